This is an optimization exercise on Yosys and OpenROAD, whose aim is small area, a short achievable clock period and few clock cycles per item, not a production implementation.
RTL that was checked went through simulation tests only; none was proved equivalent to the original.
The runs stand in the order in which they began. Some may have run side by side, so a run need not build on the results above it, and the first need not be the original design.
Not every run is shown, and edits may drop behaviour that the tests do not exercise.
Function not checked in runs 2 to 6 and 8: the RTL went through the layout flow alone.
No activity file was given, so power comes from the tool's default toggle rates.

==> flow/design.v <==
`default_nettype none
package muldiv_pkg;
	localparam int xlen = 32;
	localparam int half_len = xlen / 2;
	typedef enum logic [2:0]
	{
		op_slt  = 3'd0,
		op_sltu = 3'd1,
		op_mul  = 3'd2,
		op_div  = 3'd3,
		op_divu = 3'd4,
		op_rem  = 3'd5,
		op_remu = 3'd6
	} alu_op_e;
	typedef struct packed
	{
		logic [xlen-1:0] a;
		logic [xlen-1:0] b;
	} mul_cmd_t;
	typedef struct packed
	{
		logic [xlen-1:0] num;
		logic [xlen-1:0] denom;
		logic is_signed;
	} div_cmd_t;
	typedef struct packed
	{
		logic [xlen-1:0] quot;
		logic [xlen-1:0] rem;
	} div_rsp_t;
	typedef struct packed
	{
		alu_op_e op;
		logic [xlen-1:0] a;
		logic [xlen-1:0] b;
	} alu_cmd_t;
	typedef struct packed
	{
		logic lt_signed;
		logic lt_unsigned;
	} cmp_rsp_t;
	typedef enum logic [1:0]
	{
		st_mul_idle,
		st_mul_partial,
		st_mul_sum
	} mul_state_e;
	typedef enum logic [1:0]
	{
		st_div_idle,
		st_div_init,
		st_div_iter,
		st_div_fix
	} div_state_e;
endpackage
`default_nettype wire
`default_nettype none
import muldiv_pkg::*;
module operand_compare
(
	input logic [muldiv_pkg::xlen-1:0] a,
	input logic [muldiv_pkg::xlen-1:0] b,
	output muldiv_pkg::cmp_rsp_t cmp
);
	logic [xlen-1:0] diff;
	logic carry;
	logic ovf;
	always_comb
	begin
		{carry, diff} = {1'b0, a} + {1'b0, ~b} + {{xlen{1'b0}}, 1'b1};
		ovf = (a[xlen-1] ^ b[xlen-1]) & (a[xlen-1] ^ diff[xlen-1]);
		cmp.lt_unsigned = ~carry;
		cmp.lt_signed = diff[xlen-1] ^ ovf;
	end
endmodule
`default_nettype wire
`default_nettype none
import muldiv_pkg::*;
module mul_unit
(
	input logic clk,
	input logic rst,
	input logic start,
	input muldiv_pkg::mul_cmd_t cmd,
	output logic done,
	output logic [muldiv_pkg::xlen-1:0] prod
);
	muldiv_pkg::mul_state_e state;
	muldiv_pkg::mul_cmd_t opnd;
	logic [xlen-1:0] pp_ll;
	logic [xlen-1:0] pp_lh;
	logic [xlen-1:0] pp_hl;
	always_ff @(posedge clk)
	begin
		if (rst)
		begin
			state <= st_mul_idle;
			done <= 1'b0;
		end
		else
		begin
			done <= 1'b0;
			case (state)
				st_mul_idle:
				begin
					if (start)
					begin
						opnd <= cmd;
						state <= st_mul_partial;
					end
				end
				st_mul_partial:
				begin
					pp_ll <= xlen'(opnd.a[half_len-1:0]) * xlen'(opnd.b[half_len-1:0]);
					pp_lh <= xlen'(opnd.a[half_len-1:0]) * xlen'(opnd.b[xlen-1:half_len]);
					pp_hl <= xlen'(opnd.a[xlen-1:half_len]) * xlen'(opnd.b[half_len-1:0]);
					state <= st_mul_sum;
				end
				st_mul_sum:
				begin
					prod <= pp_ll + ((pp_lh + pp_hl) << half_len);
					done <= 1'b1;
					state <= st_mul_idle;
				end
				default:
				begin
					state <= st_mul_idle;
				end
			endcase
		end
	end
endmodule
`default_nettype wire
`default_nettype none
import muldiv_pkg::*;
module div_unit
#(
	parameter int width = muldiv_pkg::xlen,
	parameter int steps_per_cycle = 1
)
(
	input logic clk,
	input logic rst,
	input logic start,
	input muldiv_pkg::div_cmd_t cmd,
	output logic done,
	output muldiv_pkg::div_rsp_t rsp
);
	localparam int p_w = 2 * width + 1;
	localparam int cnt_w = $clog2(width + 1);
	muldiv_pkg::div_state_e state;
	logic [width-1:0] num_mag;
	logic [width-1:0] den_mag;
	logic quot_neg;
	logic rem_neg;
	logic [p_w-1:0] p;
	logic [p_w-1:0] d;
	logic [width-1:0] q;
	logic [cnt_w-1:0] cnt;
	logic [p_w-1:0] p_next;
	logic [width-1:0] q_next;
	logic [cnt_w-1:0] cnt_next;
	logic [width-1:0] q_conv;
	logic [width-1:0] quot_mag;
	logic [p_w-1:0] p_fix;
	logic [width-1:0] rem_mag;
	always_comb
	begin
		p_next = p;
		q_next = q;
		cnt_next = cnt;
		for (int i = 0; i < steps_per_cycle; i++)
		begin
			if (cnt_next != '0)
			begin
				if (!p_next[p_w-1])
				begin
					p_next = (p_next << 1) - d;
					q_next = {q_next[width-2:0], 1'b1};
				end
				else
				begin
					p_next = (p_next << 1) + d;
					q_next = {q_next[width-2:0], 1'b0};
				end
				cnt_next = cnt_next - cnt_w'(1);
			end
		end
	end
	always_comb
	begin
		q_conv = q - ~q;
		quot_mag = p[p_w-1] ? q_conv - width'(1) : q_conv;
		p_fix = p[p_w-1] ? p + d : p;
		rem_mag = p_fix[width +: width];
	end
	always_ff @(posedge clk)
	begin
		if (rst)
		begin
			state <= st_div_idle;
			done <= 1'b0;
		end
		else
		begin
			done <= 1'b0;
			case (state)
				st_div_idle:
				begin
					if (start)
					begin
						num_mag <= (cmd.is_signed && cmd.num[width-1]) ? -cmd.num : cmd.num;
						den_mag <= (cmd.is_signed && cmd.denom[width-1]) ? -cmd.denom : cmd.denom;
						quot_neg <= cmd.is_signed && (cmd.num[width-1] ^ cmd.denom[width-1]) && (cmd.denom != '0);
						rem_neg <= cmd.is_signed && cmd.num[width-1];
						state <= st_div_init;
					end
				end
				st_div_init:
				begin
					p <= {{(width + 1){1'b0}}, num_mag};
					d <= {1'b0, den_mag, {width{1'b0}}};
					q <= '0;
					cnt <= cnt_w'(width);
					state <= st_div_iter;
				end
				st_div_iter:
				begin
					p <= p_next;
					q <= q_next;
					cnt <= cnt_next;
					if (cnt_next == '0)
						state <= st_div_fix;
				end
				st_div_fix:
				begin
					rsp.quot <= quot_neg ? -quot_mag : quot_mag;
					rsp.rem <= rem_neg ? -rem_mag : rem_mag;
					done <= 1'b1;
					state <= st_div_idle;
				end
				default:
				begin
					state <= st_div_idle;
				end
			endcase
		end
	end
endmodule
`default_nettype wire
`default_nettype none
import muldiv_pkg::*;
module muldiv_unit
#(
	parameter int div_steps_per_cycle = 1
)
(
	input logic clk,
	input logic rst,
	input logic cmd_valid,
	input muldiv_pkg::alu_cmd_t cmd,
	output logic cmd_ready,
	output logic rsp_valid,
	output logic [muldiv_pkg::xlen-1:0] rsp_data
);
	logic busy;
	logic accept;
	logic cmp_pend;
	logic cmp_bit_q;
	muldiv_pkg::alu_op_e op_q;
	muldiv_pkg::cmp_rsp_t cmp;
	logic mul_start;
	logic mul_done;
	logic [xlen-1:0] mul_prod;
	logic div_start;
	logic div_done;
	muldiv_pkg::div_rsp_t div_rsp;
	assign cmd_ready = !busy;
	assign accept = cmd_valid && cmd_ready;
	assign mul_start = accept && (cmd.op == op_mul);
	assign div_start = accept && ((cmd.op == op_div) || (cmd.op == op_divu) || (cmd.op == op_rem) || (cmd.op == op_remu));
	operand_compare u_cmp (.a(cmd.a), .b(cmd.b), .cmp(cmp));
	mul_unit u_mul
	(
		.clk(clk), .rst(rst), .start(mul_start),
		.cmd({cmd.a, cmd.b}),
		.done(mul_done), .prod(mul_prod)
	);
	div_unit #(.width(xlen), .steps_per_cycle(div_steps_per_cycle)) u_div
	(
		.clk(clk), .rst(rst), .start(div_start),
		.cmd({cmd.a, cmd.b, (cmd.op == op_div) || (cmd.op == op_rem)}),
		.done(div_done), .rsp(div_rsp)
	);
	always_ff @(posedge clk)
	begin
		if (rst)
		begin
			busy <= 1'b0;
			cmp_pend <= 1'b0;
			rsp_valid <= 1'b0;
		end
		else
		begin
			rsp_valid <= 1'b0;
			if (accept)
			begin
				busy <= 1'b1;
				op_q <= cmd.op;
				case (cmd.op)
					op_slt:
					begin
						cmp_pend <= 1'b1;
						cmp_bit_q <= cmp.lt_signed;
					end
					op_sltu:
					begin
						cmp_pend <= 1'b1;
						cmp_bit_q <= cmp.lt_unsigned;
					end
					op_mul, op_div, op_divu, op_rem, op_remu:
						cmp_pend <= 1'b0;
					default:
					begin
						cmp_pend <= 1'b1;
						cmp_bit_q <= 1'b0;
					end
				endcase
			end
			else if (cmp_pend)
			begin
				cmp_pend <= 1'b0;
				busy <= 1'b0;
				rsp_valid <= 1'b1;
				rsp_data <= {{(xlen - 1){1'b0}}, cmp_bit_q};
			end
			else if (mul_done)
			begin
				busy <= 1'b0;
				rsp_valid <= 1'b1;
				rsp_data <= mul_prod;
			end
			else if (div_done)
			begin
				busy <= 1'b0;
				rsp_valid <= 1'b1;
				rsp_data <= ((op_q == op_rem) || (op_q == op_remu)) ? div_rsp.rem : div_rsp.quot;
			end
		end
	end
endmodule
`default_nettype wire
`default_nettype none
module muldiv_top
(
	input logic clk,
	input logic rst,
	input logic cmd_valid,
	input logic [2:0] cmd_op,
	input logic [31:0] cmd_a,
	input logic [31:0] cmd_b,
	output logic cmd_ready,
	output logic rsp_valid,
	output logic [31:0] rsp_data
);
	muldiv_unit #(.div_steps_per_cycle(1)) u_unit
	(
		.clk(clk),
		.rst(rst),
		.cmd_valid(cmd_valid),
		.cmd({cmd_op, cmd_a, cmd_b}),
		.cmd_ready(cmd_ready),
		.rsp_valid(rsp_valid),
		.rsp_data(rsp_data)
	);
endmodule
`default_nettype wire
==> flow/run.sh <==
#!/bin/bash
# synth_recipe.tcl (not shown) runs the flow's synth.tcl, then flattens the netlist and writes it again
# the make line also repeats each setting of config.mk as NAME=value (left out here)
make -C /OpenROAD-flow-scripts/flow DESIGN_CONFIG=/design/flow/config.mk WORK_HOME=/design/flow/orfs CLKGATE_MAP_FILE= SYNTH_SCRIPT=/design/flow/synth_recipe.tcl finish
==> flow/config.mk <==
export PLATFORM = sky130hd
export DESIGN_NAME = muldiv_top
export DESIGN_NICKNAME = muldiv_top
export VERILOG_FILES = /design/flow/design.v
export SDC_FILE = /design/flow/constraint.sdc
export NUM_CORES = 4
export LEC_CHECK = 0
export CAP_MARGIN = 20
export CORE_MARGIN = 2
export CORE_UTILIZATION = 40
export SLEW_MARGIN = 20
==> flow/constraint.sdc <==
create_clock -name core_clock -period 8.0 [get_ports {clk}]
set_input_delay 1.6000 -clock core_clock [delete_from_list [all_inputs] [get_ports {clk}]]
set_output_delay 1.6000 -clock core_clock [all_outputs]
set_load 0.01 [all_outputs]
==> results of run 1 <==
==> through the flow <==
step / cell area [sq um] / utilization [%] / setup WS, ps / hold slack (ps) / std cells
floorplan: 40900 / - / 848 / 400 / 3954
global placement: 43500 / 42.8 / 1240 / 403 / 5325
detailed placement: 43500 / 42.8 / 1140 / 405 / 5325
CTS: 45400 / 44.6 / 1130 / 402 / 5421
global route: 45400 / 44.7 / 866 / 423 / 5422
finish: 45400 / 44.7 / 1160 / 407 / 5424
==> metal layers <==
metal | vias up | track usage (%) | routed length (um)
met5 | - | 0 | 0
met4 | 0 | 5.59 | 2860
met3 | 126 | 2.86 | 6370
met2 | 794 | 33.3 | 48000
met1 | 13700 | 29.2 | 48900
li1 | 13200 | - | -
==> report_power, final <==
part           switching (mW)  internal (mW)
clock                    1.01           1.63
combinational            1.18          0.792
sequential             0.0627           2.85
total                    2.25           5.28
==> cells by family (layout without fill, tap and decap cells) <==
| logic type | after synthesis | after routing | synth area share, % |
|---|---|---|---|
| compound gates | 531 | 531 | 8.40 |
| xor+xnor | 341 | 341 | 7.31 |
| fa+ha+maj | 696 | 696 | 27.9 |
| buf+inv | 699 | 799 | 6.44 |
| flops | 469 | 469 | 34.2 |
| mux | 86 | 86 | 2.26 |
| other cells | 0 | 2 | 0 |
| simple gates | 1132 | 1132 | 13.4 |
==> layout by cell type (no fill, tap or decap), types with 17 or more instances in the layout <==
cell,instances
sky130_fd_sc_hd__a21oi_1,199
sky130_fd_sc_hd__inv_1,553
sky130_fd_sc_hd__o21ai_0,82
sky130_fd_sc_hd__mux2_2,37
sky130_fd_sc_hd__nor2_1,197
sky130_fd_sc_hd__nand2_1,417
sky130_fd_sc_hd__and2_1,281
sky130_fd_sc_hd__nor4_1,18
sky130_fd_sc_hd__nand2b_1,32
sky130_fd_sc_hd__clkdlybuf4s50_1,103
sky130_fd_sc_hd__o21a_1,18
sky130_fd_sc_hd__clkbuf_16,53
sky130_fd_sc_hd__mux2i_1,47
sky130_fd_sc_hd__ha_1,336
sky130_fd_sc_hd__nor2b_1,19
sky130_fd_sc_hd__fa_1,359
sky130_fd_sc_hd__a21o_1,58
sky130_fd_sc_hd__o31ai_1,21
sky130_fd_sc_hd__nand3_1,33
sky130_fd_sc_hd__and3_1,17
sky130_fd_sc_hd__buf_4,43
sky130_fd_sc_hd__o21bai_1,30
sky130_fd_sc_hd__edfxtp_1,460
sky130_fd_sc_hd__xor2_1,95
sky130_fd_sc_hd__nor3_1,42
sky130_fd_sc_hd__xnor2_1,246
==> area by class of cell <==
type,instances,area [sq um]
diodes,2,5.00
clock buffers,68,1410
clock inverters,28,475
fillers,9678,56200
inverters,555,2080
multi-input cells,2786,24300
flip-flops and latches,469,14000
well taps,1368,1710
repair buffers,148,1390
==> worst max-delay path: cells and delay by family, from the launching register on <==
kind	cells	cell delay (ps)
adder cells (fa/ha/maj)	7	3140
AND/OR/NAND/NOR	1	260
flip-flops	1	950
buffers and inverters	4	210
XOR/XNOR	1	90
AO/OA/AOI/OAI	9	1940
==> registers in the layout, indices dropped and copies added (netlist names), 31 cells and up <==
signal / flops
u_unit.u_div.p: 65
u_unit.u_div.rsp: 64
u_unit.u_mul.opnd: 64
u_unit.rsp_data: 32
u_unit.u_div.d: 32
u_unit.u_div.den_mag: 32
u_unit.u_div.num_mag: 32
u_unit.u_mul.pp_ll: 32
u_unit.u_mul.prod: 32
u_unit.u_div.q: 31
==> final timing paths <==
kind / startpoint / end / cells after the start
max: u_unit.u_mul.opnd[5]$_DFFE_PP_ / u_unit.u_mul.pp_ll[30]$_DFFE_PP_ / 22
min: u_unit.u_mul.pp_ll[14]$_DFFE_PP_ / u_unit.u_mul.prod[14]$_DFFE_PP_ / 0
max reg2reg: u_unit.u_mul.opnd[5]$_DFFE_PP_ / u_unit.u_mul.pp_ll[30]$_DFFE_PP_ / 22
min reg2reg: u_unit.u_mul.pp_ll[14]$_DFFE_PP_ / u_unit.u_mul.prod[14]$_DFFE_PP_ / 0
==> key figures, run 1 <==
Place
  – RePlAce Congestion: 0.877
  – Quantity of I/O buffers inserted on ports: 103
  – HPWL after DPL: 83,200 um

Routing
  – Drt total wl: 106,000 um
  – Via density: 5.13
  – Final antenna-violating net count: 0
  – Detailed-routing iteration count for the pre-antenna-repair pass: 5
  – Vias: 27,800
  – Post-route DRC violation count: 0
  – Routed wire per std cell: 19.6 um
  – Number of violations reported at the end of detailed-routing iteration 0: 2,010

Timing
  – Max-slew headroom at the worst pin: 26.6%
  – Fin crit share: 85.4%
  – TNS Setup: 0 ps
  – Slew at the pin with the worst max-slew slack: 1100 ps
  – Post-route clock skew: 23.3 ps
  – Maximum operating frequency: 0.146 GHz
  – Final Slew Violations: 0
  – Setup repair after global routing missed its margin: no
  – Minimum clock period: 6840 ps
  – Hold Vio Cnt, Final: 0
  – # setup viols final: 0

Flow run
  – Max Cap Viol: 0

Floorplanning
  – Boundary Pins: 104
  – Core area: 102,000 sq um
  – Standard-cell rows: 117
  – Starting density of the core: 40.2%
  – Horizontal die dimension: 324 um
  – Area of the die: 105,000 sq um
  – Die span in y: 324 um

Clocking
  – Cts repair resizes: 0
  – Max clock buf depth: 3
  – Clock Latency Late Sink: 610 ps
  – Total CTS buffers: 52
  – Clock-pin slew of the registers on the worst-case setup and hold paths: 60 ps
  – Number of hold buffers added after cts: 0
  – CTS tree: done
  – Library cell used as clock root buffer: sky130_fd_sc_hd__clkbuf_16
  – Post-CTS setup buffers: 0
  – Maximum level of the CTS H-tree: 2
  – Sinks on Clock Net: 469

GRT
  – First-pass GRT wire length: 165,000 um
  – Number of global-route vias before repair: 28,000
  – Total grt overflow: 0
  – Antenna violations before repair: 1
  – Maximum number of pins on one net before global-route repair: 97
  – Total routing resource utilization after global routing: 20.6%

Yosys
  – Count of flip-flops with a built-in enable after synthesis: 460
  – Most used DFF post-synth: sky130_fd_sc_hd__edfxtp_1
  – Number of cells produced by synthesis: 3,954
  – Flop and latch count out of synthesis: 469
  – Area fraction of the dominant cell type after synthesis: 33.8%
  – Cell with the most instances after synthesis: sky130_fd_sc_hd__inv_1
  – Most area-consuming cells after synthesis: sky130_fd_sc_hd__edfxtp_1 34%, sky130_fd_sc_hd__fa_1 18%, sky130_fd_sc_hd__ha_1 10%
  – Count of synthesis-stage warnings from yosys: 4
  – Count of distinct cell types in the synthesized netlist: 82
  – Avg Cell Area, Syn: 10.3 sq um
  – Net count after synthesis: 4,720
  – Proportion of synthesized flip-flops having asynchronous set or reset: 0%
  – Synth Cell Area: 40,900 sq um
  – Sequential share of the synthesized area: 34.2%
  – Most frequent cells after synthesis: 553 x sky130_fd_sc_hd__inv_1, 460 x sky130_fd_sc_hd__edfxtp_1, 418 x sky130_fd_sc_hd__nand2_1, 359 x sky130_fd_sc_hd__fa_1, 337 x sky130_fd_sc_hd__ha_1
  – Most area-hungry cell type in the Yosys netlist: sky130_fd_sc_hd__edfxtp_1

Power
  – Ratio of total power to cell area: 166 nW/um^2
  – Standby leakage power: 19.3 nW
  – Design Power: 7.53 mW
  – Worst vdd ir: 0.146 mV

Setup path
  – Worst path arrival time: 7180 ps
  – Worst setup path category: flop to flop
  – Setup crit start kind: flop
  – Worst setup slack for register-to-register paths: 1160 ps
  – Critical path cell sequence: and2_1 -> fa_1 -> inv_1 -> fa_1 -> fa_1 -> inv_1 -> fa_1 -> fa_1 -> inv_1 -> fa_1 -> inv_1 -> ha_1 -> a21oi_1 -> o21bai_1 -> a21oi_1 -> o22ai_1 -> a211o_1 -> a311oi_1 -> o21a_1 -> o31ai_1 -> a21boi_0 -> xnor2_1
  – Required time reported for the critical path endpoint: 8340 ps
  – Sort of element at the end of the critical path: flop
  – Largest stage delay, worst path: 950 ps
  – Critical path's slowest cell: sky130_fd_sc_hd__edfxtp_1
  – Cell mode on critical path: sky130_fd_sc_hd__fa_1
  – Highest fanout seen on the critical path: 27

Layout
  – NumNets Final: 4,778
  – Proportion of layout cells with a drive suffix above 1: 4.91%
  – Area added between synthesis and finish: 11.0%

Outcome
  – Run status: complete, no violations

Hold path
  – Class of the worst hold path: flop to flop
Testbench counts, summed over its fixed seeds: cycles 34,910, items 2,400.
==> run 2: changes to the inputs <==
==> flow/design.v (replaced) <==
`default_nettype none
package muldiv_pkg;
	localparam int xlen = 32;
	localparam int half_len = xlen / 2;
	localparam int mul_chunk = 8;
	localparam int div_steps = 2;
	localparam int dw = xlen + div_steps - 1;
	localparam int div_cycles_max = (xlen + div_steps - 1) / div_steps;
	localparam int cnt_w = $clog2(div_cycles_max + 1);
	typedef enum logic [2:0]
	{
		op_slt  = 3'd0,
		op_sltu = 3'd1,
		op_mul  = 3'd2,
		op_div  = 3'd3,
		op_divu = 3'd4,
		op_rem  = 3'd5,
		op_remu = 3'd6
	} alu_op_e;
	typedef struct packed
	{
		logic [xlen-1:0] a;
		logic [xlen-1:0] b;
	} mul_cmd_t;
	typedef struct packed
	{
		logic [xlen-1:0] num;
		logic [xlen-1:0] denom;
		logic is_signed;
	} div_cmd_t;
	typedef struct packed
	{
		logic [xlen-1:0] quot;
		logic [xlen-1:0] rem;
	} div_rsp_t;
	typedef struct packed
	{
		alu_op_e op;
		logic [xlen-1:0] a;
		logic [xlen-1:0] b;
	} alu_cmd_t;
	typedef struct packed
	{
		logic lt_signed;
		logic lt_unsigned;
	} cmp_rsp_t;
	typedef enum logic [1:0]
	{
		st_mul_idle,
		st_mul_partial,
		st_mul_sum
	} mul_state_e;
	typedef enum logic [1:0]
	{
		st_div_idle,
		st_div_init,
		st_div_iter,
		st_div_fix
	} div_state_e;
endpackage
`default_nettype wire
`default_nettype none
import muldiv_pkg::*;
module operand_compare
(
	input logic [muldiv_pkg::xlen-1:0] a,
	input logic [muldiv_pkg::xlen-1:0] b,
	output muldiv_pkg::cmp_rsp_t cmp
);
	logic [xlen-1:0] diff;
	logic carry;
	logic ovf;
	always_comb
	begin
		{carry, diff} = {1'b0, a} + {1'b0, ~b} + {{xlen{1'b0}}, 1'b1};
		ovf = (a[xlen-1] ^ b[xlen-1]) & (a[xlen-1] ^ diff[xlen-1]);
		cmp.lt_unsigned = ~carry;
		cmp.lt_signed = diff[xlen-1] ^ ovf;
	end
endmodule
`default_nettype wire
`default_nettype none
import muldiv_pkg::*;
module mul_unit
(
	input logic [muldiv_pkg::xlen-1:0] acc,
	input logic [muldiv_pkg::xlen-1:0] x,
	input logic [muldiv_pkg::mul_chunk-1:0] y,
	output logic [muldiv_pkg::xlen-1:0] sum
);
	assign sum = acc + x * y;
endmodule
`default_nettype wire
`default_nettype none
import muldiv_pkg::*;
module div_unit
(
	input logic [muldiv_pkg::xlen-1:0] r_in,
	input logic [muldiv_pkg::dw-1:0] d_in,
	input logic [muldiv_pkg::xlen-1:0] q_in,
	output logic [muldiv_pkg::xlen-1:0] r_out,
	output logic [muldiv_pkg::dw-1:0] d_out,
	output logic [muldiv_pkg::xlen-1:0] q_out
);
	logic [dw:0] t;
	always_comb
	begin
		r_out = r_in;
		d_out = d_in;
		q_out = q_in;
		t = '0;
		for (int i = 0; i < div_steps; i++)
		begin
			t = {{(dw - xlen + 1){1'b0}}, r_out} - {1'b0, d_out};
			if (!t[dw])
				r_out = t[xlen-1:0];
			q_out = {q_out[xlen-2:0], !t[dw]};
			d_out = d_out >> 1;
		end
	end
endmodule
`default_nettype wire
`default_nettype none
import muldiv_pkg::*;
module muldiv_unit
(
	input logic clk,
	input logic rst,
	input logic cmd_valid,
	input muldiv_pkg::alu_cmd_t cmd,
	output logic cmd_ready,
	output logic rsp_valid,
	output logic [muldiv_pkg::xlen-1:0] rsp_data
);
	localparam int n_chunks = (xlen + mul_chunk - 1) / mul_chunk;
	logic s_full;
	logic [xlen-1:0] s_a;
	logic [xlen-1:0] s_b;
	logic s_mul;
	logic s_div;
	logic s_rem;
	logic s_na;
	logic s_negq;
	logic s_lt;
	logic [2:0] op;
	logic [xlen-1:0] a;
	logic [xlen-1:0] b;
	muldiv_pkg::cmp_rsp_t cmp;
	logic is_mul;
	logic is_div;
	logic is_signed;
	logic na;
	logic nb;
	logic swap;
	assign op = cmd.op;
	assign a = cmd.a;
	assign b = cmd.b;
	operand_compare u_cmp (.a(a), .b(b), .cmp(cmp));
	always_comb
	begin
		is_mul = (op == op_mul);
		is_div = (op == op_div) || (op == op_divu) || (op == op_rem) || (op == op_remu);
		is_signed = (op == op_div) || (op == op_rem);
		na = is_signed && a[xlen-1];
		nb = is_signed && b[xlen-1];
		swap = 1'b0;
		for (int j = 1; j < n_chunks; j++)
			if (((a >> (j * mul_chunk)) == '0) && ((b >> (j * mul_chunk)) != '0))
				swap = 1'b1;
		swap = swap && is_mul;
	end
	logic busy;
	logic last;
	logic x_take;
	assign x_take = !busy || last;
	assign cmd_ready = !s_full || x_take;
	always_ff @(posedge clk)
	begin
		if (rst)
			s_full <= 1'b0;
		else if (cmd_ready)
			s_full <= cmd_valid;
	end
	always_ff @(posedge clk)
	begin
		if (cmd_ready)
		begin
			s_a <= swap ? b : (na ? -a : a);
			s_b <= swap ? a : (nb ? -b : b);
			s_mul <= is_mul;
			s_div <= is_div;
			s_rem <= (op == op_rem) || (op == op_remu);
			s_na <= na;
			s_negq <= (na ^ nb) && (b != '0);
			s_lt <= (op == op_slt) ? cmp.lt_signed : (op == op_sltu) ? cmp.lt_unsigned : 1'b0;
		end
	end
	logic [5:0] la;
	logic [5:0] lb;
	logic [6:0] ldiff;
	logic b_zero;
	logic no_steps;
	logic [cnt_w-1:0] ncyc_m1;
	always_comb
	begin
		la = '0;
		lb = '0;
		for (int i = 0; i < xlen; i++)
		begin
			if (s_a[i]) la = 6'(i + 1);
			if (s_b[i]) lb = 6'(i + 1);
		end
		ldiff = {1'b0, la} - {1'b0, lb};
		b_zero = (s_b == '0);
		no_steps = b_zero || ldiff[6];
		ncyc_m1 = no_steps ? '0 : cnt_w'(ldiff[5:0] / 6'(div_steps));
	end
	logic [xlen-1:0] imm_res;
	logic s_negrem;
	always_comb
	begin
		if (s_div)
			imm_res = s_rem ? s_a : (b_zero ? '1 : '0);
		else
			imm_res = {{(xlen - 1){1'b0}}, s_lt};
		s_negrem = s_div && no_steps && s_rem && s_na;
	end
	localparam logic [1:0] md_mul = 2'd0;
	localparam logic [1:0] md_div = 2'd1;
	localparam logic [1:0] md_neg = 2'd2;
	logic [1:0] mode;
	logic [xlen-1:0] r;
	logic [dw-1:0] d;
	logic [xlen-1:0] q;
	logic [cnt_w-1:0] cnt;
	logic sel_rem;
	logic neg;
	logic [xlen-1:0] res_q;
	assign rsp_data = res_q;
	always_comb
	begin
		case (mode)
			md_mul: last = (r >> mul_chunk) == '0;
			md_div: last = (cnt == cnt_w'(1)) && !neg;
			default: last = 1'b1;
		endcase
	end
	logic [xlen-1:0] m_acc;
	logic [xlen-1:0] m_x;
	logic [mul_chunk-1:0] m_y;
	logic [xlen-1:0] m_sum;
	assign m_acc = q;
	assign m_x = d[xlen-1:0];
	assign m_y = r[mul_chunk-1:0];
	mul_unit u_mul (.acc(m_acc), .x(m_x), .y(m_y), .sum(m_sum));
	logic [xlen-1:0] dv_r;
	logic [dw-1:0] dv_d;
	logic [xlen-1:0] dv_q;
	div_unit u_div
	(
		.r_in(r), .d_in(d), .q_in(q),
		.r_out(dv_r), .d_out(dv_d), .q_out(dv_q)
	);
	logic [xlen-1:0] rq;
	assign rq = sel_rem ? r : q;
	always_ff @(posedge clk)
	begin
		if (rst)
		begin
			busy <= 1'b0;
			rsp_valid <= 1'b0;
		end
		else
		begin
			rsp_valid <= busy && last;
			if (s_full && x_take)
				busy <= 1'b1;
			else if (last)
				busy <= 1'b0;
		end
	end
	always_ff @(posedge clk)
	begin
		case (mode)
			md_mul: res_q <= m_sum;
			md_div: res_q <= sel_rem ? dv_r : dv_q;
			default: res_q <= -rq;
		endcase
	end
	always_ff @(posedge clk)
	begin
		if (!x_take)
		begin
			if (mode == md_div)
			begin
				q <= dv_q;
				d <= dv_d;
				r <= dv_r;
				if (cnt == cnt_w'(1))
					mode <= md_neg;
			end
			else
			begin
				q <= m_sum;
				d <= d << mul_chunk;
				r <= r >> mul_chunk;
			end
			cnt <= cnt - cnt_w'(1);
		end
		else
		begin
			sel_rem <= s_rem;
			neg <= s_rem ? s_na : s_negq;
			cnt <= ncyc_m1 + cnt_w'(1);
			if (s_div && !no_steps)
			begin
				mode <= md_div;
				r <= s_a;
				d <= (dw'(s_b) << (div_steps - 1)) << (ncyc_m1 * div_steps);
				q <= '0;
			end
			else
			begin
				mode <= s_negrem ? md_neg : md_mul;
				q <= s_mul ? '0 : imm_res;
				d <= dw'(s_a);
				r <= s_mul ? s_b : (s_negrem ? s_a : '0);
			end
		end
	end
endmodule
`default_nettype wire
`default_nettype none
module muldiv_top
(
	input logic clk,
	input logic rst,
	input logic cmd_valid,
	input logic [2:0] cmd_op,
	input logic [31:0] cmd_a,
	input logic [31:0] cmd_b,
	output logic cmd_ready,
	output logic rsp_valid,
	output logic [31:0] rsp_data
);
	muldiv_unit u_unit
	(
		.clk(clk),
		.rst(rst),
		.cmd_valid(cmd_valid),
		.cmd({cmd_op, cmd_a, cmd_b}),
		.cmd_ready(cmd_ready),
		.rsp_valid(rsp_valid),
		.rsp_data(rsp_data)
	);
endmodule
`default_nettype wire
==> run 2 against run 1 <==
Against the previous run:
- sequential cell count is 258 lower
- highest routed layer is now met5
- synthesized cell count is 19% lower
- clock-buffer cell count is 42 lower
- fmax is 5.1% lower
- worst hold slack better by 77 ps
- synthesized area is 37% lower
- routed wire length is 14% lower
- critical endpoint is now u_unit.res_q[30]$_DFF_P_
- core utilization is 0.30 points lower
- global-route usage is 6.6 points higher
- non-clock buffer count is 3 higher
- register-to-register slack worse by 370 ps
==> key figures, run 2 <==
Outcome
  – Run status: complete, no violations

Floorplanning
  – Area of the die: 66,700 sq um
  – Boundary Pins: 104
  – Core area: 64,200 sq um
  – Horizontal die dimension: 258 um
  – Die span in y: 258 um
  – Starting density of the core: 40.3%
  – Standard-cell rows: 93

Routing
  – Final antenna-violating net count: 0
  – Vias: 23,800
  – Drt total wl: 91,700 um
  – Routed wire per std cell: 22.4 um
  – Post-route DRC violation count: 0
  – Via density: 5.82
  – Detailed-routing iteration count for the pre-antenna-repair pass: 7
  – Number of violations reported at the end of detailed-routing iteration 0: 2,296

Timing
  – Hold Vio Cnt, Final: 0
  – Minimum clock period: 7200 ps
  – Fin crit share: 90.0%
  – Final Slew Violations: 0
  – Slew at the pin with the worst max-slew slack: 1050 ps
  – Setup repair after global routing missed its margin: no
  – TNS Setup: 0 ps
  – Max-slew headroom at the worst pin: 30.1%
  – Maximum operating frequency: 0.139 GHz
  – # setup viols final: 0
  – Post-route clock skew: 20.0 ps

Clocking
  – Cts repair resizes: 0
  – Max clock buf depth: 3
  – Clock-pin slew of the registers on the worst-case setup and hold paths: 70 ps
  – Sinks on Clock Net: 211
  – Library cell used as clock root buffer: sky130_fd_sc_hd__clkbuf_16
  – Number of hold buffers added after cts: 0
  – Clock Latency Late Sink: 570 ps
  – Maximum level of the CTS H-tree: 1
  – Post-CTS setup buffers: 0
  – Total CTS buffers: 25
  – CTS tree: done

Hold path
  – Class of the worst hold path: flop to flop
  – Number of stages on the worst hold path: 1
  – Worst Hold Launch: u_unit.cnt[0]$_DFF_P_
  – Hold endpoint: u_unit.cnt[0]$_DFF_P_

Layout
  – Most frequent cells in the layout: 356 x sky130_fd_sc_hd__nand2_1, 333 x sky130_fd_sc_hd__inv_1, 234 x sky130_fd_sc_hd__a21oi_1, 214 x sky130_fd_sc_hd__nor2_1, 190 x sky130_fd_sc_hd__fa_1
  – Proportion of layout cells with a drive suffix above 1: 4.73%
  – Area added between synthesis and finish: 10.2%
  – Number of flip-flops under the largest register name: 33
  – Most frequent standard cell in the layout excluding fill and tap cells: sky130_fd_sc_hd__nand2_1
  – Diode count: 0
  – Register with the most flip-flops: u_unit.d
  – Filler Cell Count: 6,583
  – Finished Cell Area: 28,500 sq um
  – NumNets Final: 3,635

Setup path
  – Highest fanout seen on the critical path: 27
  – Worst Reg2Reg Path Length in Cells: 19
  – Origin of the critical flop-to-flop path: u_unit.d[12]$_DFF_P_
  – Worst path arrival time: 7590 ps
  – Largest stage delay, worst path: 820 ps
  – Largest delay contributor family on the critical path: compound AO/OA/AOI/OAI gates
  – Startpoint of the worst setup timing path: u_unit.d[12]$_DFF_P_
  – Critical path cell sequence: inv_1 -> ha_1 -> o211a_1 -> o21a_1 -> o211ai_1 -> or3_1 -> o21a_2 -> o21ai_4 -> mux2_2 -> ha_1 -> a21oi_1 -> o21ai_0 -> a211oi_1 -> o21ai_0 -> o21bai_2 -> a221o_1 -> buf_4 -> mux2i_1 -> o221ai_1
  – Setup crit start kind: flop
  – Worst setup path category: flop to flop
  – Worst setup slack for register-to-register paths: 800 ps
  – Critical path's slowest cell: sky130_fd_sc_hd__o21ai_4
  – Required time reported for the critical path endpoint: 8390 ps
  – Sort of element at the end of the critical path: flop
  – Count of buffering cells on the critical path with inverters included: 2
  – End of the worst register-to-register path: u_unit.res_q[30]$_DFF_P_

Place
  – Quantity of I/O buffers inserted on ports: 103
  – HPWL after DPL: 73,600 um
  – Post-place instance area: 27,700 sq um
  – RePlAce Congestion: 1.02

GRT
  – Maximum number of pins on one net before global-route repair: 85
  – Antenna violations before repair: 2
  – Total grt overflow: 0
  – Number of global-route vias before repair: 23,300
  – Total routing resource utilization after global routing: 27.2%
  – First-pass GRT wire length: 141,000 um

Yosys
  – Most area-consuming cells after synthesis: sky130_fd_sc_hd__fa_1 15%, sky130_fd_sc_hd__dfxtp_1 11%, sky130_fd_sc_hd__edfxtp_1 8.6%
  – Most used DFF post-synth: sky130_fd_sc_hd__dfxtp_1
  – Flop and latch count out of synthesis: 211
  – Most area-hungry cell type in the Yosys netlist: sky130_fd_sc_hd__fa_1
  – Count of flip-flops with a built-in enable after synthesis: 74
  – Cell with the most instances after synthesis: sky130_fd_sc_hd__nand2_1
  – Number of cells produced by synthesis: 3,210
  – Proportion of synthesized flip-flops having asynchronous set or reset: 0%
  – Count of synthesis-stage warnings from yosys: 3
  – Avg Cell Area, Syn: 8.06 sq um
  – Most frequent cells after synthesis: 358 x sky130_fd_sc_hd__nand2_1, 334 x sky130_fd_sc_hd__inv_1, 236 x sky130_fd_sc_hd__a21oi_1, 217 x sky130_fd_sc_hd__nor2_1, 190 x sky130_fd_sc_hd__fa_1
  – Net count after synthesis: 3,625
  – Count of distinct cell types in the synthesized netlist: 91
  – Sequential share of the synthesized area: 19.2%
  – Area fraction of the dominant cell type after synthesis: 14.7%
  – Synth Cell Area: 25,900 sq um

Flow run
  – Max Cap Viol: 0
## run 2: cell types whose count changed after synthesis, moves of 37 or more
cell / previous run / this run
sky130_fd_sc_hd__dfxtp_1: 9 / 137
sky130_fd_sc_hd__edfxtp_1: 460 / 74
sky130_fd_sc_hd__mux2i_1: 47 / 115
sky130_fd_sc_hd__xnor2_1: 246 / 119
sky130_fd_sc_hd__and2_1: 281 / 97
sky130_fd_sc_hd__xor2_1: 95 / 57
sky130_fd_sc_hd__ha_1: 337 / 155
sky130_fd_sc_hd__o22ai_1: 2 / 39
sky130_fd_sc_hd__a21oi_1: 199 / 236
sky130_fd_sc_hd__fa_1: 359 / 190
sky130_fd_sc_hd__inv_1: 553 / 334
sky130_fd_sc_hd__nand2_1: 418 / 358
sky130_fd_sc_hd__o21ai_0: 82 / 177
## run 2: layout make-up
type                    count  area [sq um]  area share (%)
inverters                 336          1260            4.43
repair buffers            151          1400            4.93
well taps                 855          1070            3.75
clock inverters            19           181           0.637
clock buffers              26           629            2.21
flip-flops and latches    211          4960            17.4
multi-input cells        2495         19000            66.6
## run 2: kinds of logic (layout without fill, tap and decap cells)
family                     after synthesis  in the layout  synth area share (%)
AOI/OAI and AO/OA                      847            847                  21.4
xor gates and xnor gates               176            176                  5.96
adders and majority gates              345            345                  22.2
buffers and inverters                  504            532                  7.60
DFF                                    211            211                  19.2
muxes                                  141            141                  5.59
and+or+nand+nor                        986            986                  18.1
## run 2: layer usage
| layer | track usage, % | up-vias | wire (um) |
|---|---|---|---|
| met5 | 0 | - | 13 |
| met4 | 8.93 | 2 | 3160 |
| met3 | 2.17 | 148 | 5600 |
| met2 | 45.4 | 866 | 42600 |
| met1 | 37.3 | 11600 | 40300 |
| li1 | - | 11200 | - |
## run 2: how the worst max path moves through the flow
| stage | to | cells after the start | slack (ps) |
|---|---|---|---|
| after floorplan | u_unit.res_q[31]$_DFF_P_ | 21 | 2490 |
| after global placement | u_unit.res_q[22]$_DFF_P_ | 19 | 1060 |
| after detailed placement | u_unit.res_q[30]$_DFF_P_ | 19 | 920 |
| after CTS | u_unit.res_q[30]$_DFF_P_ | 19 | 870 |
| after global routing | u_unit.res_q[30]$_DFF_P_ | 19 | 410 |
| final | u_unit.res_q[30]$_DFF_P_ | 19 | 800 |
## run 2: worst register-to-register path, delay by kind of cell, from the launching register on
| family | cells | cell delay, ps |
|---|---|---|
| AO/OA/AOI/OAI | 12 | 4130 |
| buffers and inverters | 2 | 400 |
| flip-flops | 1 | 570 |
| multiplexers | 2 | 750 |
| AND/OR/NAND/NOR | 1 | 420 |
| adder cells (fa/ha/maj) | 2 | 750 |
## run 2: stage by stage
stage	instances	util [%]	hold WS, ps	setup slack (ps)
after floorplan	3210	-	421	2490
after global placement	4048	43.1	469	1060
after detailed placement	4048	43.1	473	923
after CTS	4093	44.4	489	875
after global routing	4093	44.4	533	411
final	4093	44.4	484	798
Power of run 2 is not shown: the default activity estimate is doubtful for this run.
==> run 3: changes to the inputs <==
--- a/flow/design.v
+++ b/flow/design.v
@@ -141,21 +141,20 @@
 	logic s_rem;
 	logic s_na;
 	logic s_negq;
-	logic s_lt;
+	logic s_cmp;
 	logic [2:0] op;
 	logic [xlen-1:0] a;
 	logic [xlen-1:0] b;
-	muldiv_pkg::cmp_rsp_t cmp;
 	logic is_mul;
 	logic is_div;
 	logic is_signed;
 	logic na;
 	logic nb;
 	logic swap;
+	logic flip;
 	assign op = cmd.op;
 	assign a = cmd.a;
 	assign b = cmd.b;
-	operand_compare u_cmp (.a(a), .b(b), .cmp(cmp));
 	always_comb
 	begin
 		is_mul = (op == op_mul);
@@ -168,6 +167,7 @@
 			if (((a >> (j * mul_chunk)) == '0) && ((b >> (j * mul_chunk)) != '0))
 				swap = 1'b1;
 		swap = swap && is_mul;
+		flip = (op == op_slt);
 	end
 	logic busy;
 	logic last;
@@ -185,14 +185,14 @@
 	begin
 		if (cmd_ready)
 		begin
-			s_a <= swap ? b : (na ? -a : a);
-			s_b <= swap ? a : (nb ? -b : b);
+			s_a <= swap ? b : (na ? -a : {a[xlen-1] ^ flip, a[xlen-2:0]});
+			s_b <= swap ? a : (nb ? -b : {b[xlen-1] ^ flip, b[xlen-2:0]});
 			s_mul <= is_mul;
 			s_div <= is_div;
 			s_rem <= (op == op_rem) || (op == op_remu);
 			s_na <= na;
 			s_negq <= (na ^ nb) && (b != '0);
-			s_lt <= (op == op_slt) ? cmp.lt_signed : (op == op_sltu) ? cmp.lt_unsigned : 1'b0;
+			s_cmp <= (op == op_slt) || (op == op_sltu);
 		end
 	end
 	logic [5:0] la;
@@ -222,12 +222,13 @@
 		if (s_div)
 			imm_res = s_rem ? s_a : (b_zero ? '1 : '0);
 		else
-			imm_res = {{(xlen - 1){1'b0}}, s_lt};
+			imm_res = '0;
 		s_negrem = s_div && no_steps && s_rem && s_na;
 	end
 	localparam logic [1:0] md_mul = 2'd0;
 	localparam logic [1:0] md_div = 2'd1;
 	localparam logic [1:0] md_neg = 2'd2;
+	localparam logic [1:0] md_cmp = 2'd3;
 	logic [1:0] mode;
 	logic [xlen-1:0] r;
 	logic [dw-1:0] d;
@@ -284,7 +285,8 @@
 		case (mode)
 			md_mul: res_q <= m_sum;
 			md_div: res_q <= sel_rem ? dv_r : dv_q;
-			default: res_q <= -rq;
+			md_neg: res_q <= -rq;
+			default: res_q <= {{(xlen - 1){1'b0}}, !dv_q[div_steps-1]};
 		endcase
 	end
 	always_ff @(posedge clk)
@@ -319,6 +321,13 @@
 				d <= (dw'(s_b) << (div_steps - 1)) << (ncyc_m1 * div_steps);
 				q <= '0;
 			end
+			else if (s_cmp)
+			begin
+				mode <= md_cmp;
+				r <= s_a;
+				d <= dw'(s_b);
+				q <= '0;
+			end
 			else
 			begin
 				mode <= s_negrem ? md_neg : md_mul;
--- a/flow/config.mk
+++ b/flow/config.mk
@@ -8,4 +8,5 @@
 export CAP_MARGIN = 20
 export CORE_MARGIN = 2
 export CORE_UTILIZATION = 40
+export SETUP_SLACK_MARGIN = 1.5
 export SLEW_MARGIN = 20
==> run 3 against run 2 <==
Against the previous run:
- core utilization is 0.35 points higher
- worst setup slack improved by 830 ps
- worst hold slack lost 7.5 ps
- clock skew rose by 1.8 ps
- routed wire length rose by 1.2%
- cell area is 0.97% higher
- non-clock buffer count stayed put
- die area is 0.48% higher
- critical path type unchanged
- largest cell class unchanged
==> key figures, run 3 <==
Outcome
  – Run status: complete, no violations

GRT
  – Maximum number of pins on one net before global-route repair: 113
  – Total grt overflow: 0
  – Antenna violations before repair: 1
  – Number of global-route vias before repair: 22,900
  – Total routing resource utilization after global routing: 27.3%
  – First-pass GRT wire length: 141,000 um

Yosys
  – Count of synthesis-stage warnings from yosys: 2
  – Area fraction of the dominant cell type after synthesis: 14.6%
  – Largest family of logic cells by synthesized area: compound AO/OA/AOI/OAI gates
  – Number of cells produced by synthesis: 3,210
  – Avg Cell Area, Syn: 8.10 sq um
  – Arithmetic-cell share of the synthesized area counting full adders, half adders and majority gates: 20.5%
  – Count of flip-flops with a built-in enable after synthesis: 74
  – Cell with the most instances after synthesis: sky130_fd_sc_hd__nand2_1
  – Flop and latch count out of synthesis: 211
  – Most used DFF post-synth: sky130_fd_sc_hd__dfxtp_1
  – Simple logic cell fraction of the synthesized area: 18.1%
  – Most frequent cells after synthesis: 370 x sky130_fd_sc_hd__nand2_1, 301 x sky130_fd_sc_hd__inv_1, 250 x sky130_fd_sc_hd__o21ai_0, 213 x sky130_fd_sc_hd__nor2_1, 189 x sky130_fd_sc_hd__fa_1
  – Most area-hungry cell type in the Yosys netlist: sky130_fd_sc_hd__fa_1
  – Proportion of synthesized flip-flops having asynchronous set or reset: 0%
  – Most area-consuming cells after synthesis: sky130_fd_sc_hd__fa_1 15%, sky130_fd_sc_hd__dfxtp_1 11%, sky130_fd_sc_hd__edfxtp_1 8.5%
  – Complex-gate fraction of the synthesized area: 21.0%
  – Synth Cell Area: 26,000 sq um
  – Xor and xnor fraction of the mapped netlist area: 6.00%
  – Count of distinct cell types in the synthesized netlist: 97
  – Sequential share of the synthesized area: 19.1%
  – Net count after synthesis: 3,593
  – Fraction of synthesized area in multiplexers: 7.71%

Place
  – Quantity of I/O buffers inserted on ports: 103
  – Post-place instance area: 27,700 sq um
  – RePlAce Congestion: 1.00
  – HPWL after DPL: 74,400 um

Layout
  – Most frequent cells in the layout: 369 x sky130_fd_sc_hd__nand2_1, 300 x sky130_fd_sc_hd__inv_1, 247 x sky130_fd_sc_hd__o21ai_0, 209 x sky130_fd_sc_hd__nor2_1, 189 x sky130_fd_sc_hd__fa_1
  – Diode count: 0
  – Area added between synthesis and finish: 10.7%
  – Proportion of layout cells with a drive suffix above 1: 6.93%
  – Register with the most flip-flops: u_unit.d
  – NumNets Final: 3,578
  – Finished Cell Area: 28,800 sq um
  – Most frequent standard cell in the layout excluding fill and tap cells: sky130_fd_sc_hd__nand2_1
  – Number of flip-flops under the largest register name: 33
  – Utilization after layout: 44.7%

Hold path
  – Worst Hold Launch: u_unit.q[29]$_DFF_P_
  – Class of the worst hold path: flop to flop
  – Hold endpoint: u_unit.q[31]$_DFF_P_
  – Number of stages on the worst hold path: 2

Routing
  – Number of violations reported at the end of detailed-routing iteration 0: 2,184
  – Final antenna-violating net count: 0
  – Vias: 23,900
  – Detailed-routing iteration count for the pre-antenna-repair pass: 5
  – Via density: 5.86
  – Routed wire per std cell: 22.8 um
  – Post-route DRC violation count: 0
  – Drt total wl: 92,800 um

Clocking
  – Library cell used as clock root buffer: sky130_fd_sc_hd__clkbuf_16
  – Max clock buf depth: 3
  – Clock Latency Late Sink: 590 ps
  – Total CTS buffers: 28
  – Clock-pin slew of the registers on the worst-case setup and hold paths: 60 ps
  – Sinks on Clock Net: 211
  – Maximum level of the CTS H-tree: 1
  – CTS tree: done

Floorplanning
  – Standard-cell rows: 93
  – Area of the die: 67,000 sq um
  – Die span in y: 259 um
  – Boundary Pins: 104
  – Core area: 64,300 sq um
  – Horizontal die dimension: 259 um
  – Starting density of the core: 40.4%

Timing
  – Post-route clock skew: 21.8 ps
  – Fin crit share: 79.7%
  – Setup repair after global routing missed its margin: yes
  – Hold Vio Cnt, Final: 0
  – Maximum operating frequency: 0.157 GHz
  – Max-slew headroom at the worst pin: 32.4%
  – Minimum clock period: 6370 ps
  – Final Slew Violations: 0
  – TNS Setup: 0 ps
  – Slew at the pin with the worst max-slew slack: 1010 ps
  – # setup viols final: 0

Setup path
  – Origin of the critical flop-to-flop path: u_unit.s_a[3]$_DFFE_PP_
  – Worst setup slack for register-to-register paths: 1630 ps
  – Worst setup path category: flop to flop
  – End of the worst register-to-register path: u_unit.d[21]$_DFF_P_
  – Required time reported for the critical path endpoint: 8530 ps
  – Setup crit start kind: flop
  – Worst Reg2Reg Path Length in Cells: 21
  – Sort of element at the end of the critical path: flop
  – Worst path arrival time: 6900 ps
  – Highest fanout seen on the critical path: 31

Flow run
  – Max Cap Viol: 0
==> run 3: cell count changes in the layout (fill, tap and decap cells not counted), moves of 19 or more <==
cell	before	now
sky130_fd_sc_hd__ha_1	155	124
sky130_fd_sc_hd__a21oi_1	234	156
sky130_fd_sc_hd__o21ai_0	177	247
sky130_fd_sc_hd__xor2_1	57	82
sky130_fd_sc_hd__dfxtp_2	0	19
sky130_fd_sc_hd__xnor2_1	119	96
sky130_fd_sc_hd__inv_1	333	300
sky130_fd_sc_hd__mux2i_1	115	158
sky130_fd_sc_hd__dfxtp_1	137	118
==> run 3: worst max-delay path: stages, from the launching register on <==
cell                       delay [ps]
sky130_fd_sc_hd__edfxtp_1         470
sky130_fd_sc_hd__nor2_1           170
sky130_fd_sc_hd__o21ai_0          100
sky130_fd_sc_hd__a211oi_1         330
sky130_fd_sc_hd__o31ai_1          130
sky130_fd_sc_hd__a21boi_0         220
sky130_fd_sc_hd__nor3_1            90
sky130_fd_sc_hd__o31ai_1          300
sky130_fd_sc_hd__a21boi_0         240
sky130_fd_sc_hd__o311ai_0         530
sky130_fd_sc_hd__nand2_1          170
sky130_fd_sc_hd__fa_1             450
sky130_fd_sc_hd__nor2b_1          290
sky130_fd_sc_hd__o21a_1           180
sky130_fd_sc_hd__o21ai_0          100
sky130_fd_sc_hd__a211o_2          420
sky130_fd_sc_hd__nor2_4           760
sky130_fd_sc_hd__buf_4            320
sky130_fd_sc_hd__mux2i_1          310
sky130_fd_sc_hd__mux2i_1          110
sky130_fd_sc_hd__o21ai_0          410
sky130_fd_sc_hd__a21o_1           190
==> run 3: layout make-up <==
cell class,instances,area (sq um)
fillers,6449,35600
multi-input cells,2502,19200
flip-flops and latches,211,4990
repair buffers,151,1410
inverters,301,1130
well taps,855,1070
clock buffers,34,743
clock inverters,18,224
==> run 3: through the flow <==
step	hold WS, ps	std cells	setup WS, ps
floorplan	421	3210	2170
global placement	454	4018	1380
detailed placement	469	4018	1240
CTS	482	4072	1510
global route	513	4072	1460
finish	477	4072	1630
==> run 3: cells by family (layout without fill, tap and decap cells) <==
logic type      count (synthesis)  in the layout
compound gates                836            836
xor+xnor                      178            178
fa+ha+maj                     313            313
buf+inv                       497            504
flops                         211            211
mux                           193            193
simple gates                  982            982
==> run 3: repair_timing <==
item | in CTS | in global routing
setup endpoints to repair | 44 | 68
pin swaps | 1 | 0
setup buffers | 2 | 0
gates resized for setup | 4 | 34
hold buffers | 0 | 0
==> run 3: metal layers <==
layer	global-route usage [%]	vias to the layer above	share of wire (%)
li1	-	11100	-
met1	39.5	11600	45
met2	42.9	1014	44
met3	2.92	146	7.7
met4	8.12	0	3.3
met5	0	-	0
==> run 3: worst max path at each step <==
stage	startpoint	end	slack, ps
floorplan	u_unit.d[17]$_DFF_P_	u_unit.res_q[17]$_DFF_P_	2170
global placement	u_unit.d[18]$_DFF_P_	u_unit.res_q[25]$_DFF_P_	1380
detailed placement	u_unit.d[18]$_DFF_P_	u_unit.res_q[26]$_DFF_P_	1240
CTS	u_unit.d[18]$_DFF_P_	u_unit.res_q[26]$_DFF_P_	1510
global route	u_unit.s_a[3]$_DFFE_PP_	u_unit.d[21]$_DFF_P_	1460
finish	u_unit.s_a[3]$_DFFE_PP_	u_unit.d[21]$_DFF_P_	1630
Power of run 3 is not shown: the default activity estimate is doubtful for this run.
==> run 4: changes to the inputs <==
--- a/flow/config.mk
+++ b/flow/config.mk
@@ -8,5 +8,5 @@
 export CAP_MARGIN = 20
 export CORE_MARGIN = 2
 export CORE_UTILIZATION = 40
-export SETUP_SLACK_MARGIN = 1.5
+export SETUP_SLACK_MARGIN = 2.5
 export SLEW_MARGIN = 20
==> run 4 against run 3 <==
Against the previous run:
- synthesized area unchanged
- largest cell class unchanged
- non-clock buffer count grew 124
- via count grew 3.8%
- register-to-register slack better by 760 ps
- die area did not move
- worst hold slack gained 13 ps
- still clean
- sequential cell count did not move
- clock-buffer cell count decreased by 2
- worst setup slack gained 760 ps
==> key figures, run 4 <==
Floorplanning
  – Die span in y: 259 um
  – Standard-cell rows: 93
  – Horizontal die dimension: 259 um
  – Area of the die: 67,000 sq um
  – Starting density of the core: 40.4%
  – Core area: 64,300 sq um
  – Boundary Pins: 104

Place
  – Post-place instance area: 27,700 sq um
  – RePlAce Congestion: 0.981
  – HPWL after DPL: 75,600 um
  – Quantity of I/O buffers inserted on ports: 103

Clocking
  – Maximum level of the CTS H-tree: 1
  – Sinks on Clock Net: 211
  – Clock Latency Late Sink: 570 ps
  – Library cell used as clock root buffer: sky130_fd_sc_hd__clkbuf_16
  – CTS tree: done
  – Total CTS buffers: 25
  – Clock-pin slew of the registers on the worst-case setup and hold paths: 70 ps
  – Max clock buf depth: 3
  – Number of hold buffers added after cts: 0

Timing
  – Maximum operating frequency: 0.178 GHz
  – Post-route clock skew: 21.9 ps
  – Max-slew headroom at the worst pin: 23.5%
  – # setup viols final: 0
  – Setup repair after global routing missed its margin: yes
  – TNS Setup: 0 ps
  – Slew at the pin with the worst max-slew slack: 1150 ps
  – Final Slew Violations: 0
  – Hold Vio Cnt, Final: 0
  – Fin crit share: 70.1%
  – Minimum clock period: 5610 ps

Yosys
  – Count of distinct cell types in the synthesized netlist: 97
  – Area fraction of the dominant cell type after synthesis: 14.6%
  – Net count after synthesis: 3,593
  – Avg Cell Area, Syn: 8.10 sq um
  – Number of cells produced by synthesis: 3,210
  – Most frequent cells after synthesis: 370 x sky130_fd_sc_hd__nand2_1, 301 x sky130_fd_sc_hd__inv_1, 250 x sky130_fd_sc_hd__o21ai_0, 213 x sky130_fd_sc_hd__nor2_1, 189 x sky130_fd_sc_hd__fa_1
  – Flop and latch count out of synthesis: 211
  – Most area-hungry cell type in the Yosys netlist: sky130_fd_sc_hd__fa_1
  – Count of synthesis-stage warnings from yosys: 2
  – Cell with the most instances after synthesis: sky130_fd_sc_hd__nand2_1
  – Most used DFF post-synth: sky130_fd_sc_hd__dfxtp_1
  – Sequential share of the synthesized area: 19.1%
  – Synth Cell Area: 26,000 sq um
  – Proportion of synthesized flip-flops having asynchronous set or reset: 0%
  – Count of flip-flops with a built-in enable after synthesis: 74
  – Most area-consuming cells after synthesis: sky130_fd_sc_hd__fa_1 15%, sky130_fd_sc_hd__dfxtp_1 11%, sky130_fd_sc_hd__edfxtp_1 8.5%

Hold path
  – Class of the worst hold path: flop to flop

Setup path
  – Worst setup path category: flop to flop
  – Critical path's slowest cell: sky130_fd_sc_hd__o41a_1
  – Count of buffering cells on the critical path with inverters included: 6
  – Critical path cell sequence: buf_4 -> ha_1 -> nor2b_1 -> o31a_1 -> o41a_1 -> o21ba_4 -> o21ai_4 -> a21oi_4 -> buf_6 -> clkbuf_16 -> buf_6 -> mux2i_4 -> fa_2 -> nor2b_4 -> o31ai_4 -> a21oi_4 -> o41a_1 -> o211ai_4 -> o211a_4 -> nor2_4 -> buf_12 -> buf_12 -> mux2_4 -> a221o_1
  – Required time reported for the critical path endpoint: 8450 ps
  – Worst path arrival time: 6060 ps
  – Largest delay contributor family on the critical path: compound AO/OA/AOI/OAI gates
  – Sort of element at the end of the critical path: flop
  – Largest stage delay, worst path: 440 ps
  – Setup crit start kind: flop
  – Highest fanout seen on the critical path: 7

Routing
  – Drt total wl: 102,000 um
  – Number of violations reported at the end of detailed-routing iteration 0: 2,212
  – Post-route DRC violation count: 0
  – Via density: 5.91
  – Vias: 24,800
  – Routed wire per std cell: 24.3 um
  – Detailed-routing iteration count for the pre-antenna-repair pass: 5
  – Final antenna-violating net count: 0

GRT
  – First-pass GRT wire length: 150,000 um
  – Total routing resource utilization after global routing: 29.4%
  – Maximum number of pins on one net before global-route repair: 107
  – Total grt overflow: 0
  – Antenna violations before repair: 1
  – Number of global-route vias before repair: 23,900

Layout
  – Utilization after layout: 49.4%
  – Register with the most flip-flops: u_unit.d
  – Area added between synthesis and finish: 22.4%
  – Diode count: 0
  – NumNets Final: 3,703
  – Filler Cell Count: 6,126
  – Most frequent standard cell in the layout excluding fill and tap cells: sky130_fd_sc_hd__nand2_1
  – Finished Cell Area: 31,800 sq um
  – Most frequent cells in the layout: 359 x sky130_fd_sc_hd__nand2_1, 295 x sky130_fd_sc_hd__inv_1, 204 x sky130_fd_sc_hd__nor2_1, 204 x sky130_fd_sc_hd__o21ai_0, 183 x sky130_fd_sc_hd__fa_1
  – Number of flip-flops under the largest register name: 33
  – Proportion of layout cells with a drive suffix above 1: 16.6%

Flow run
  – Max Cap Viol: 0

Outcome
  – Run status: complete, no violations
## run 4: cell counts after synthesis
No cell type changed its count.
## run 4: metrics by stage
stage	hold slack, ps	setup slack (ps)	std cells
final	490	2390	4192
after global routing	518	2280	4192
after CTS	487	2380	4140
after detailed placement	468	1180	4019
after global placement	462	1260	4019
after floorplan	421	2500	3210
## run 4: cells by family (layout without fill, tap and decap cells)
logic type                 count (synthesis)  count (layout)  share of synthesized area [%]
and+or+nand+nor                          982             986                           18.1
AOI/OAI and AO/OA                        836             836                           21.0
adders and majority gates                313             313                           20.5
muxes                                    193             193                           7.71
buffers and inverters                    497             620                           7.48
xor gates and xnor gates                 178             178                           6.00
DFF                                      211             211                           19.1
## run 4: path summary, 6_finish.rpt
path / startpoint / to / slack (ps) / depth (start not counted)
worst max-delay path: u_unit.r[1]$_DFF_P_ / u_unit.res_q[25]$_DFF_P_ / 2390 / 24
worst min-delay path: u_unit.busy$_SDFFE_PP0P_ / u_unit.rsp_valid$_SDFF_PP0_ / 490 / 2
worst max register to register: u_unit.r[1]$_DFF_P_ / u_unit.res_q[25]$_DFF_P_ / 2390 / 24
worst min register to register: u_unit.busy$_SDFFE_PP0P_ / u_unit.rsp_valid$_SDFF_PP0_ / 490 / 2
## run 4: area by class of cell
class / instances / area, sq um / area share, %
clock buffers: 32 / 703 / 2.21
well taps: 855 / 1070 / 3.36
repair buffers: 275 / 2940 / 9.25
flip-flops and latches: 211 / 5060 / 15.9
multi-input cells: 2506 / 20800 / 65.3
inverters: 301 / 1130 / 3.56
clock inverters: 12 / 136 / 0.429
## run 4: timing repair
| item | CTS | global route |
|---|---|---|
| pin swaps | 32 | 83 |
| gates resized for setup | 209 | 232 |
| endpoints found under the setup margin | 112 | 104 |
| setup buffers | 66 | 47 |
| cloned | 11 | 5 |
## run 4: worst register-to-register path: stages (launching register included)
cell	delay, ps
sky130_fd_sc_hd__dfxtp_4	360
sky130_fd_sc_hd__buf_4	150
sky130_fd_sc_hd__ha_1	290
sky130_fd_sc_hd__nor2b_1	150
sky130_fd_sc_hd__o31a_1	300
sky130_fd_sc_hd__o41a_1	410
sky130_fd_sc_hd__o21ba_4	250
sky130_fd_sc_hd__o21ai_4	180
sky130_fd_sc_hd__a21oi_4	80
sky130_fd_sc_hd__buf_6	160
sky130_fd_sc_hd__clkbuf_16	160
sky130_fd_sc_hd__buf_6	120
sky130_fd_sc_hd__mux2i_4	230
sky130_fd_sc_hd__fa_2	290
sky130_fd_sc_hd__nor2b_4	60
sky130_fd_sc_hd__o31ai_4	310
sky130_fd_sc_hd__a21oi_4	120
sky130_fd_sc_hd__o41a_1	450
sky130_fd_sc_hd__o211ai_4	250
sky130_fd_sc_hd__o211a_4	270
sky130_fd_sc_hd__nor2_4	60
sky130_fd_sc_hd__buf_12	160
sky130_fd_sc_hd__buf_12	130
sky130_fd_sc_hd__mux2_4	300
sky130_fd_sc_hd__a221o_1	290
## run 4: per-layer routing
| metal | GRT usage, % | vias up | part of all wire (%) |
|---|---|---|---|
| met5 | 0 | - | 0 |
| met4 | 11.1 | 0 | 4.4 |
| met3 | 2.98 | 205 | 7.3 |
| met2 | 46.9 | 1087 | 45 |
| met1 | 41.0 | 12100 | 43 |
| li1 | - | 11400 | - |
Power of run 4 is left out: the tool's default activity adds up to more than one toggle a clock period on the data nets, which glitch-free logic cannot reach.
==> run 5: changes to the inputs <==
--- a/flow/design.v
+++ b/flow/design.v
@@ -227,8 +227,7 @@
 	end
 	localparam logic [1:0] md_mul = 2'd0;
 	localparam logic [1:0] md_div = 2'd1;
-	localparam logic [1:0] md_neg = 2'd2;
-	localparam logic [1:0] md_cmp = 2'd3;
+	localparam logic [1:0] md_cmp = 2'd2;
 	logic [1:0] mode;
 	logic [xlen-1:0] r;
 	logic [dw-1:0] d;
@@ -238,14 +237,8 @@
 	logic neg;
 	logic [xlen-1:0] res_q;
 	assign rsp_data = res_q;
-	always_comb
-	begin
-		case (mode)
-			md_mul: last = (r >> mul_chunk) == '0;
-			md_div: last = (cnt == cnt_w'(1)) && !neg;
-			default: last = 1'b1;
-		endcase
-	end
+	logic last_q;
+	assign last = last_q;
 	logic [xlen-1:0] m_acc;
 	logic [xlen-1:0] m_x;
 	logic [mul_chunk-1:0] m_y;
@@ -262,8 +255,8 @@
 		.r_in(r), .d_in(d), .q_in(q),
 		.r_out(dv_r), .d_out(dv_d), .q_out(dv_q)
 	);
-	logic [xlen-1:0] rq;
-	assign rq = sel_rem ? r : q;
+	logic [xlen-1:0] dv_res;
+	assign dv_res = sel_rem ? dv_r : dv_q;
 	always_ff @(posedge clk)
 	begin
 		if (rst)
@@ -284,8 +277,7 @@
 	begin
 		case (mode)
 			md_mul: res_q <= m_sum;
-			md_div: res_q <= sel_rem ? dv_r : dv_q;
-			md_neg: res_q <= -rq;
+			md_div: res_q <= dv_res;
 			default: res_q <= {{(xlen - 1){1'b0}}, !dv_q[div_steps-1]};
 		endcase
 	end
@@ -293,19 +285,27 @@
 	begin
 		if (!x_take)
 		begin
-			if (mode == md_div)
+			if ((mode == md_div) && (cnt == cnt_w'(1)))
+			begin
+				mode <= md_mul;
+				q <= xlen'(1);
+				d <= dw'(~dv_res);
+				r <= xlen'(1);
+				last_q <= 1'b1;
+			end
+			else if (mode == md_div)
 			begin
 				q <= dv_q;
 				d <= dv_d;
 				r <= dv_r;
-				if (cnt == cnt_w'(1))
-					mode <= md_neg;
+				last_q <= (cnt == cnt_w'(2)) && !neg;
 			end
 			else
 			begin
 				q <= m_sum;
 				d <= d << mul_chunk;
 				r <= r >> mul_chunk;
+				last_q <= (r >> (2 * mul_chunk)) == '0;
 			end
 			cnt <= cnt - cnt_w'(1);
 		end
@@ -317,6 +317,7 @@
 			if (s_div && !no_steps)
 			begin
 				mode <= md_div;
+				last_q <= (ncyc_m1 == '0) && !(s_rem ? s_na : s_negq);
 				r <= s_a;
 				d <= (dw'(s_b) << (div_steps - 1)) << (ncyc_m1 * div_steps);
 				q <= '0;
@@ -324,16 +325,18 @@
 			else if (s_cmp)
 			begin
 				mode <= md_cmp;
+				last_q <= 1'b1;
 				r <= s_a;
 				d <= dw'(s_b);
 				q <= '0;
 			end
 			else
 			begin
-				mode <= s_negrem ? md_neg : md_mul;
-				q <= s_mul ? '0 : imm_res;
-				d <= dw'(s_a);
-				r <= s_mul ? s_b : (s_negrem ? s_a : '0);
+				mode <= md_mul;
+				last_q <= !s_mul || ((s_b >> mul_chunk) == '0);
+				q <= s_negrem ? xlen'(1) : (s_mul ? '0 : imm_res);
+				d <= dw'(s_negrem ? ~s_a : s_a);
+				r <= s_negrem ? xlen'(1) : (s_mul ? s_b : '0);
 			end
 		end
 	end
==> run 5 against run 4 <==
Against the previous run:
- first-iteration DRC count up 16%
- worst setup slack better by 41 ps
- fmax up 0.74%
- final cell count down 3.5%
- core utilization up 2.7 points
- synthesized cell count down 4.8%
- via count up 0.56%
- register-to-register slack better by 40 ps
- global-route usage up 4.8 points
- sequential share of layout area up 0.24 points
==> key figures, run 5 <==
Outcome
  – Run status: complete, no violations

Clocking
  – Sinks on Clock Net: 212
  – Maximum level of the CTS H-tree: 1
  – Number of hold buffers added after cts: 0
  – CTS tree: done
  – Clock Latency Late Sink: 600 ps
  – Total CTS buffers: 27
  – Library cell used as clock root buffer: sky130_fd_sc_hd__clkbuf_16
  – Clock-pin slew of the registers on the worst-case setup and hold paths: 70 ps
  – Max clock buf depth: 3

Routing
  – Detailed-routing iteration count for the pre-antenna-repair pass: 6
  – Number of violations reported at the end of detailed-routing iteration 0: 2,576
  – Drt total wl: 114,000 um
  – Routed wire per std cell: 28.1 um
  – Via density: 6.16
  – Vias: 24,900
  – Final antenna-violating net count: 0
  – Post-route DRC violation count: 0

Layout
  – Most frequent standard cell in the layout excluding fill and tap cells: sky130_fd_sc_hd__nand2_1
  – Register with the most flip-flops: u_unit.d
  – Filler Cell Count: 5,722
  – Proportion of layout cells with a drive suffix above 1: 20.8%
  – Number of flip-flops under the largest register name: 33
  – Area added between synthesis and finish: 28.2%
  – Most frequent cells in the layout: 372 x sky130_fd_sc_hd__nand2_1, 296 x sky130_fd_sc_hd__inv_1, 202 x sky130_fd_sc_hd__nor2_1, 182 x sky130_fd_sc_hd__fa_1, 179 x sky130_fd_sc_hd__a21oi_1
  – Diode count: 0
  – NumNets Final: 3,627

GRT
  – First-pass GRT wire length: 160,000 um
  – Number of global-route vias before repair: 24,000
  – Maximum number of pins on one net before global-route repair: 106
  – Total routing resource utilization after global routing: 34.1%
  – Antenna violations before repair: 2
  – Total grt overflow: 0

Floorplanning
  – Standard-cell rows: 90
  – Core area: 60,600 sq um
  – Die span in y: 252 um
  – Boundary Pins: 104
  – Area of the die: 63,500 sq um
  – Horizontal die dimension: 252 um
  – Starting density of the core: 40.6%

Setup path
  – Cell mode on critical path: sky130_fd_sc_hd__a21o_1
  – Largest stage delay, worst path: 420 ps
  – Highest fanout seen on the critical path: 7
  – Count of buffering cells on the critical path with inverters included: 6
  – Critical path's slowest cell: sky130_fd_sc_hd__fa_2
  – Worst path arrival time: 6040 ps
  – Worst setup path category: flop to flop
  – Number of logic stages on the critical path including buffering: 27
  – Setup crit start kind: flop
  – Largest delay contributor family on the critical path: compound AO/OA/AOI/OAI gates
  – Required time reported for the critical path endpoint: 8470 ps
  – Worst Reg2Reg Path Length in Cells: 27
  – Sort of element at the end of the critical path: flop

Yosys
  – Area fraction of the dominant cell type after synthesis: 15.4%
  – Cell with the most instances after synthesis: sky130_fd_sc_hd__nand2_1
  – Most used DFF post-synth: sky130_fd_sc_hd__dfxtp_1
  – Proportion of synthesized flip-flops having asynchronous set or reset: 0%
  – Count of synthesis-stage warnings from yosys: 2
  – Count of distinct cell types in the synthesized netlist: 82
  – Most frequent cells after synthesis: 385 x sky130_fd_sc_hd__nand2_1, 321 x sky130_fd_sc_hd__inv_1, 215 x sky130_fd_sc_hd__a21oi_1, 212 x sky130_fd_sc_hd__nor2_1, 198 x sky130_fd_sc_hd__o21ai_0
  – Avg Cell Area, Syn: 8.06 sq um
  – Count of flip-flops with a built-in enable after synthesis: 74
  – Most area-hungry cell type in the Yosys netlist: sky130_fd_sc_hd__fa_1
  – Flop and latch count out of synthesis: 212
  – Sequential share of the synthesized area: 20.2%
  – Synth Cell Area: 24,600 sq um
  – Net count after synthesis: 3,439
  – Number of cells produced by synthesis: 3,055
  – Most area-consuming cells after synthesis: sky130_fd_sc_hd__fa_1 15%, sky130_fd_sc_hd__dfxtp_1 11%, sky130_fd_sc_hd__edfxtp_1 9.0%

Timing
  – Hold Vio Cnt, Final: 0
  – TNS Setup: 0 ps
  – Fin crit share: 69.6%
  – Max-slew headroom at the worst pin: 13.3%
  – Minimum clock period: 5570 ps
  – Final Slew Violations: 0
  – Post-route clock skew: 29.8 ps
  – Slew at the pin with the worst max-slew slack: 1300 ps
  – Maximum operating frequency: 0.180 GHz
  – # setup viols final: 0
  – Setup repair after global routing missed its margin: yes

Hold path
  – Number of stages on the worst hold path: 2
  – Class of the worst hold path: flop to flop

Flow run
  – Max Cap Viol: 0

Place
  – HPWL after DPL: 83,500 um
  – Quantity of I/O buffers inserted on ports: 103
  – RePlAce Congestion: 1.02
[run 5: worst reg2reg max path, delay by kind of cell (launching register included)]
kind | cells | cell delay [ps]
buffers and inverters | 6 | 800
xor gates and xnor gates | 1 | 270
and+or+nand+nor | 1 | 160
muxes | 1 | 210
AOI/OAI and AO/OA | 15 | 2780
DFF | 1 | 380
adders and majority gates | 3 | 840
[run 5: layout make-up]
class	count	area (sq um)	area share (%)
clock inverter	18	225	0.713
multi-input combinational	2346	19900	63.1
clock buffer	32	714	2.26
inverter	324	1270	4.04
timing repair buffer	332	3360	10.6
tap	782	978	3.10
sequential	212	5100	16.1
[run 5: metrics by stage]
stage	worst slack [ps]	utilization, %	instance area [sq um]	instances	hold WS [ps]
2_1_floorplan	2540	-	24600	3055	405
4_1_cts	2460	48.7	29500	3967	436
6_report	2430	52.1	31600	4046	429
3_5_place_dp	1090	43.7	26500	3823	434
5_1_grt	2340	52.1	31600	4046	455
3_3_place_gp	1120	43.7	26500	3823	417
[run 5: cell families (layout without fill, tap and decap cells)]
kind of cell               after synthesis  count (layout)  share of synthesized area, %
and+or+nand+nor                        900             902                          16.6
AOI/OAI and AO/OA                      812             812                          21.1
buffers and inverters                  499             706                          7.93
adders and majority gates              314             314                          21.7
DFF                                    212             212                          20.2
xor gates and xnor gates               183             183                          6.51
muxes                                  135             135                          5.83
[run 5: final timing paths]
kind,from,endpoint,slack [ps]
setup / recovery,u_unit.r[0]$_DFF_P_,u_unit.d[3]$_DFF_P_,2430
hold / removal,u_unit.busy$_SDFFE_PP0P_,u_unit.rsp_valid$_SDFF_PP0_,430
setup reg to reg,u_unit.r[0]$_DFF_P_,u_unit.d[3]$_DFF_P_,2430
hold reg to reg,u_unit.busy$_SDFFE_PP0P_,u_unit.rsp_valid$_SDFF_PP0_,430
[run 5: what timing repair did]
item / CTS / global route
setup endpoints to repair: 133 / 121
setup buffers: 84 / 71
gates cloned: 10 / 7
resized for setup: 285 / 275
pin swaps: 58 / 94
[run 5: per-layer routing]
metal | vias up | share of wire (%) | global-route usage, %
met4 | 0 | 5.6 | 14.3
met2 | 1420 | 44 | 53.8
li1 | 10900 | - | -
met3 | 289 | 9.4 | 6.11
met1 | 12300 | 41 | 46.2
met5 | - | 0 | 0
Power of run 5 is not shown: the default activity estimate is doubtful for this run.
==> run 6: changes to the inputs <==
--- a/flow/config.mk
+++ b/flow/config.mk
@@ -7,6 +7,6 @@
 export LEC_CHECK = 0
 export CAP_MARGIN = 20
 export CORE_MARGIN = 2
-export CORE_UTILIZATION = 40
+export CORE_UTILIZATION = 55
 export SETUP_SLACK_MARGIN = 2.5
 export SLEW_MARGIN = 20
==> run 6 against run 5 <==
Against the previous run:
- clock skew increased by 8.8 ps
- fmax decreased by 2.1%
- critical path depth decreased by 3
- synthesized area unchanged
- clock-buffer cell count decreased by 7
- sequential share of layout area increased by 0.57 points
- critical path type unchanged
- largest cell class unchanged
- highest routed layer is now met5
==> key figures, run 6 <==
Clocking
  – Clock-pin slew of the registers on the worst-case setup and hold paths: 70 ps
  – Max clock buf depth: 3
  – Maximum level of the CTS H-tree: 1
  – Library cell used as clock root buffer: sky130_fd_sc_hd__clkbuf_16
  – Sinks on Clock Net: 212
  – Total CTS buffers: 23
  – Number of hold buffers added after cts: 0
  – Clock Latency Late Sink: 580 ps
  – CTS tree: done

Layout
  – Most frequent cells in the layout: 379 x sky130_fd_sc_hd__nand2_1, 304 x sky130_fd_sc_hd__inv_1, 201 x sky130_fd_sc_hd__nor2_1, 184 x sky130_fd_sc_hd__a21oi_1, 182 x sky130_fd_sc_hd__fa_1
  – NumNets Final: 3,571
  – Area added between synthesis and finish: 23.6%
  – Final standard cell count with taps included and fillers excluded: 3,797
  – Most frequent standard cell in the layout excluding fill and tap cells: sky130_fd_sc_hd__nand2_1
  – Number of flip-flops under the largest register name: 33
  – Footprint of the multi-input gates: 19,700 sq um
  – Register with the most flip-flops: u_unit.d
  – Storage cell area: 5090 sq um
  – Filler Cell Count: 3,578
  – Proportion of layout cells with a drive suffix above 1: 18.5%

Setup path
  – Highest fanout seen on the critical path: 6
  – Setup crit start kind: flop
  – Worst setup path category: flop to flop
  – Critical path cell sequence: a211oi_2 -> nor3_1 -> nor3_1 -> nor3_1 -> o31ai_2 -> a311oi_2 -> o311ai_2 -> a311oi_1 -> o311ai_1 -> nand2_1 -> fa_2 -> nand2b_4 -> a21boi_2 -> o21ai_1 -> a211oi_2 -> buf_4 -> and3_4 -> buf_12 -> buf_16 -> mux2i_2 -> mux2i_2 -> mux2i_2 -> mux2i_1 -> o2bb2ai_1
  – Critical path's slowest cell: sky130_fd_sc_hd__mux2i_2
  – Worst setup slack for register-to-register paths: 2310 ps
  – Sort of element at the end of the critical path: flop
  – Required time reported for the critical path endpoint: 8450 ps
  – Largest stage delay, worst path: 580 ps
  – Origin of the critical flop-to-flop path: u_unit.s_a[3]$_DFFE_PP_
  – Worst path arrival time: 6140 ps
  – Startpoint of the worst setup timing path: u_unit.s_a[3]$_DFFE_PP_

Timing
  – Max-slew headroom at the worst pin: 16.1%
  – Post-route clock skew: 38.6 ps
  – Tightest hold margin: 427 ps
  – TNS Setup: 0 ps
  – Fin crit share: 71.1%
  – # setup viols final: 0
  – Hold Vio Cnt, Final: 0
  – Maximum operating frequency: 0.176 GHz
  – Setup repair after global routing missed its margin: yes
  – Slew at the pin with the worst max-slew slack: 1260 ps
  – Minimum clock period: 5690 ps
  – Final Slew Violations: 0

Yosys
  – Area fraction of the dominant cell type after synthesis: 15.4%
  – Avg Cell Area, Syn: 8.06 sq um
  – Sequential share of the synthesized area: 20.2%
  – Proportion of synthesized flip-flops having asynchronous set or reset: 0%
  – Number of cells produced by synthesis: 3,055
  – Most area-hungry cell type in the Yosys netlist: sky130_fd_sc_hd__fa_1
  – Most frequent cells after synthesis: 385 x sky130_fd_sc_hd__nand2_1, 321 x sky130_fd_sc_hd__inv_1, 215 x sky130_fd_sc_hd__a21oi_1, 212 x sky130_fd_sc_hd__nor2_1, 198 x sky130_fd_sc_hd__o21ai_0
  – Most used DFF post-synth: sky130_fd_sc_hd__dfxtp_1
  – Count of flip-flops with a built-in enable after synthesis: 74
  – Count of synthesis-stage warnings from yosys: 2
  – Flop and latch count out of synthesis: 212
  – Net count after synthesis: 3,439
  – Cell with the most instances after synthesis: sky130_fd_sc_hd__nand2_1
  – Count of distinct cell types in the synthesized netlist: 82
  – Synth Cell Area: 24,600 sq um
  – Most area-consuming cells after synthesis: sky130_fd_sc_hd__fa_1 15%, sky130_fd_sc_hd__dfxtp_1 11%, sky130_fd_sc_hd__edfxtp_1 9.0%

GRT
  – Total routing resource utilization after global routing: 42.3%
  – Total grt overflow: 0
  – Number of global-route vias before repair: 23,900
  – Antenna violations before repair: 2
  – First-pass GRT wire length: 149,000 um
  – Maximum number of pins on one net before global-route repair: 108

Floorplanning
  – Horizontal die dimension: 216 um
  – Die span in y: 216 um
  – Core area: 44,200 sq um
  – Standard-cell rows: 77
  – Starting density of the core: 55.7%
  – Boundary Pins: 104
  – Area of the die: 46,500 sq um

Routing
  – Number of violations reported at the end of detailed-routing iteration 0: 3,474
  – Post-route DRC violation count: 0
  – Routed wire per std cell: 27.0 um
  – Detailed-routing iteration count for the pre-antenna-repair pass: 6
  – Drt total wl: 103,000 um
  – Via density: 6.62
  – Final antenna-violating net count: 0
  – Vias: 25,100

Place
  – RePlAce Congestion: 1.05
  – HPWL after DPL: 74,400 um
  – Placed cell count: 3,626
  – Quantity of I/O buffers inserted on ports: 103

Flow run
  – Max Cap Viol: 0

Outcome
  – Run status: complete, no violations

Hold path
  – Class of the worst hold path: flop to flop
  – Worst Hold Launch: u_unit.busy$_SDFFE_PP0P_
-- run 6: cell counts after synthesis --
Identical to the previous run, type by type.
-- run 6: worst paths after layout --
check | cells past startpoint | endpoint
setup reg to reg | 24 | u_unit.d[32]$_DFF_P_
hold / removal | 2 | u_unit.rsp_valid$_SDFF_PP0_
hold reg to reg | 2 | u_unit.rsp_valid$_SDFF_PP0_
setup / recovery | 24 | u_unit.d[32]$_DFF_P_
-- run 6: logic make-up (layout without fill, tap and decap cells) --
logic type,count (synthesis),count (layout),share of synthesized area (%)
and+or+nand+nor,900,901,16.6
AOI/OAI and AO/OA,812,812,21.1
buffers and inverters,499,647,7.93
adders and majority gates,314,314,21.7
DFF,212,212,20.2
xor gates and xnor gates,183,183,6.51
muxes,135,135,5.83
other,0,1,0
-- run 6: per-stage QoR --
| step | utilization, % | instance area (sq um) | worst slack, ps |
|---|---|---|---|
| finish | 68.8 | 30400 | 2310 |
| global route | 68.8 | 30400 | 2110 |
| CTS | 65.2 | 28800 | 2420 |
| detailed placement | 59.1 | 26200 | 792 |
| global placement | 59.1 | 26200 | 832 |
| floorplan | - | 24600 | 2540 |
-- run 6: cell type report --
class,instances,area share [%]
antenna,1,0.00822
multi-input combinational,2345,64.6
clock inverter,17,0.637
tap,592,2.43
clock buffer,25,1.92
timing repair buffer,281,9.50
inverter,324,4.19
sequential,212,16.7
-- run 6: layer usage --
| metal | track usage [%] | part of all wire, % | up-vias |
|---|---|---|---|
| met1 | 56.3 | 38 | 12000 |
| li1 | - | - | 10800 |
| met2 | 64.2 | 42 | 1851 |
| met4 | 21.5 | 6.8 | 2 |
| met3 | 10.4 | 13 | 412 |
| met5 | 0 | 0.013 | - |
-- run 6: critical path: cells and delay by family, from the launching register on --
kind                     cells  cell delay, ps
AO/OA/AOI/OAI               10            2260
adder cells (fa/ha/maj)      1             370
multiplexers                 4            1160
buffers and inverters        3             450
AND/OR/NAND/NOR              6             880
flip-flops                   1             430
-- run 6: repair_timing --
| item | 4_1_cts | 5_1_grt |
|---|---|---|
| pin swaps | 42 | 85 |
| setup buffers | 54 | 59 |
| setup endpoints to repair | 134 | 126 |
| gates cloned | 12 | 3 |
| gates resized for setup | 269 | 229 |
Power of run 6 is not shown: the default activity estimate is doubtful for this run.
==> run 7: changes to the inputs <==
--- a/flow/design.v
+++ b/flow/design.v
@@ -232,27 +232,24 @@
 	logic [xlen-1:0] r;
 	logic [dw-1:0] d;
 	logic [xlen-1:0] q;
+	logic first;
+	logic inc;
 	logic [cnt_w-1:0] cnt;
 	logic sel_rem;
 	logic neg;
-	logic [xlen-1:0] res_q;
-	assign rsp_data = res_q;
+	assign rsp_data = q;
 	logic last_q;
 	assign last = last_q;
-	logic [xlen-1:0] m_acc;
-	logic [xlen-1:0] m_x;
-	logic [mul_chunk-1:0] m_y;
+	logic [xlen-1:0] q_in;
+	assign q_in = first ? {{(xlen - 1){1'b0}}, inc} : q;
 	logic [xlen-1:0] m_sum;
-	assign m_acc = q;
-	assign m_x = d[xlen-1:0];
-	assign m_y = r[mul_chunk-1:0];
-	mul_unit u_mul (.acc(m_acc), .x(m_x), .y(m_y), .sum(m_sum));
+	mul_unit u_mul (.acc(q_in), .x(d[xlen-1:0]), .y(r[mul_chunk-1:0]), .sum(m_sum));
 	logic [xlen-1:0] dv_r;
 	logic [dw-1:0] dv_d;
 	logic [xlen-1:0] dv_q;
 	div_unit u_div
 	(
-		.r_in(r), .d_in(d), .q_in(q),
+		.r_in(r), .d_in(d), .q_in(q_in),
 		.r_out(dv_r), .d_out(dv_d), .q_out(dv_q)
 	);
 	logic [xlen-1:0] dv_res;
@@ -276,33 +273,37 @@
 	always_ff @(posedge clk)
 	begin
 		case (mode)
-			md_mul: res_q <= m_sum;
-			md_div: res_q <= dv_res;
-			default: res_q <= {{(xlen - 1){1'b0}}, !dv_q[div_steps-1]};
+			md_mul: q <= m_sum;
+			md_div:
+				if (cnt != cnt_w'(1))
+					q <= dv_q;
+				else if (neg)
+					q <= xlen'(1);
+				else
+					q <= dv_res;
+			default: q <= {{(xlen - 1){1'b0}}, !dv_q[div_steps-1]};
 		endcase
 	end
 	always_ff @(posedge clk)
 	begin
+		first <= x_take;
 		if (!x_take)
 		begin
 			if ((mode == md_div) && (cnt == cnt_w'(1)))
 			begin
 				mode <= md_mul;
-				q <= xlen'(1);
 				d <= dw'(~dv_res);
 				r <= xlen'(1);
 				last_q <= 1'b1;
 			end
 			else if (mode == md_div)
 			begin
-				q <= dv_q;
 				d <= dv_d;
 				r <= dv_r;
 				last_q <= (cnt == cnt_w'(2)) && !neg;
 			end
 			else
 			begin
-				q <= m_sum;
 				d <= d << mul_chunk;
 				r <= r >> mul_chunk;
 				last_q <= (r >> (2 * mul_chunk)) == '0;
@@ -314,13 +315,13 @@
 			sel_rem <= s_rem;
 			neg <= s_rem ? s_na : s_negq;
 			cnt <= ncyc_m1 + cnt_w'(1);
+			inc <= s_negrem;
 			if (s_div && !no_steps)
 			begin
 				mode <= md_div;
 				last_q <= (ncyc_m1 == '0) && !(s_rem ? s_na : s_negq);
 				r <= s_a;
 				d <= (dw'(s_b) << (div_steps - 1)) << (ncyc_m1 * div_steps);
-				q <= '0;
 			end
 			else if (s_cmp)
 			begin
@@ -328,15 +329,13 @@
 				last_q <= 1'b1;
 				r <= s_a;
 				d <= dw'(s_b);
-				q <= '0;
 			end
 			else
 			begin
 				mode <= md_mul;
 				last_q <= !s_mul || ((s_b >> mul_chunk) == '0);
-				q <= s_negrem ? xlen'(1) : (s_mul ? '0 : imm_res);
-				d <= dw'(s_negrem ? ~s_a : s_a);
-				r <= s_negrem ? xlen'(1) : (s_mul ? s_b : '0);
+				d <= dw'(s_mul ? s_a : (s_negrem ? ~s_a : imm_res));
+				r <= s_mul ? s_b : xlen'(1);
 			end
 		end
 	end
--- a/flow/config.mk
+++ b/flow/config.mk
@@ -7,6 +7,6 @@
 export LEC_CHECK = 0
 export CAP_MARGIN = 20
 export CORE_MARGIN = 2
-export CORE_UTILIZATION = 55
+export CORE_UTILIZATION = 40
 export SETUP_SLACK_MARGIN = 2.5
 export SLEW_MARGIN = 20
==> run 7 against run 6 <==
Against the previous run:
- core utilization decreased by 19 points
- fmax increased by 1.3%
- still clean on timing, DRC and antenna
- register-to-register slack improved by 70 ps
- critical path depth unchanged
- global-route usage decreased by 9.2 points
- routed wire length increased by 0.49%
- via count decreased by 4.5%
- first-iteration DRC count decreased by 23%
- non-clock buffer count increased by 4
==> key figures, run 7 <==
Yosys
  – Arithmetic-cell share of the synthesized area counting full adders, half adders and majority gates: 22.5%
  – Count of synthesis-stage warnings from yosys: 2
  – Largest family of logic cells by synthesized area: adder cells
  – Sequential share of the synthesized area: 18.5%
  – Complex-gate fraction of the synthesized area: 22.0%
  – Cell with the most instances after synthesis: sky130_fd_sc_hd__nand2_1
  – Fraction of synthesized area in multiplexers: 5.41%
  – Net count after synthesis: 3,334
  – Simple logic cell fraction of the synthesized area: 18.8%
  – Most area-consuming cells after synthesis: sky130_fd_sc_hd__fa_1 16%, sky130_fd_sc_hd__edfxtp_1 9.5%, sky130_fd_sc_hd__dfxtp_1 9.0%
  – Xor and xnor fraction of the mapped netlist area: 5.63%
  – Avg Cell Area, Syn: 8.07 sq um
  – Flop and latch count out of synthesis: 182
  – Area fraction of the dominant cell type after synthesis: 15.9%
  – Most area-hungry cell type in the Yosys netlist: sky130_fd_sc_hd__fa_1
  – Count of flip-flops with a built-in enable after synthesis: 75
  – Most frequent cells after synthesis: 356 x sky130_fd_sc_hd__nand2_1, 274 x sky130_fd_sc_hd__inv_1, 193 x sky130_fd_sc_hd__o21ai_0, 189 x sky130_fd_sc_hd__fa_1, 170 x sky130_fd_sc_hd__a21oi_1
  – Proportion of synthesized flip-flops having asynchronous set or reset: 0%
  – Most used DFF post-synth: sky130_fd_sc_hd__dfxtp_1
  – Number of cells produced by synthesis: 2,950
  – Synth Cell Area: 23,800 sq um
  – Count of distinct cell types in the synthesized netlist: 85

Clocking
  – Clock-pin slew of the registers on the worst-case setup and hold paths: 80 ps
  – Library cell used as clock root buffer: sky130_fd_sc_hd__clkbuf_16
  – Max clock buf depth: 2
  – Clock Latency Late Sink: 480 ps
  – Total CTS buffers: 17
  – Sinks on Clock Net: 182
  – CTS tree: done
  – Maximum level of the CTS H-tree: 4
  – Number of hold buffers added after cts: 0

Timing
  – Post-route clock skew: 16.3 ps
  – Setup repair after global routing missed its margin: yes
  – Fin crit share: 70.2%
  – Minimum clock period: 5610 ps
  – TNS Setup: 0 ps
  – Max-slew headroom at the worst pin: 24.9%
  – Slew at the pin with the worst max-slew slack: 1130 ps
  – Maximum operating frequency: 0.178 GHz
  – Final Slew Violations: 0
  – Tightest hold margin: 441 ps
  – # setup viols final: 0
  – Hold Vio Cnt, Final: 0

GRT
  – Total routing resource utilization after global routing: 33.2%
  – Maximum number of pins on one net before global-route repair: 108
  – Global-route track usage on met3: 6.15%
  – First-pass GRT wire length: 151,000 um
  – Met2 Resource Use GR: 54.9%
  – Number of global-route vias before repair: 23,600
  – Total grt overflow: 0
  – Most crowded layer after global routing: met2
  – Met1 track demand over resource in global routing: 40.7%
  – Antenna violations before repair: 2

Setup path
  – Sort of element at the end of the critical path: flop
  – Critical path's slowest cell: sky130_fd_sc_hd__a2111o_1
  – Critical path cell sequence: clkinvlp_4 -> ha_4 -> nand2_1 -> o21ai_1 -> and3_1 -> a211o_1 -> a2111o_1 -> o21ai_4 -> buf_12 -> buf_16 -> buf_4 -> mux2_4 -> ha_4 -> a21o_1 -> a221oi_4 -> o221ai_2 -> or3_4 -> a311oi_4 -> buf_6 -> nor2_2 -> a31oi_1 -> xnor2_1 -> mux2i_2 -> a311o_1
  – Cell mode on critical path: sky130_fd_sc_hd__ha_4
  – Worst path arrival time: 5960 ps
  – Largest stage delay, worst path: 400 ps
  – Required time reported for the critical path endpoint: 8340 ps
  – Worst setup slack for register-to-register paths: 2390 ps
  – Count of buffering cells on the critical path with inverters included: 5
  – Largest delay contributor family on the critical path: compound AO/OA/AOI/OAI gates
  – Worst setup path category: flop to flop
  – Highest fanout seen on the critical path: 5
  – Setup crit start kind: flop

Layout
  – Register with the most flip-flops: u_unit.d
  – Area added between synthesis and finish: 23.3%
  – Most frequent standard cell in the layout excluding fill and tap cells: sky130_fd_sc_hd__nand2_1
  – Most frequent cells in the layout: 350 x sky130_fd_sc_hd__nand2_1, 255 x sky130_fd_sc_hd__inv_1, 186 x sky130_fd_sc_hd__fa_1, 176 x sky130_fd_sc_hd__o21ai_0, 147 x sky130_fd_sc_hd__nor2_1
  – NumNets Final: 3,469
  – Proportion of layout cells with a drive suffix above 1: 17.7%
  – Utilization after layout: 49.8%
  – Diode count: 0
  – Number of flip-flops under the largest register name: 33

Floorplanning
  – Standard-cell rows: 89
  – Starting density of the core: 40.4%
  – Boundary Pins: 104
  – Die span in y: 248 um
  – Horizontal die dimension: 248 um
  – Area of the die: 61,500 sq um
  – Core area: 58,900 sq um

Routing
  – Routed wire per std cell: 26.6 um
  – Number of violations reported at the end of detailed-routing iteration 0: 2,659
  – Vias: 24,000
  – Drt total wl: 103,000 um
  – Post-route DRC violation count: 0
  – Via density: 6.20
  – Detailed-routing iteration count for the pre-antenna-repair pass: 8
  – Final antenna-violating net count: 0

Place
  – RePlAce Congestion: 1.03
  – Quantity of I/O buffers inserted on ports: 103
  – HPWL after DPL: 75,800 um

Outcome
  – Run status: complete, no violations

Hold path
  – Class of the worst hold path: flop to flop

Flow run
  – Max Cap Viol: 0
## run 7: cell types whose count changed in the layout (fill, tap and decap cells not counted), sizes merged, moves of 27 or more
cell / previous run / this run
a21oi: 215 / 171
a221oi: 48 / 14
a31oi: 11 / 45
and2: 73 / 102
dfxtp: 138 / 107
inv: 313 / 276
nand2: 385 / 356
nand2b: 21 / 59
nor2: 213 / 166
o211ai: 13 / 61
o22ai: 40 / 13
## run 7: cell type report
class	instances	area, sq um
clock buffer	19	464
clock inverter	13	154
fill	5588	29600
inverter	277	1090
multi-input combinational	2322	19200
sequential	182	4530
tap	773	967
timing repair buffer	285	2960
## run 7: routing by layer
layer / wire, um / vias to the layer above
met5: 15 / -
met4: 7210 / 2
met3: 9220 / 376
met2: 46900 / 1335
met1: 39800 / 11700
li1: - / 10600
## run 7: timing repair
item                       4_1_cts  5_1_grt
gates cloned                    13        2
resized for setup              241      177
pin swaps                       36       60
setup endpoints to repair       98       97
setup buffers                   54       63
## run 7: path summary, 6_finish.rpt
path                            depth (start not counted)                          end                     start
worst min-delay path                                    2  u_unit.rsp_valid$_SDFF_PP0_  u_unit.busy$_SDFFE_PP0P_
worst max register to register                         24         u_unit.d[29]$_DFF_P_      u_unit.d[25]$_DFF_P_
worst min register to register                          2  u_unit.rsp_valid$_SDFF_PP0_  u_unit.busy$_SDFFE_PP0P_
worst max-delay path                                   24         u_unit.d[29]$_DFF_P_      u_unit.d[25]$_DFF_P_
## run 7: worst min-delay path, stage by stage (launching register included)
cell and delay (ps):
sky130_fd_sc_hd__dfxtp_1 320, sky130_fd_sc_hd__nand2_1 50, sky130_fd_sc_hd__nor2_1 30
## run 7: kinds of logic after synthesis
kind of cell,Yosys count
multiplexers,123
AND/OR/NAND/NOR,936
XOR/XNOR,153
buffers and inverters,448
adder cells (fa/ha/maj),314
flip-flops,182
AO/OA/AOI/OAI,794
## run 7: stage by stage
| step | cell area, sq um | worst slack [ps] | std cells |
|---|---|---|---|
| global placement | 25600 | 1090 | 3707 |
| floorplan | 23800 | 2510 | 2950 |
| detailed placement | 25600 | 989 | 3707 |
| global route | 29300 | 2260 | 3871 |
| CTS | 28000 | 2430 | 3806 |
| finish | 29300 | 2390 | 3871 |
Testbench counts for the RTL of run 7, summed over its fixed seeds: cycles 5,985, items 2,400.
Power of run 7 is not shown: the default activity estimate is doubtful for this run.
==> run 8: changes to the inputs <==
--- a/flow/design.v
+++ b/flow/design.v
@@ -4,7 +4,7 @@
 	localparam int half_len = xlen / 2;
 	localparam int mul_chunk = 8;
 	localparam int div_steps = 2;
-	localparam int dw = xlen + div_steps - 1;
+	localparam int dw = xlen + div_steps;
 	localparam int div_cycles_max = (xlen + div_steps - 1) / div_steps;
 	localparam int cnt_w = $clog2(div_cycles_max + 1);
 	typedef enum logic [2:0]
@@ -83,12 +83,43 @@
 import muldiv_pkg::*;
 module mul_unit
 (
-	input logic [muldiv_pkg::xlen-1:0] acc,
+	input logic [muldiv_pkg::xlen-1:0] acc_s,
+	input logic [muldiv_pkg::xlen-1:0] acc_c,
 	input logic [muldiv_pkg::xlen-1:0] x,
 	input logic [muldiv_pkg::mul_chunk-1:0] y,
-	output logic [muldiv_pkg::xlen-1:0] sum
+	output logic [muldiv_pkg::xlen-1:0] s,
+	output logic [muldiv_pkg::xlen-1:0] c
 );
-	assign sum = acc + x * y;
+	typedef logic [xlen-1:0] word_t;
+	function automatic word_t csa_s(input word_t a, input word_t b, input word_t c);
+		csa_s = a ^ b ^ c;
+	endfunction
+	function automatic word_t csa_c(input word_t a, input word_t b, input word_t c);
+		csa_c = ((a & b) | (a & c) | (b & c)) << 1;
+	endfunction
+	word_t pp [8];
+	word_t s1, c1, s2, c2, s3, c3, s4, c4, s5, c5, s6, c6, s7, c7;
+	always_comb
+	begin
+		for (int j = 0; j < 8; j++)
+			pp[j] = (x << j) & {xlen{y[j]}};
+		s1 = csa_s(acc_s, acc_c, pp[0]);
+		c1 = csa_c(acc_s, acc_c, pp[0]);
+		s2 = csa_s(pp[1], pp[2], pp[3]);
+		c2 = csa_c(pp[1], pp[2], pp[3]);
+		s3 = csa_s(pp[4], pp[5], pp[6]);
+		c3 = csa_c(pp[4], pp[5], pp[6]);
+		s4 = csa_s(s1, c1, s2);
+		c4 = csa_c(s1, c1, s2);
+		s5 = csa_s(c2, s3, c3);
+		c5 = csa_c(c2, s3, c3);
+		s6 = csa_s(s4, c4, s5);
+		c6 = csa_c(s4, c4, s5);
+		s7 = csa_s(s6, c6, c5);
+		c7 = csa_c(s6, c6, c5);
+		s = csa_s(s7, c7, pp[7]);
+		c = csa_c(s7, c7, pp[7]);
+	end
 endmodule
 `default_nettype wire
 `default_nettype none
@@ -102,21 +133,35 @@
 	output logic [muldiv_pkg::dw-1:0] d_out,
 	output logic [muldiv_pkg::xlen-1:0] q_out
 );
-	logic [dw:0] t;
+	localparam int tw = dw + 3;
+	logic [tw-1:0] t1;
+	logic [tw-1:0] t2;
+	logic [tw-1:0] t3;
+	logic [tw-1:0] x1;
+	logic [tw-1:0] x2;
+	logic [tw-1:0] s3;
+	logic [tw-1:0] m3;
+	logic [tw-1:0] c3;
+	logic ge1;
+	logic ge2;
 	always_comb
 	begin
-		r_out = r_in;
-		d_out = d_in;
-		q_out = q_in;
-		t = '0;
-		for (int i = 0; i < div_steps; i++)
-		begin
-			t = {{(dw - xlen + 1){1'b0}}, r_out} - {1'b0, d_out};
-			if (!t[dw])
-				r_out = t[xlen-1:0];
-			q_out = {q_out[xlen-2:0], !t[dw]};
-			d_out = d_out >> 1;
-		end
+		t1 = tw'(r_in) - tw'(d_in);
+		t2 = tw'(r_in) - tw'(d_in >> 1);
+		x1 = ~(tw'(d_in));
+		x2 = ~(tw'(d_in >> 1));
+		s3 = tw'(r_in) ^ x1 ^ x2;
+		m3 = (tw'(r_in) & x1) | (tw'(r_in) & x2) | (x1 & x2);
+		c3 = {m3[tw-2:0], 1'b1};
+		t3 = s3 - ~c3;
+		ge1 = !t1[tw-1];
+		ge2 = ge1 ? !t3[tw-1] : !t2[tw-1];
+		if (ge1)
+			r_out = ge2 ? t3[xlen-1:0] : t1[xlen-1:0];
+		else
+			r_out = ge2 ? t2[xlen-1:0] : r_in;
+		q_out = {q_in[xlen-3:0], ge1, ge2};
+		d_out = d_in >> 2;
 	end
 endmodule
 `default_nettype wire
@@ -142,6 +187,9 @@
 	logic s_na;
 	logic s_negq;
 	logic s_cmp;
+	logic [5:0] s_la;
+	logic [5:0] s_lb;
+	logic s_bz;
 	logic [2:0] op;
 	logic [xlen-1:0] a;
 	logic [xlen-1:0] b;
@@ -152,6 +200,10 @@
 	logic nb;
 	logic swap;
 	logic flip;
+	logic [xlen-1:0] ca;
+	logic [xlen-1:0] cb;
+	logic [5:0] la;
+	logic [5:0] lb;
 	assign op = cmd.op;
 	assign a = cmd.a;
 	assign b = cmd.b;
@@ -168,6 +220,19 @@
 				swap = 1'b1;
 		swap = swap && is_mul;
 		flip = (op == op_slt);
+		ca = a[xlen-1] ? ~a : a;
+		cb = b[xlen-1] ? ~b : b;
+		la = '0;
+		lb = '0;
+		for (int i = 0; i < xlen; i++)
+		begin
+			if (ca[i]) la = 6'(i + 1);
+			if (cb[i]) lb = 6'(i + 1);
+		end
+		if (a[xlen-1] && !is_signed)
+			la = 6'(xlen);
+		if (b[xlen-1] && !is_signed)
+			lb = 6'(xlen);
 	end
 	logic busy;
 	logic last;
@@ -193,25 +258,19 @@
 			s_na <= na;
 			s_negq <= (na ^ nb) && (b != '0);
 			s_cmp <= (op == op_slt) || (op == op_sltu);
+			s_la <= la;
+			s_lb <= lb;
+			s_bz <= (b == '0);
 		end
 	end
-	logic [5:0] la;
-	logic [5:0] lb;
 	logic [6:0] ldiff;
 	logic b_zero;
 	logic no_steps;
 	logic [cnt_w-1:0] ncyc_m1;
 	always_comb
 	begin
-		la = '0;
-		lb = '0;
-		for (int i = 0; i < xlen; i++)
-		begin
-			if (s_a[i]) la = 6'(i + 1);
-			if (s_b[i]) lb = 6'(i + 1);
-		end
-		ldiff = {1'b0, la} - {1'b0, lb};
-		b_zero = (s_b == '0);
+		ldiff = {1'b0, s_la} + 7'(s_na) - {1'b0, s_lb};
+		b_zero = s_bz;
 		no_steps = b_zero || ldiff[6];
 		ncyc_m1 = no_steps ? '0 : cnt_w'(ldiff[5:0] / 6'(div_steps));
 	end
@@ -232,18 +291,34 @@
 	logic [xlen-1:0] r;
 	logic [dw-1:0] d;
 	logic [xlen-1:0] q;
+	logic [xlen-1:0] q_c;
 	logic first;
 	logic inc;
 	logic [cnt_w-1:0] cnt;
 	logic sel_rem;
 	logic neg;
-	assign rsp_data = q;
+	logic res_valid;
+	always_ff @(posedge clk)
+	begin
+		if (rst)
+			rsp_valid <= 1'b0;
+		else
+			rsp_valid <= res_valid;
+		rsp_data <= q + q_c;
+	end
 	logic last_q;
 	assign last = last_q;
 	logic [xlen-1:0] q_in;
+	logic [xlen-1:0] q_c_in;
 	assign q_in = first ? {{(xlen - 1){1'b0}}, inc} : q;
-	logic [xlen-1:0] m_sum;
-	mul_unit u_mul (.acc(q_in), .x(d[xlen-1:0]), .y(r[mul_chunk-1:0]), .sum(m_sum));
+	assign q_c_in = first ? '0 : q_c;
+	logic [xlen-1:0] m_s;
+	logic [xlen-1:0] m_c;
+	mul_unit u_mul
+	(
+		.acc_s(q_in), .acc_c(q_c_in), .x(d[xlen-1:0]), .y(r[mul_chunk-1:0]),
+		.s(m_s), .c(m_c)
+	);
 	logic [xlen-1:0] dv_r;
 	logic [dw-1:0] dv_d;
 	logic [xlen-1:0] dv_q;
@@ -259,11 +334,11 @@
 		if (rst)
 		begin
 			busy <= 1'b0;
-			rsp_valid <= 1'b0;
+			res_valid <= 1'b0;
 		end
 		else
 		begin
-			rsp_valid <= busy && last;
+			res_valid <= busy && last;
 			if (s_full && x_take)
 				busy <= 1'b1;
 			else if (last)
@@ -272,8 +347,9 @@
 	end
 	always_ff @(posedge clk)
 	begin
+		q_c <= (mode == md_mul) ? m_c : '0;
 		case (mode)
-			md_mul: q <= m_sum;
+			md_mul: q <= m_s;
 			md_div:
 				if (cnt != cnt_w'(1))
 					q <= dv_q;
--- a/flow/config.mk
+++ b/flow/config.mk
@@ -7,6 +7,7 @@
 export LEC_CHECK = 0
 export CAP_MARGIN = 20
 export CORE_MARGIN = 2
-export CORE_UTILIZATION = 40
-export SETUP_SLACK_MARGIN = 2.5
+export CORE_UTILIZATION = 55
+export CTS_BUF_LIST = sky130_fd_sc_hd__clkbuf_4 sky130_fd_sc_hd__clkbuf_8
+export SETUP_SLACK_MARGIN = 3.5
 export SLEW_MARGIN = 20
==> run 8 against run 7 <==
Against the previous run:
- core utilization is 14 points higher
- sequential share of layout area is 2.0 points higher
- non-clock buffer count is 39 lower
- register-to-register slack better by 890 ps
- worst setup slack better by 890 ps
- cell area is 19% higher
- worst hold slack worse by 11 ps
- die area is 6.8% lower
- fmax is 19% higher
- largest cell class unchanged
==> key figures, run 8 <==
Clocking
  – Clock-pin slew of the registers on the worst-case setup and hold paths: 70 ps
  – Clock Latency Late Sink: 670 ps
  – Library cell used as clock root buffer: sky130_fd_sc_hd__clkbuf_8
  – Total CTS buffers: 48
  – Maximum level of the CTS H-tree: 2
  – CTS tree: done
  – Number of hold buffers added after cts: 0
  – Sinks on Clock Net: 256
  – Max clock buf depth: 3

Outcome
  – Run status: complete, no violations

Yosys
  – Count of flip-flops with a built-in enable after synthesis: 88
  – Most area-hungry cell type in the Yosys netlist: sky130_fd_sc_hd__fa_1
  – Most frequent cells after synthesis: 332 x sky130_fd_sc_hd__inv_1, 307 x sky130_fd_sc_hd__nor2_1, 284 x sky130_fd_sc_hd__nand2_1, 249 x sky130_fd_sc_hd__fa_1, 242 x sky130_fd_sc_hd__o21ai_0
  – Synth Cell Area: 30,500 sq um
  – Proportion of synthesized flip-flops having asynchronous set or reset: 0%
  – Number of cells produced by synthesis: 3,736
  – Most area-consuming cells after synthesis: sky130_fd_sc_hd__fa_1 16%, sky130_fd_sc_hd__dfxtp_1 11%, sky130_fd_sc_hd__edfxtp_1 8.7%
  – Area fraction of the dominant cell type after synthesis: 16.4%
  – Count of synthesis-stage warnings from yosys: 4
  – Sequential share of the synthesized area: 19.7%
  – Flop and latch count out of synthesis: 256
  – Cell with the most instances after synthesis: sky130_fd_sc_hd__inv_1
  – Net count after synthesis: 4,232
  – Avg Cell Area, Syn: 8.16 sq um
  – Most used DFF post-synth: sky130_fd_sc_hd__dfxtp_1
  – Count of distinct cell types in the synthesized netlist: 89

Layout
  – Number of flip-flops under the largest register name: 34
  – Most frequent cells in the layout: 311 x sky130_fd_sc_hd__inv_1, 303 x sky130_fd_sc_hd__nor2_1, 277 x sky130_fd_sc_hd__nand2_1, 248 x sky130_fd_sc_hd__fa_1, 228 x sky130_fd_sc_hd__a21oi_1
  – Proportion of layout cells with a drive suffix above 1: 11.1%
  – Most frequent standard cell in the layout excluding fill and tap cells: sky130_fd_sc_hd__inv_1
  – Final standard cell count with taps included and fillers excluded: 4,600
  – Filler Cell Count: 4,660
  – NumNets Final: 4,310
  – Area added between synthesis and finish: 14.4%
  – Utilization after layout: 63.4%
  – Register with the most flip-flops: u_unit.d

GRT
  – Antenna violations before repair: 8
  – Total grt overflow: 0
  – Met2 Resource Use GR: 67.6%
  – Total routing resource utilization after global routing: 43.9%
  – Number of global-route vias before repair: 30,200
  – Most crowded layer after global routing: met2
  – First-pass GRT wire length: 187,000 um
  – Maximum number of pins on one net before global-route repair: 101
  – Global-route track usage on met3: 13.0%
  – Met1 track demand over resource in global routing: 53.8%

Routing
  – Via density: 6.63
  – Detailed-routing iteration count for the pre-antenna-repair pass: 6
  – Post-route DRC violation count: 0
  – Number of violations reported at the end of detailed-routing iteration 0: 3,887
  – Final antenna-violating net count: 0
  – Routed wire per std cell: 27.8 um
  – Drt total wl: 128,000 um
  – Vias: 30,500

Setup path
  – Largest delay contributor family on the critical path: compound AO/OA/AOI/OAI gates
  – Number of logic stages on the critical path including buffering: 14
  – Highest fanout seen on the critical path: 8
  – Origin of the critical flop-to-flop path: u_unit.d[13]$_DFF_P_
  – Startpoint of the worst setup timing path: u_unit.d[13]$_DFF_P_
  – Worst setup path category: flop to flop
  – Worst path arrival time: 5280 ps
  – Sort of element at the end of the critical path: flop
  – Required time reported for the critical path endpoint: 8550 ps
  – Setup crit start kind: flop
  – Critical path's slowest cell: sky130_fd_sc_hd__or4_4
  – Critical Path End: u_unit.d[5]$_DFF_P_
  – End of the worst register-to-register path: u_unit.d[5]$_DFF_P_
  – Worst Reg2Reg Path Length in Cells: 14
  – Largest stage delay, worst path: 570 ps
  – Worst setup slack for register-to-register paths: 3270 ps
  – Critical path cell sequence: clkinvlp_4 -> fa_1 -> ha_4 -> a21o_1 -> a2111o_1 -> o21ai_2 -> o21ai_4 -> or4_4 -> a221oi_4 -> o21a_4 -> mux2i_4 -> mux2i_1 -> o211a_1 -> a221o_1
  – Count of buffering cells on the critical path with inverters included: 1

Place
  – Quantity of I/O buffers inserted on ports: 103
  – HPWL after DPL: 95,800 um
  – Placed cell count: 4,417
  – RePlAce Congestion: 1.03

Timing
  – Maximum operating frequency: 0.211 GHz
  – Hold Vio Cnt, Final: 0
  – Fin crit share: 59.1%
  – Setup repair after global routing missed its margin: yes
  – Post-route clock skew: 27.8 ps
  – Minimum clock period: 4730 ps
  – Final Slew Violations: 0
  – Max-slew headroom at the worst pin: 18.3%
  – Slew at the pin with the worst max-slew slack: 1220 ps
  – TNS Setup: 0 ps
  – # setup viols final: 0

Hold path
  – Class of the worst hold path: flop to flop
  – Worst Hold Launch: u_unit.busy$_SDFFE_PP0P_

Floorplanning
  – Starting density of the core: 55.4%
  – Horizontal die dimension: 239 um
  – Standard-cell rows: 86
  – Core area: 55,000 sq um
  – Area of the die: 57,300 sq um
  – Boundary Pins: 104
  – Die span in y: 239 um

Flow run
  – Max Cap Viol: 0
run 8: worst min-delay path by stage:
| stage | end | slack, ps | depth (start not counted) |
|---|---|---|---|
| after floorplan | u_unit.rsp_data[3]$_DFF_P_ | 320 | 0 |
| after global placement | u_unit.res_valid$_SDFF_PP0_ | 410 | 2 |
| after detailed placement | u_unit.res_valid$_SDFF_PP0_ | 420 | 2 |
| after CTS | u_unit.res_valid$_SDFF_PP0_ | 430 | 2 |
| after global routing | u_unit.res_valid$_SDFF_PP0_ | 450 | 2 |
| final | u_unit.res_valid$_SDFF_PP0_ | 430 | 2 |
run 8: what timing repair did:
item | 4_1_cts | 5_1_grt
setup buffers | 55 | 33
pin swaps | 10 | 67
cloned | 3 | 3
resized for setup | 113 | 125
setup endpoints to repair | 102 | 103
run 8: metrics by stage:
stage | hold slack (ps) | setup WS (ps) | cell area [sq um]
after global routing | 450 | 3260 | 34900
final | 430 | 3270 | 34900
after floorplan | 324 | 3740 | 30500
after CTS | 432 | 3470 | 34000
after detailed placement | 420 | 2540 | 32000
after global placement | 413 | 2590 | 32000
run 8: cell type report:
class	count	area [sq um]	area share, %
flip-flops and latches	256	6080	17.4
diodes	1	2.50	0.00718
clock buffers	71	915	2.62
well taps	748	936	2.68
clock inverters	16	178	0.510
inverters	335	1350	3.87
repair buffers	246	2290	6.57
multi-input cells	2927	23100	66.3
run 8: metal layers:
| metal | part of all wire (%) | up-vias |
|---|---|---|
| met4 | 7.9 | 8 |
| met1 | 36 | 14500 |
| met5 | 0.041 | - |
| met3 | 13 | 582 |
| li1 | - | 13200 |
| met2 | 43 | 2177 |
run 8: worst register-to-register path, cell delays in order, from the launching register on:
cell and delay (ps):
sky130_fd_sc_hd__dfxtp_4 370, sky130_fd_sc_hd__clkinvlp_4 180, sky130_fd_sc_hd__fa_1 520, sky130_fd_sc_hd__ha_4 290, sky130_fd_sc_hd__a21o_1 210, sky130_fd_sc_hd__a2111o_1 410
sky130_fd_sc_hd__o21ai_2 200, sky130_fd_sc_hd__o21ai_4 110, sky130_fd_sc_hd__or4_4 570, sky130_fd_sc_hd__a221oi_4 440, sky130_fd_sc_hd__o21a_4 320, sky130_fd_sc_hd__mux2i_4 230
sky130_fd_sc_hd__mux2i_1 190, sky130_fd_sc_hd__o211a_1 270, sky130_fd_sc_hd__a221o_1 330
run 8: cell families (layout without fill, tap and decap cells):
group	Yosys count	in the layout	synth area share [%]
AOI/OAI and AO/OA	1014	1014	21.9
adders and majority gates	426	426	23.6
muxes	97	100	3.30
DFF	256	256	19.7
xor gates and xnor gates	174	174	5.00
buffers and inverters	556	668	6.94
and+or+nand+nor	1213	1213	19.6
other	0	1	0
Power of run 8 is not shown: the default activity estimate is doubtful for this run.
==> run 9: changes to the inputs <==
==> flow/design.v: back to that of run 7 <==
--- a/flow/config.mk
+++ b/flow/config.mk
@@ -9,5 +9,5 @@
 export CORE_MARGIN = 2
 export CORE_UTILIZATION = 55
 export CTS_BUF_LIST = sky130_fd_sc_hd__clkbuf_4 sky130_fd_sc_hd__clkbuf_8
-export SETUP_SLACK_MARGIN = 3.5
+export SETUP_SLACK_MARGIN = 2.5
 export SLEW_MARGIN = 20
==> run 9 against run 8 <==
Against the previous run:
- still clean on timing, DRC and antenna
- sequential share of layout area is 1.5 points lower
- worst setup slack worse by 790 ps
- cell area is 19% lower
- die area is 22% lower
- core utilization is 2.7 points higher
- via count is 20% lower
- critical endpoint is now u_unit.d[26]$_DFF_P_
- largest cell class unchanged
==> key figures, run 9 <==
Outcome
  – Run status: complete, no violations

Clocking
  – CTS tree: done
  – Library cell used as clock root buffer: sky130_fd_sc_hd__clkbuf_8
  – Clock Latency Late Sink: 520 ps
  – Total CTS buffers: 17
  – Sinks on Clock Net: 182
  – Clock-pin slew of the registers on the worst-case setup and hold paths: 100 ps
  – Maximum level of the CTS H-tree: 4
  – Max clock buf depth: 2

Floorplanning
  – Area of the die: 45,000 sq um
  – Horizontal die dimension: 212 um
  – Standard-cell rows: 76
  – Boundary Pins: 104
  – Core area: 42,900 sq um
  – Starting density of the core: 55.5%
  – Die span in y: 212 um

Timing
  – Final Slew Violations: 0
  – Post-route clock skew: 14.2 ps
  – TNS Setup: 0 ps
  – Fin crit share: 69.0%
  – Minimum clock period: 5520 ps
  – Hold Vio Cnt, Final: 0
  – Max-slew headroom at the worst pin: 27.5%
  – Maximum operating frequency: 0.181 GHz
  – Slew at the pin with the worst max-slew slack: 1090 ps
  – # setup viols final: 0
  – Setup repair after global routing missed its margin: yes

Layout
  – Finished Cell Area: 28,400 sq um
  – NumNets Final: 3,458
  – Number of flip-flops under the largest register name: 33
  – Utilization after layout: 66.1%
  – Register with the most flip-flops: u_unit.d
  – Final standard cell count with taps included and fillers excluded: 3,674
  – Area added between synthesis and finish: 19.1%
  – Most frequent standard cell in the layout excluding fill and tap cells: sky130_fd_sc_hd__nand2_1
  – Proportion of layout cells with a drive suffix above 1: 16.3%
  – Most frequent cells in the layout: 348 x sky130_fd_sc_hd__nand2_1, 261 x sky130_fd_sc_hd__inv_1, 186 x sky130_fd_sc_hd__fa_1, 174 x sky130_fd_sc_hd__o21ai_0, 153 x sky130_fd_sc_hd__nor2_1

Routing
  – Via density: 6.63
  – Final antenna-violating net count: 0
  – Routed wire per std cell: 26.1 um
  – Drt total wl: 95,800 um
  – Post-route DRC violation count: 0
  – Vias: 24,400
  – Number of violations reported at the end of detailed-routing iteration 0: 3,394
  – Detailed-routing iteration count for the pre-antenna-repair pass: 9

Yosys
  – Count of synthesis-stage warnings from yosys: 2
  – Flop and latch count out of synthesis: 182
  – Count of distinct cell types in the synthesized netlist: 85
  – Most area-consuming cells after synthesis: sky130_fd_sc_hd__fa_1 16%, sky130_fd_sc_hd__edfxtp_1 9.5%, sky130_fd_sc_hd__dfxtp_1 9.0%
  – Most frequent cells after synthesis: 356 x sky130_fd_sc_hd__nand2_1, 274 x sky130_fd_sc_hd__inv_1, 193 x sky130_fd_sc_hd__o21ai_0, 189 x sky130_fd_sc_hd__fa_1, 170 x sky130_fd_sc_hd__a21oi_1
  – Sequential share of the synthesized area: 18.5%
  – Count of flip-flops with a built-in enable after synthesis: 75
  – Avg Cell Area, Syn: 8.07 sq um
  – Net count after synthesis: 3,334
  – Most area-hungry cell type in the Yosys netlist: sky130_fd_sc_hd__fa_1
  – Synth Cell Area: 23,800 sq um
  – Most used DFF post-synth: sky130_fd_sc_hd__dfxtp_1
  – Area fraction of the dominant cell type after synthesis: 15.9%
  – Proportion of synthesized flip-flops having asynchronous set or reset: 0%
  – Number of cells produced by synthesis: 2,950
  – Cell with the most instances after synthesis: sky130_fd_sc_hd__nand2_1

Place
  – Placed cell count: 3,526
  – RePlAce Congestion: 1.09
  – HPWL after DPL: 71,100 um
  – Post-place instance area: 25,400 sq um
  – Quantity of I/O buffers inserted on ports: 103

Setup path
  – Required time reported for the critical path endpoint: 8410 ps
  – Sort of element at the end of the critical path: flop
  – Worst path arrival time: 5940 ps
  – Setup crit start kind: flop
  – Worst setup path category: flop to flop
  – Highest fanout seen on the critical path: 10

GRT
  – Total routing resource utilization after global routing: 41.9%
  – Maximum number of pins on one net before global-route repair: 108
  – First-pass GRT wire length: 142,000 um
  – Antenna violations before repair: 5
  – Number of global-route vias before repair: 23,600
  – Total grt overflow: 0

Flow run
  – Max Cap Viol: 0

Hold path
  – Class of the worst hold path: flop to flop
## run 9: changes by cell type in the layout (fill, tap and decap cells not counted), moves of 55 or more
cell                      previous run  this run
sky130_fd_sc_hd__nor2b_1            81        26
sky130_fd_sc_hd__nor2_1            303       153
sky130_fd_sc_hd__ha_1              173        88
sky130_fd_sc_hd__a21oi_1           228       144
sky130_fd_sc_hd__nand2_1           277       348
sky130_fd_sc_hd__dfxtp_1           140        69
sky130_fd_sc_hd__and2_1            181       102
sky130_fd_sc_hd__fa_1              248       186
## run 9: area by class of cell
type | instances | area, sq um
fillers | 3682 | 14500
diodes | 2 | 5.00
well taps | 585 | 732
flip-flops and latches | 182 | 4520
inverters | 277 | 1070
multi-input cells | 2321 | 19000
repair buffers | 275 | 2650
clock buffers | 18 | 248
clock inverters | 14 | 141
## run 9: worst max-delay path, stage by stage (launching register included)
cell	delay, ps
sky130_fd_sc_hd__dfxtp_1	550
sky130_fd_sc_hd__ha_4	290
sky130_fd_sc_hd__and3_4	160
sky130_fd_sc_hd__nand4_1	140
sky130_fd_sc_hd__nor2_1	70
sky130_fd_sc_hd__a211o_1	320
sky130_fd_sc_hd__a2111o_1	330
sky130_fd_sc_hd__o21ai_4	160
sky130_fd_sc_hd__buf_6	170
sky130_fd_sc_hd__buf_12	140
sky130_fd_sc_hd__mux2i_4	250
sky130_fd_sc_hd__inv_2	70
sky130_fd_sc_hd__ha_4	170
sky130_fd_sc_hd__fa_2	380
sky130_fd_sc_hd__nor2b_2	140
sky130_fd_sc_hd__o31a_1	170
sky130_fd_sc_hd__o211a_4	210
sky130_fd_sc_hd__o21ai_4	100
sky130_fd_sc_hd__nand2_2	110
sky130_fd_sc_hd__a41oi_4	210
sky130_fd_sc_hd__buf_6	190
sky130_fd_sc_hd__buf_12	120
sky130_fd_sc_hd__buf_16	160
sky130_fd_sc_hd__nand2_2	80
sky130_fd_sc_hd__o221ai_2	110
sky130_fd_sc_hd__mux2_4	290
sky130_fd_sc_hd__a211o_1	300
## run 9: per-stage QoR
step	hold slack [ps]	setup slack, ps
after floorplan	405	2510
after global placement	424	849
after detailed placement	425	874
after CTS	444	2430
after global routing	471	2350
final	441	2480
## run 9: kinds of logic (layout without fill, tap and decap cells)
logic type	count (synthesis)	count (layout)	synth area share (%)
XOR/XNOR	153	153	5.63
other	0	2	0
AO/OA/AOI/OAI	794	794	22.0
adder cells (fa/ha/maj)	314	314	22.5
multiplexers	123	123	5.41
buffers and inverters	448	584	7.30
flip-flops	182	182	18.5
AND/OR/NAND/NOR	936	937	18.8
## run 9: what timing repair did
| action | 4_1_cts | 5_1_grt |
|---|---|---|
| cloned | 5 | 4 |
| gates resized for setup | 194 | 175 |
| endpoints found under the hold margin | 0 | 0 |
| endpoints found under the setup margin | 98 | 96 |
| pin swaps | 23 | 46 |
| hold buffers | 0 | 0 |
| setup buffers | 29 | 76 |
## run 9: per-layer routing
metal	GRT usage (%)	vias up	routed length, um
li1	-	10600	-
met1	53.1	11700	35900
met2	66.5	1628	42100
met3	8.76	436	10700
met4	23.8	6	7050
met5	0	-	42
## run 9: worst paths after layout
kind                                 start                     endpoint  slack (ps)  cells after the start
setup / recovery      u_unit.r[27]$_DFF_P_         u_unit.d[26]$_DFF_P_        2480                     26
hold / removal    u_unit.busy$_SDFFE_PP0P_  u_unit.rsp_valid$_SDFF_PP0_         440                      2
setup reg to reg      u_unit.r[27]$_DFF_P_         u_unit.d[26]$_DFF_P_        2480                     26
hold reg to reg   u_unit.busy$_SDFFE_PP0P_  u_unit.rsp_valid$_SDFF_PP0_         440                      2
Testbench counts for the RTL of run 9, summed over its fixed seeds: cycles 5,985, items 2,400.
Power of run 9 is not shown: the default activity estimate is doubtful for this run.
==> run 10: changes to the inputs <==
--- a/flow/config.mk
+++ b/flow/config.mk
@@ -11,3 +11,4 @@
 export CTS_BUF_LIST = sky130_fd_sc_hd__clkbuf_4 sky130_fd_sc_hd__clkbuf_8
 export SETUP_SLACK_MARGIN = 2.5
 export SLEW_MARGIN = 20
+export TNS_END_PERCENT = 0
==> run 10 against run 9 <==
Against the previous run:
- critical endpoint is now u_unit.r[6]$_DFF_P_
- register-to-register slack worse by 110 ps
- core utilization down 2.1 points
- worst hold slack about the same
- highest routed layer unchanged
- final cell count down 1.3%
- sequential share of layout area up 0.49 points
- clock-buffer cell count unchanged
- critical path depth unchanged
- non-clock buffer count down 46
- first-iteration DRC count up 2.3%
==> key figures, run 10 <==
Timing
  – Final Slew Violations: 0
  – Maximum operating frequency: 0.178 GHz
  – Minimum clock period: 5630 ps
  – Max-slew headroom at the worst pin: 29.9%
  – Setup repair after global routing missed its margin: yes
  – Post-route clock skew: 17.7 ps
  – Hold Vio Cnt, Final: 0
  – TNS Setup: 0 ps
  – Fin crit share: 70.4%
  – # setup viols final: 0
  – Slew at the pin with the worst max-slew slack: 1050 ps

Layout
  – Most frequent standard cell in the layout excluding fill and tap cells: sky130_fd_sc_hd__nand2_1
  – NumNets Final: 3,411
  – Area added between synthesis and finish: 15.3%
  – Final standard cell count with taps included and fillers excluded: 3,625
  – Footprint of the multi-input gates: 18,500 sq um
  – Diode count: 0
  – Filler Cell Count: 3,778
  – Most frequent cells in the layout: 352 x sky130_fd_sc_hd__nand2_1, 266 x sky130_fd_sc_hd__inv_1, 187 x sky130_fd_sc_hd__fa_1, 180 x sky130_fd_sc_hd__o21ai_0, 154 x sky130_fd_sc_hd__nor2_1
  – Number of flip-flops under the largest register name: 33
  – Proportion of layout cells with a drive suffix above 1: 13.0%
  – Storage cell area: 4500 sq um
  – Finished Cell Area: 27,400 sq um
  – Register with the most flip-flops: u_unit.d

Setup path
  – Worst setup slack for register-to-register paths: 2370 ps
  – Worst Reg2Reg Path Length in Cells: 26
  – Required time reported for the critical path endpoint: 8380 ps
  – Startpoint of the worst setup timing path: u_unit.d[11]$_DFF_P_
  – Worst path arrival time: 6010 ps
  – Highest fanout seen on the critical path: 12
  – Sort of element at the end of the critical path: flop
  – Worst setup path category: flop to flop
  – Setup crit start kind: flop
  – Critical Path End: u_unit.r[6]$_DFF_P_
  – End of the worst register-to-register path: u_unit.r[6]$_DFF_P_
  – Origin of the critical flop-to-flop path: u_unit.d[11]$_DFF_P_

Yosys
  – Synth Cell Area: 23,800 sq um
  – Most area-hungry cell type in the Yosys netlist: sky130_fd_sc_hd__fa_1
  – Count of synthesis-stage warnings from yosys: 2
  – Flop and latch count out of synthesis: 182
  – Number of cells produced by synthesis: 2,950
  – Count of distinct cell types in the synthesized netlist: 85
  – Most used DFF post-synth: sky130_fd_sc_hd__dfxtp_1
  – Cell with the most instances after synthesis: sky130_fd_sc_hd__nand2_1
  – Count of flip-flops with a built-in enable after synthesis: 75
  – Area fraction of the dominant cell type after synthesis: 15.9%
  – Most area-consuming cells after synthesis: sky130_fd_sc_hd__fa_1 16%, sky130_fd_sc_hd__edfxtp_1 9.5%, sky130_fd_sc_hd__dfxtp_1 9.0%
  – Proportion of synthesized flip-flops having asynchronous set or reset: 0%
  – Most frequent cells after synthesis: 356 x sky130_fd_sc_hd__nand2_1, 274 x sky130_fd_sc_hd__inv_1, 193 x sky130_fd_sc_hd__o21ai_0, 189 x sky130_fd_sc_hd__fa_1, 170 x sky130_fd_sc_hd__a21oi_1
  – Avg Cell Area, Syn: 8.07 sq um
  – Net count after synthesis: 3,334
  – Sequential share of the synthesized area: 18.5%

Hold path
  – Worst Hold Launch: u_unit.busy$_SDFFE_PP0P_
  – Class of the worst hold path: flop to flop
  – Number of stages on the worst hold path: 2

Routing
  – Via density: 6.63
  – Post-route DRC violation count: 0
  – Routed wire per std cell: 26.1 um
  – Detailed-routing iteration count for the pre-antenna-repair pass: 6
  – Final antenna-violating net count: 0
  – Vias: 24,000
  – Number of violations reported at the end of detailed-routing iteration 0: 3,472
  – Drt total wl: 94,600 um

Place
  – Placed cell count: 3,526
  – HPWL after DPL: 71,100 um
  – Post-place instance area: 25,400 sq um
  – Quantity of I/O buffers inserted on ports: 103
  – RePlAce Congestion: 1.09

Flow run
  – Max Cap Viol: 0

Floorplanning
  – Standard-cell rows: 76
  – Die span in y: 212 um
  – Area of the die: 45,000 sq um
  – Starting density of the core: 55.5%
  – Boundary Pins: 104
  – Horizontal die dimension: 212 um
  – Core area: 42,900 sq um

GRT
  – Total routing resource utilization after global routing: 41.8%
  – First-pass GRT wire length: 141,000 um
  – Maximum number of pins on one net before global-route repair: 108
  – Antenna violations before repair: 3
  – Total grt overflow: 0
  – Number of global-route vias before repair: 23,500

Clocking
  – Library cell used as clock root buffer: sky130_fd_sc_hd__clkbuf_8
  – Max clock buf depth: 2
  – Total CTS buffers: 17
  – CTS tree: done
  – Sinks on Clock Net: 182
  – Maximum level of the CTS H-tree: 4
  – Clock Latency Late Sink: 530 ps
  – Clock-pin slew of the registers on the worst-case setup and hold paths: 110 ps
  – Number of hold buffers added after cts: 0

Outcome
  – Run status: complete, no violations
==> run 10: per-stage QoR <==
step	setup WS (ps)	hold WS [ps]	utilization, %
2_1_floorplan	2510	405	-
3_3_place_gp	849	424	59.3
3_5_place_dp	874	425	59.3
4_1_cts	2400	444	62.4
5_1_grt	2320	471	64.0
6_report	2370	441	64.0
==> run 10: metal layers <==
layer  global-route usage [%]  vias up  part of all wire [%]
met5                        0        -                 0.014
met4                     23.5        2                   6.9
met3                     8.70      430                    11
met2                     66.1     1606                    44
met1                     53.2    11500                    38
li1                         -    10500                     -
==> run 10: how the worst min path moves through the flow <==
stage                                  end  slack [ps]
2_1_floorplan  u_unit.rsp_valid$_SDFF_PP0_         410
5_1_grt        u_unit.rsp_valid$_SDFF_PP0_         470
3_3_place_gp   u_unit.rsp_valid$_SDFF_PP0_         420
4_1_cts        u_unit.rsp_valid$_SDFF_PP0_         440
6_report       u_unit.rsp_valid$_SDFF_PP0_         440
3_5_place_dp   u_unit.rsp_valid$_SDFF_PP0_         430
==> run 10: cell families (layout without fill, tap and decap cells) <==
kind of cell | Yosys count | count (layout) | share of synthesized area [%]
adder cells (fa/ha/maj) | 314 | 314 | 22.5
XOR/XNOR | 153 | 153 | 5.63
AO/OA/AOI/OAI | 794 | 794 | 22.0
flip-flops | 182 | 182 | 18.5
buffers and inverters | 448 | 538 | 7.30
multiplexers | 123 | 123 | 5.41
AND/OR/NAND/NOR | 936 | 936 | 18.8
==> run 10: timing repair <==
| item | 4_1_cts | 5_1_grt |
|---|---|---|
| resized for setup | 163 | 92 |
| pin swaps | 18 | 23 |
| gates cloned | 5 | 2 |
| setup endpoints to repair | 98 | 98 |
| setup buffers | 27 | 33 |
==> run 10: layout make-up <==
| cell class | instances | share of cell area, % |
|---|---|---|
| inverter | 277 | 3.85 |
| tap | 585 | 2.67 |
| clock inverter | 14 | 0.515 |
| multi-input combinational | 2320 | 67.5 |
| sequential | 182 | 16.4 |
| timing repair buffer | 229 | 8.17 |
| clock buffer | 18 | 0.903 |
==> run 10: worst max-delay path, stage by stage (launching register included) <==
cell and delay, ps:
sky130_fd_sc_hd__dfxtp_1 340, sky130_fd_sc_hd__buf_6 100, sky130_fd_sc_hd__inv_1 100, sky130_fd_sc_hd__ha_4 310, sky130_fd_sc_hd__and4_4 240, sky130_fd_sc_hd__and3_4 210
sky130_fd_sc_hd__o311ai_4 110, sky130_fd_sc_hd__nand3b_1 120, sky130_fd_sc_hd__buf_6 150, sky130_fd_sc_hd__o21a_4 170, sky130_fd_sc_hd__o21ai_4 70, sky130_fd_sc_hd__buf_4 150
sky130_fd_sc_hd__buf_12 150, sky130_fd_sc_hd__or3_1 410, sky130_fd_sc_hd__nand2_1 120, sky130_fd_sc_hd__ha_4 220, sky130_fd_sc_hd__nor2b_2 160, sky130_fd_sc_hd__o31a_1 260
sky130_fd_sc_hd__o211a_4 270, sky130_fd_sc_hd__o21ai_4 250, sky130_fd_sc_hd__nand2_2 120, sky130_fd_sc_hd__a41oi_4 360, sky130_fd_sc_hd__buf_12 200, sky130_fd_sc_hd__buf_4 140
sky130_fd_sc_hd__mux2_2 390, sky130_fd_sc_hd__a221oi_1 290, sky130_fd_sc_hd__a31oi_1 60
Power of run 10 is not shown: the default activity estimate is doubtful for this run.
==> run 11: changes to the inputs <==
--- a/flow/config.mk
+++ b/flow/config.mk
@@ -9,6 +9,6 @@
 export CORE_MARGIN = 2
 export CORE_UTILIZATION = 55
 export CTS_BUF_LIST = sky130_fd_sc_hd__clkbuf_4 sky130_fd_sc_hd__clkbuf_8
-export SETUP_SLACK_MARGIN = 2.5
+export SETUP_SLACK_MARGIN = 3.0
 export SLEW_MARGIN = 20
 export TNS_END_PERCENT = 0
==> run 11 against run 10 <==
Against the previous run:
- cell area increased by 3.9%
- largest cell class unchanged
- core utilization increased by 2.5 points
- sequential share of layout area decreased by 0.58 points
- routed wire length increased by 1.7%
- sequential cell count unchanged
==> key figures, run 11 <==
Setup path
  – Required time reported for the critical path endpoint: 8440 ps
  – Setup crit start kind: flop
  – Worst path arrival time: 5910 ps
  – Worst setup path category: flop to flop
  – Sort of element at the end of the critical path: flop
  – Highest fanout seen on the critical path: 30

Flow run
  – Max Cap Viol: 0

Yosys
  – Area fraction of the dominant cell type after synthesis: 15.9%
  – Synth Cell Area: 23,800 sq um
  – Most frequent cells after synthesis: 356 x sky130_fd_sc_hd__nand2_1, 274 x sky130_fd_sc_hd__inv_1, 193 x sky130_fd_sc_hd__o21ai_0, 189 x sky130_fd_sc_hd__fa_1, 170 x sky130_fd_sc_hd__a21oi_1
  – Count of flip-flops with a built-in enable after synthesis: 75
  – Most used DFF post-synth: sky130_fd_sc_hd__dfxtp_1
  – Proportion of synthesized flip-flops having asynchronous set or reset: 0%
  – Cell with the most instances after synthesis: sky130_fd_sc_hd__nand2_1
  – Number of cells produced by synthesis: 2,950
  – Count of synthesis-stage warnings from yosys: 2
  – Most area-hungry cell type in the Yosys netlist: sky130_fd_sc_hd__fa_1
  – Sequential share of the synthesized area: 18.5%
  – Count of distinct cell types in the synthesized netlist: 85
  – Most area-consuming cells after synthesis: sky130_fd_sc_hd__fa_1 16%, sky130_fd_sc_hd__edfxtp_1 9.5%, sky130_fd_sc_hd__dfxtp_1 9.0%
  – Avg Cell Area, Syn: 8.07 sq um
  – Flop and latch count out of synthesis: 182
  – Net count after synthesis: 3,334

Outcome
  – Run status: complete, no violations

Timing
  – # setup viols final: 0
  – Slew at the pin with the worst max-slew slack: 1060 ps
  – Post-route clock skew: 17.2 ps
  – Final Slew Violations: 0
  – Minimum clock period: 5470 ps
  – TNS Setup: 0 ps
  – Maximum operating frequency: 0.183 GHz
  – Hold Vio Cnt, Final: 0
  – Setup repair after global routing missed its margin: yes
  – Fin crit share: 68.4%
  – Max-slew headroom at the worst pin: 29.3%

GRT
  – Number of global-route vias before repair: 23,800
  – Maximum number of pins on one net before global-route repair: 91
  – Total grt overflow: 0
  – Antenna violations before repair: 2
  – First-pass GRT wire length: 143,000 um
  – Total routing resource utilization after global routing: 42.5%

Clocking
  – CTS tree: done
  – Max clock buf depth: 2
  – Total CTS buffers: 17
  – Sinks on Clock Net: 182
  – Number of hold buffers added after cts: 0
  – Clock-pin slew of the registers on the worst-case setup and hold paths: 120 ps
  – Clock Latency Late Sink: 540 ps
  – Library cell used as clock root buffer: sky130_fd_sc_hd__clkbuf_8
  – Maximum level of the CTS H-tree: 4

Routing
  – Vias: 24,400
  – Number of violations reported at the end of detailed-routing iteration 0: 2,835
  – Detailed-routing iteration count for the pre-antenna-repair pass: 8
  – Routed wire per std cell: 26.1 um
  – Final antenna-violating net count: 0
  – Drt total wl: 96,200 um
  – Via density: 6.64
  – Post-route DRC violation count: 0

Layout
  – Proportion of layout cells with a drive suffix above 1: 16.5%
  – Most frequent standard cell in the layout excluding fill and tap cells: sky130_fd_sc_hd__nand2_1
  – Most frequent cells in the layout: 350 x sky130_fd_sc_hd__nand2_1, 264 x sky130_fd_sc_hd__inv_1, 185 x sky130_fd_sc_hd__fa_1, 179 x sky130_fd_sc_hd__o21ai_0, 153 x sky130_fd_sc_hd__nor2_1
  – Area added between synthesis and finish: 19.8%
  – Number of flip-flops under the largest register name: 33
  – Register with the most flip-flops: u_unit.d
  – NumNets Final: 3,465

Place
  – RePlAce Congestion: 1.07
  – HPWL after DPL: 71,400 um
  – Quantity of I/O buffers inserted on ports: 103

Floorplanning
  – Starting density of the core: 55.5%
  – Boundary Pins: 104
  – Standard-cell rows: 76
  – Area of the die: 45,000 sq um
  – Core area: 42,900 sq um
  – Horizontal die dimension: 212 um
  – Die span in y: 212 um

Hold path
  – Class of the worst hold path: flop to flop
-- run 11: area by class of cell --
| type | count | area [sq um] |
|---|---|---|
| antenna | 2 | 5.00 |
| timing repair buffer | 281 | 2750 |
| inverter | 277 | 1070 |
| sequential | 182 | 4520 |
| multi-input combinational | 2322 | 19000 |
| clock buffer | 17 | 234 |
| fill | 3556 | 14400 |
| clock inverter | 15 | 223 |
| tap | 585 | 732 |
-- run 11: cell families after synthesis --
family          share of synthesized area [%]
simple gates                             18.8
buf+inv                                  7.30
mux                                      5.41
fa+ha+maj                                22.5
xor+xnor                                 5.63
flops                                    18.5
compound gates                           22.0
-- run 11: routing by layer --
metal / vias to the layer above / GRT usage [%] / part of all wire [%]
li1: 10600 / - / -
met1: 11800 / 51.7 / 37
met2: 1602 / 67.9 / 45
met3: 433 / 9.32 / 9.9
met4: 2 / 28.0 / 8.1
met5: - / 0 / 0.015
-- run 11: worst max-delay path: stages (launching register included) --
cell and delay (ps):
sky130_fd_sc_hd__dfxtp_4 620, sky130_fd_sc_hd__ha_1 350, sky130_fd_sc_hd__o211a_1 260, sky130_fd_sc_hd__o311ai_4 100, sky130_fd_sc_hd__nand3b_1 220, sky130_fd_sc_hd__o21a_1 270, sky130_fd_sc_hd__o21ai_4 250, sky130_fd_sc_hd__buf_6 140
sky130_fd_sc_hd__buf_12 120, sky130_fd_sc_hd__buf_8 110, sky130_fd_sc_hd__mux2i_4 230, sky130_fd_sc_hd__inv_2 60, sky130_fd_sc_hd__ha_4 170, sky130_fd_sc_hd__fa_2 370, sky130_fd_sc_hd__nor2b_2 140, sky130_fd_sc_hd__o31a_1 190
sky130_fd_sc_hd__o211a_4 220, sky130_fd_sc_hd__o21ai_4 90, sky130_fd_sc_hd__nand2_2 100, sky130_fd_sc_hd__a41oi_4 150, sky130_fd_sc_hd__buf_12 190, sky130_fd_sc_hd__buf_4 140, sky130_fd_sc_hd__clkbuf_16 150, sky130_fd_sc_hd__a21oi_2 220
sky130_fd_sc_hd__mux2i_2 120, sky130_fd_sc_hd__a221o_1 370
-- run 11: final timing paths --
check,start,endpoint,slack (ps),depth (start not counted)
worst max register to register,u_unit.r[4]$_DFF_P_,u_unit.q[15]$_DFF_P_,2530,25
worst min register to register,u_unit.busy$_SDFFE_PP0P_,u_unit.rsp_valid$_SDFF_PP0_,470,2
worst max-delay path,u_unit.r[4]$_DFF_P_,u_unit.q[15]$_DFF_P_,2530,25
worst min-delay path,u_unit.busy$_SDFFE_PP0P_,u_unit.rsp_valid$_SDFF_PP0_,470,2
-- run 11: through the flow --
step	worst slack, ps	instances	hold WS [ps]	cell area, sq um	util, %
detailed placement	1060	3520	446	25500	59.4
global route	2470	3679	490	28500	66.5
CTS	2620	3636	467	27600	64.4
global placement	1200	3520	426	25500	59.4
finish	2530	3681	474	28500	66.5
floorplan	2950	2950	405	24000	-
-- run 11: timing repair --
item	in CTS	in global routing
pin swaps	39	47
endpoints found under the hold margin	0	0
cloned	7	3
endpoints found under the setup margin	102	111
setup buffers	77	40
gates resized for setup	234	115
Power of run 11 is not shown: the default activity estimate is doubtful for this run.

[port drivers added, routing unchanged]
How much do the figures lean on ideal ports? The routed layouts below were timed once more, with nothing changed but the port constraints. Step 1: set_driving_cell puts a clkbuf_16 on clk and a buf_2 on each other input, an assumption about the parent block. Step 2 also shifts input and output timing later by t, the mid clock arrival at the registers, as if the neighbouring blocks saw the same clock. Slacks: no drivers / after step 1 / after step 2; pairs: no drivers / after step 1.
run	t, ns	slack for setup (ns)	hold WS [ns]	cell pins on the clock port's net
run 1	0.663	1.165 / 1.165 / 1.165	0.407 / 0.407 / 0.407	1
run 2	0.615	0.798 / 0.798 / 0.798	0.484 / 0.484 / 0.484	1
run 3	0.638	1.626 / 1.626 / 1.626	0.477 / 0.477 / 0.477	1
run 4	0.612	2.388 / 2.388 / 2.388	0.490 / 0.490 / 0.490	1
run 5	0.643	2.430 / 2.430 / 2.430	0.429 / 0.429 / 0.429	1
run 6	0.612	2.312 / 2.312 / 2.312	0.427 / 0.427 / 0.427	1
run 7	0.526	2.385 / 2.385 / 2.385	0.441 / 0.441 / 0.441	1
run 8	0.718	3.271 / 3.271 / 2.873	0.430 / 0.430 / 0.430	1
run 9	0.574	2.479 / 2.479 / 2.479	0.441 / 0.441 / 0.441	1
run 10	0.575	2.368 / 2.368 / 2.368	0.441 / 0.441 / 0.441	1
run 11	0.599	2.529 / 2.529 / 2.529	0.474 / 0.474 / 0.474	1
After both steps setup and hold are still met in every run listed. For run 8, which loses most, drivers alone change the setup slack by 0.000 ns; drivers and shift together by -0.398 ns.
